What follows belongs to an exercise in optimizing a design on an open flow for small area, a short achievable clock period and few clock cycles per item; a production flow would make more cautious choices. In this exercise RTL edits were held to simulation tests only and were not proved equivalent to the original. Runs are listed by start time; runs that overlapped did not see each other's results, and the first one shown may already differ from the original design. Some runs may be left out. An edit can pass the tests and still lose a function that they never use. Power and IR drop assume default switching activity.

$ cat run.sh
#!/bin/bash
# synth_recipe.tcl (not shown) runs the flow's synth.tcl, then flattens the netlist and writes it again
# the make line also repeats each setting of config.mk as NAME=value (left out here)
make -C /OpenROAD-flow-scripts/flow DESIGN_CONFIG=/design/flow/config.mk WORK_HOME=/design/flow/orfs CLKGATE_MAP_FILE= SYNTH_SCRIPT=/design/flow/synth_recipe.tcl finish
$ cat config.mk
export PLATFORM = sky130hd
export DESIGN_NAME = sliding_window_trend_stats_top
export DESIGN_NICKNAME = sliding_window_trend_stats_top
export VERILOG_FILES = /design/flow/design.v
export SDC_FILE = /design/flow/constraint.sdc
export NUM_CORES = 4
export LEC_CHECK = 0
export CAP_MARGIN = 20
export CORE_MARGIN = 2
export CORE_UTILIZATION = 40
export SLEW_MARGIN = 20
$ cat design.v
package swts_pkg;
  localparam int WindowMaxDef = 64;
  localparam int SampleW      = 8;
  localparam int CountW       = 7;
  localparam int CfgReset     = 10;
  localparam int PredMax      = 110;
  localparam int NumU      = 16;
  localparam int NumStages = 9;
  function automatic int ucut(input int s);
    if (s <= 7) ucut = 2 * s;
    else if (s == 8) ucut = 15;
    else ucut = NumU;
  endfunction
  typedef struct packed {
    logic               v;
    logic [6:0]         n;
    logic [7:0]         x;
    logic [15:0]        omn, omx, mmn, mmx;   
    logic [7:0]         pmn, pmx;             
    logic [13:0]        s;
    logic signed [18:0] t;
    logic               sgn;
    logic [7:0]         mn, mx;
    logic [15:0]        d;
    logic [15:0]        srem;
    logic [17:0]        slow;
    logic [17:0]        q0;
    logic [16:0]        d3;
    logic [5:0]         s2;
    logic [5:0]         arem;
    logic [7:0]         n3;
    logic [17:0]        alow;
    logic               r1nz;
    logic signed [24:0] f;
    logic [15:0]        avg;
    logic signed [16:0] slope;
    logic [15:0]        pred;
  } pay_t;
  localparam int PayW = 344;   
  function automatic logic [15:0] dtab(input logic [6:0] n);
    case (n)
      7'd2: dtab = 16'd1;
      7'd3: dtab = 16'd4;
      7'd4: dtab = 16'd10;
      7'd5: dtab = 16'd20;
      7'd6: dtab = 16'd35;
      7'd7: dtab = 16'd56;
      7'd8: dtab = 16'd84;
      7'd9: dtab = 16'd120;
      7'd10: dtab = 16'd165;
      7'd11: dtab = 16'd220;
      7'd12: dtab = 16'd286;
      7'd13: dtab = 16'd364;
      7'd14: dtab = 16'd455;
      7'd15: dtab = 16'd560;
      7'd16: dtab = 16'd680;
      7'd17: dtab = 16'd816;
      7'd18: dtab = 16'd969;
      7'd19: dtab = 16'd1140;
      7'd20: dtab = 16'd1330;
      7'd21: dtab = 16'd1540;
      7'd22: dtab = 16'd1771;
      7'd23: dtab = 16'd2024;
      7'd24: dtab = 16'd2300;
      7'd25: dtab = 16'd2600;
      7'd26: dtab = 16'd2925;
      7'd27: dtab = 16'd3276;
      7'd28: dtab = 16'd3654;
      7'd29: dtab = 16'd4060;
      7'd30: dtab = 16'd4495;
      7'd31: dtab = 16'd4960;
      7'd32: dtab = 16'd5456;
      7'd33: dtab = 16'd5984;
      7'd34: dtab = 16'd6545;
      7'd35: dtab = 16'd7140;
      7'd36: dtab = 16'd7770;
      7'd37: dtab = 16'd8436;
      7'd38: dtab = 16'd9139;
      7'd39: dtab = 16'd9880;
      7'd40: dtab = 16'd10660;
      7'd41: dtab = 16'd11480;
      7'd42: dtab = 16'd12341;
      7'd43: dtab = 16'd13244;
      7'd44: dtab = 16'd14190;
      7'd45: dtab = 16'd15180;
      7'd46: dtab = 16'd16215;
      7'd47: dtab = 16'd17296;
      7'd48: dtab = 16'd18424;
      7'd49: dtab = 16'd19600;
      7'd50: dtab = 16'd20825;
      7'd51: dtab = 16'd22100;
      7'd52: dtab = 16'd23426;
      7'd53: dtab = 16'd24804;
      7'd54: dtab = 16'd26235;
      7'd55: dtab = 16'd27720;
      7'd56: dtab = 16'd29260;
      7'd57: dtab = 16'd30856;
      7'd58: dtab = 16'd32509;
      7'd59: dtab = 16'd34220;
      7'd60: dtab = 16'd35990;
      7'd61: dtab = 16'd37820;
      7'd62: dtab = 16'd39711;
      7'd63: dtab = 16'd41664;
      7'd64: dtab = 16'd43680;
      default: dtab = 16'd0;
    endcase
  endfunction
  function automatic logic [7:0] min8(input logic [7:0] a, input logic [7:0] b);
    min8 = (a < b) ? a : b;
  endfunction
  function automatic logic [7:0] max8(input logic [7:0] a, input logic [7:0] b);
    max8 = (a > b) ? a : b;
  endfunction
  function automatic logic [16:0] d3tab(input logic [6:0] n);
    case (n)
      7'd2: d3tab = 17'd3;
      7'd3: d3tab = 17'd12;
      7'd4: d3tab = 17'd30;
      7'd5: d3tab = 17'd60;
      7'd6: d3tab = 17'd105;
      7'd7: d3tab = 17'd168;
      7'd8: d3tab = 17'd252;
      7'd9: d3tab = 17'd360;
      7'd10: d3tab = 17'd495;
      7'd11: d3tab = 17'd660;
      7'd12: d3tab = 17'd858;
      7'd13: d3tab = 17'd1092;
      7'd14: d3tab = 17'd1365;
      7'd15: d3tab = 17'd1680;
      7'd16: d3tab = 17'd2040;
      7'd17: d3tab = 17'd2448;
      7'd18: d3tab = 17'd2907;
      7'd19: d3tab = 17'd3420;
      7'd20: d3tab = 17'd3990;
      7'd21: d3tab = 17'd4620;
      7'd22: d3tab = 17'd5313;
      7'd23: d3tab = 17'd6072;
      7'd24: d3tab = 17'd6900;
      7'd25: d3tab = 17'd7800;
      7'd26: d3tab = 17'd8775;
      7'd27: d3tab = 17'd9828;
      7'd28: d3tab = 17'd10962;
      7'd29: d3tab = 17'd12180;
      7'd30: d3tab = 17'd13485;
      7'd31: d3tab = 17'd14880;
      7'd32: d3tab = 17'd16368;
      7'd33: d3tab = 17'd17952;
      7'd34: d3tab = 17'd19635;
      7'd35: d3tab = 17'd21420;
      7'd36: d3tab = 17'd23310;
      7'd37: d3tab = 17'd25308;
      7'd38: d3tab = 17'd27417;
      7'd39: d3tab = 17'd29640;
      7'd40: d3tab = 17'd31980;
      7'd41: d3tab = 17'd34440;
      7'd42: d3tab = 17'd37023;
      7'd43: d3tab = 17'd39732;
      7'd44: d3tab = 17'd42570;
      7'd45: d3tab = 17'd45540;
      7'd46: d3tab = 17'd48645;
      7'd47: d3tab = 17'd51888;
      7'd48: d3tab = 17'd55272;
      7'd49: d3tab = 17'd58800;
      7'd50: d3tab = 17'd62475;
      7'd51: d3tab = 17'd66300;
      7'd52: d3tab = 17'd70278;
      7'd53: d3tab = 17'd74412;
      7'd54: d3tab = 17'd78705;
      7'd55: d3tab = 17'd83160;
      7'd56: d3tab = 17'd87780;
      7'd57: d3tab = 17'd92568;
      7'd58: d3tab = 17'd97527;
      7'd59: d3tab = 17'd102660;
      7'd60: d3tab = 17'd107970;
      7'd61: d3tab = 17'd113460;
      7'd62: d3tab = 17'd119133;
      7'd63: d3tab = 17'd124992;
      7'd64: d3tab = 17'd131040;
      default: d3tab = 17'd0;
    endcase
  endfunction
  function automatic logic [17:0] r4step(input logic [15:0] rem, input logic [1:0] nb,
                                         input logic [15:0] d, input logic [16:0] d3);
    logic [17:0] r4;
    logic [18:0] s1, s2, s3;
    r4 = {rem, nb};
    s1 = {1'b0, r4} - {3'b0, d};
    s2 = {1'b0, r4} - {2'b0, d, 1'b0};
    s3 = {1'b0, r4} - {2'b0, d3};
    if (!s3[18])      r4step = {2'd3, s3[15:0]};
    else if (!s2[18]) r4step = {2'd2, s2[15:0]};
    else if (!s1[18]) r4step = {2'd1, s1[15:0]};
    else              r4step = {2'd0, r4[15:0]};
  endfunction
  function automatic logic [7:0] avstep(input logic [5:0] rem, input logic [1:0] nb,
                                        input logic [6:0] n, input logic [7:0] n3);
    logic [7:0] r4;
    logic [8:0] s1, s2, s3;
    r4 = {rem, nb};
    s1 = {1'b0, r4} - {2'b0, n};
    s2 = {1'b0, r4} - {1'b0, n, 1'b0};
    s3 = {1'b0, r4} - {1'b0, n3};
    if (!s3[8])      avstep = {2'd3, s3[5:0]};
    else if (!s2[8]) avstep = {2'd2, s2[5:0]};
    else if (!s1[8]) avstep = {2'd1, s1[5:0]};
    else             avstep = {2'd0, r4[5:0]};
  endfunction
  function automatic pay_t ustep(input pay_t pi, input int u);
    pay_t p;
    logic [17:0] a;
    logic [17:0] st;
    logic [7:0]  av;
    logic [21:0] n2;
    logic [22:0] qq;
    logic [17:0] ar;
    logic [16:0] mag;
    p = pi;
    if (u == 0) begin
      p.mn   = min8(min8(min8(pi.omn[15:8], pi.omn[7:0]), min8(pi.mmn[15:8], pi.mmn[7:0])), pi.pmn);
      p.mx   = max8(max8(max8(pi.omx[15:8], pi.omx[7:0]), max8(pi.mmx[15:8], pi.mmx[7:0])), pi.pmx);
      p.sgn  = pi.t[18];
      a      = pi.t[18] ? 18'(-pi.t) : 18'(pi.t);
      p.d    = dtab(pi.n);
      p.d3   = d3tab(pi.n);
      p.srem = {7'd0, a[17:9]};
      p.slow = {a[8:0], 9'd0};
      p.arem = {1'b0, pi.s[13:9]};
      p.alow = {pi.s[8:0], 9'd0};
      p.n3   = {1'b0, pi.n} + {pi.n, 1'b0};
    end else if (u <= 9) begin
      st     = r4step(pi.srem, pi.slow[17:16], pi.d, pi.d3);
      p.srem = st[15:0];
      p.slow = {pi.slow[15:0], st[17:16]};
      av     = avstep(pi.arem, pi.alow[17:16], pi.n, pi.n3);
      p.arem = av[5:0];
      p.alow = {pi.alow[15:0], av[7:6]};
    end else if (u == 10) begin
      p.q0   = pi.slow;
      n2     = {pi.srem, 6'd0} - {4'd0, pi.srem, 2'd0};
      p.srem = n2[21:6];
      p.s2   = n2[5:0];
    end else if (u <= 13) begin
      st     = r4step(pi.srem, pi.s2[5:4], pi.d, pi.d3);
      p.srem = st[15:0];
      p.s2   = {pi.s2[3:0], st[17:16]};
    end else if (u == 14) begin
      qq     = {pi.q0[16:0], 6'd0} - {4'd0, pi.q0[16:0], 2'd0} + {17'd0, pi.s2};
      p.r1nz = |pi.srem;
      p.f    = $signed({8'd0, pi.x, 9'd0}) +
               (pi.sgn ? -$signed({2'b0, qq} + {24'd0, p.r1nz}) : $signed({2'b0, qq}));
      ar     = {1'b0, pi.alow[16:0]} + 18'd1;
      p.avg  = ar[16:1];
      mag    = 17'(({1'b0, pi.q0} + 19'd1) >> 1);
      p.slope = pi.sgn ? -$signed(mag) : $signed(mag);
    end else begin
      if (pi.n < 7'd2) begin
        p.pred  = {pi.x, 8'd0};
        p.slope = '0;
      end else if (pi.f < 0) begin
        p.pred  = '0;
      end else if (pi.f > 25'sd56320 || (pi.f == 25'sd56320 && pi.r1nz)) begin
        p.pred  = 16'(PredMax * 256);
      end else begin
        p.pred  = 16'((pi.f + 25'sd1) >>> 1);
      end
    end
    ustep = p;
  endfunction
endpackage
module sliding_window_trend_stats_top (
  input  logic        clk,
  input  logic        rst_n,
  input  logic        in_valid,
  output logic        in_ready,
  input  logic [7:0]  in_sample_temp,
  output logic        out_valid,
  input  logic        out_ready,
  output logic [6:0]  out_fill_count,
  output logic        out_stats_valid,
  output logic [15:0] out_avg_q8,
  output logic [7:0]  out_min_temp,
  output logic [7:0]  out_max_temp,
  output logic signed [16:0] out_slope_q8,
  output logic [15:0] out_pred_q8,
  input  logic        cfg_we,
  input  logic [6:0]  cfg_wdata
);
  localparam int NS = swts_pkg::NumStages;
  logic [6:0] wlen_r, eff_w;
  always_comb begin
    if (wlen_r < 7'd2) eff_w = 7'd2;
    else if (wlen_r > 7'd64) eff_w = 7'd64;
    else eff_w = wlen_r;
  end
  logic ov_r, sv_r, adv;
  assign adv = ~sv_r;
  logic       iv_r;
  logic [7:0] ix_r;
  logic [6:0] ieff_r;
  logic       pok_r;   
  logic       plt_r;   
  logic       pg2_r;   
  logic       pg4_r;   
  logic       acc;
  assign in_ready = ~iv_r | (adv & pok_r);
  assign acc      = in_valid & in_ready;
  logic [511:0] mem_r;
  logic [5:0]   head_r, tail_r;
  logic [6:0]   n_r;
  logic [7:0]   pmin_r, pmax_r;
  logic [63:0]  bmin_r, bmax_r;
  logic op_go, op_pop, op_push, op_slide, op_wr, pop4, pop2;
  assign op_go    = iv_r & adv;
  assign op_pop   = op_go & ~pok_r;
  assign op_push  = op_go & plt_r;
  assign op_slide = op_go & pok_r & ~plt_r;
  assign op_wr    = op_go & pok_r;
  assign pop4     = pg4_r & (tail_r[2:0] <= 3'd4);
  assign pop2     = ~pop4 & pg2_r & (tail_r[2:0] <= 3'd6);
  logic [2:0] kdrop;
  assign kdrop = pop4 ? 3'd4 : pop2 ? 3'd2 : 3'd1;
  logic [6:0] n_nx;
  always_comb begin
    n_nx = n_r;
    if (op_pop) n_nx = n_r - {4'd0, kdrop};
    else if (op_push) n_nx = n_r + 7'd1;
  end
  logic signed [7:0] gap_new, gap_old;
  assign gap_new = $signed({1'b0, n_nx}) - $signed({1'b0, eff_w});
  assign gap_old = $signed({1'b0, n_nx}) - $signed({1'b0, ieff_r});
  logic [63:0] blk;
  logic [7:0]  b0, b1, b2, b3;
  assign blk = mem_r[tail_r[5:3]*64 +: 64];
  assign b0  = blk[tail_r[2:0]*8 +: 8];
  assign b1  = blk[3'(tail_r[2:0] + 3'd1)*8 +: 8];
  assign b2  = blk[3'(tail_r[2:0] + 3'd2)*8 +: 8];
  assign b3  = blk[3'(tail_r[2:0] + 3'd3)*8 +: 8];
  always_ff @(posedge clk) begin
    if (!rst_n) begin
      wlen_r <= 7'(swts_pkg::CfgReset);
      iv_r   <= 1'b0;
      head_r <= '0;
      tail_r <= '0;
      n_r    <= '0;
    end else begin
      if (cfg_we) wlen_r <= cfg_wdata;
      if (acc) iv_r <= 1'b1;
      else if (op_wr) iv_r <= 1'b0;
      if (op_wr) head_r <= head_r + 6'd1;
      if (op_pop) tail_r <= tail_r + {3'd0, kdrop};
      else if (op_slide) tail_r <= tail_r + 6'd1;
      n_r <= n_nx;
    end
  end
  always_ff @(posedge clk) begin
    if (acc) begin
      ix_r   <= in_sample_temp;
      ieff_r <= eff_w;
    end
    pok_r <= acc ? (gap_new <= 0) : (gap_old <= 0);
    plt_r <= acc ? (gap_new < 0) : (gap_old < 0);
    pg2_r <= acc ? (gap_new >= 2) : (gap_old >= 2);
    pg4_r <= acc ? (gap_new >= 4) : (gap_old >= 4);
  end
  logic [7:0] wmin, wmax;
  assign wmin = (head_r[2:0] == 3'd0 || ix_r < pmin_r) ? ix_r : pmin_r;
  assign wmax = (head_r[2:0] == 3'd0 || ix_r > pmax_r) ? ix_r : pmax_r;
  always_ff @(posedge clk) begin
    if (op_wr) begin
      for (int j = 0; j < 64; j++)
        if (head_r == 6'(j)) mem_r[j*8 +: 8] <= ix_r;
      pmin_r <= wmin;
      pmax_r <= wmax;
      if (head_r[2:0] == 3'd7)
        for (int b = 0; b < 8; b++)
          if (head_r[5:3] == 3'(b)) begin
            bmin_r[b*8 +: 8] <= wmin;
            bmax_r[b*8 +: 8] <= wmax;
          end
    end
  end
  logic [1:0]         c1;    
  logic [9:0]         y1;
  logic signed [10:0] z1, ds1;
  always_comb begin
    c1  = 2'd0;
    y1  = {2'd0, ix_r};
    z1  = '0;
    ds1 = $signed({3'd0, ix_r});
    if (~pok_r) begin
      if (pop4) begin
        c1  = 2'd2;
        y1  = 10'(b0) + 10'(b1) + 10'(b2) + 10'(b3);
        z1  = 11'sd3 * $signed({3'd0, b0}) + $signed({3'd0, b1}) - $signed({3'd0, b2})
            - 11'sd3 * $signed({3'd0, b3});
      end else if (pop2) begin
        c1  = 2'd1;
        y1  = 10'(b0) + 10'(b1);
        z1  = $signed({3'd0, b0}) - $signed({3'd0, b1});
      end else begin
        y1  = {2'd0, b0};
      end
      ds1 = -$signed({1'b0, y1});
    end else if (~plt_r) begin
      c1  = 2'd1;
      y1  = 10'(b0) + 10'(ix_r);
      z1  = $signed({3'd0, b0}) - $signed({3'd0, ix_r});
      ds1 = $signed({3'd0, ix_r}) - $signed({3'd0, b0});
    end
  end
  logic       r1v, r1pop;
  logic [1:0] r1c;
  logic [9:0] r1y;
  logic signed [10:0] r1z, r1ds;
  logic [7:0] r1x;
  logic [6:0] r1n;
  always_ff @(posedge clk) begin
    if (!rst_n) r1v <= 1'b0;
    else if (adv) r1v <= op_go;
    if (adv) begin
      r1pop <= ~pok_r;
      r1c   <= c1;
      r1y   <= y1;
      r1z   <= z1;
      r1ds  <= ds1;
      r1x   <= ix_r;
      r1n   <= n_r;
    end
  end
  logic [13:0]        s_r;
  logic signed [18:0] t_r;
  logic signed [21:0] t_nx;
  logic [13:0]        s_nx;
  logic [16:0]        ny;
  logic [16:0]        cs;
  always_comb begin
    ny   = r1n * r1y;
    cs   = {3'd0, s_r} << r1c;
    t_nx = 22'(t_r) - $signed({5'd0, cs}) + $signed({5'd0, ny}) + 22'(r1z);
    s_nx = s_r + 14'(r1ds);
  end
  always_ff @(posedge clk) begin
    if (!rst_n) begin
      s_r <= '0;
      t_r <= '0;
    end else if (adv && r1v) begin
      s_r <= s_nx;
      t_r <= 19'(t_nx);
    end
  end
  logic [5:0] head_nx, tail_nx, hs_n;
  logic [2:0] hb_n, hp_n, tb_n, tp_n, kb_n;
  logic       cont_n;
  logic [7:0] omask_nx, mmask_nx, omask_r, mmask_r;
  logic       pmask_r;
  always_comb begin
    head_nx = head_r + {5'd0, op_wr};
    tail_nx = tail_r;
    if (op_pop) tail_nx = tail_r + {3'd0, kdrop};
    else if (op_slide) tail_nx = tail_r + 6'd1;
    hs_n   = head_nx - 6'd1;
    hb_n   = hs_n[5:3];
    hp_n   = hs_n[2:0];
    tb_n   = tail_nx[5:3];
    tp_n   = tail_nx[2:0];
    cont_n = n_nx <= {3'd0, hp_n} + 7'd1;
    kb_n   = hb_n - tb_n;
    for (int p = 0; p < 8; p++) begin
      omask_nx[p] = 3'(p) >= tp_n && (!cont_n || 3'(p) <= hp_n);
      mmask_nx[p] = !cont_n && (kb_n == 3'd0 ? 3'(p) != tb_n
                                             : 3'(3'(p) - tb_n - 3'd1) < kb_n - 3'd1);
    end
  end
  always_ff @(posedge clk) begin
    omask_r <= omask_nx;
    mmask_r <= mmask_nx;
    pmask_r <= !cont_n;
  end
  logic [63:0] olo, ohi, mlo, mhi;
  logic [15:0] omn, omx, mmn, mmx;
  logic [7:0]  pmn, pmx;
  always_comb begin
    for (int p = 0; p < 8; p++) begin
      olo[p*8 +: 8] = omask_r[p] ? blk[p*8 +: 8] : 8'hff;
      ohi[p*8 +: 8] = omask_r[p] ? blk[p*8 +: 8] : 8'h00;
      mlo[p*8 +: 8] = mmask_r[p] ? bmin_r[p*8 +: 8] : 8'hff;
      mhi[p*8 +: 8] = mmask_r[p] ? bmax_r[p*8 +: 8] : 8'h00;
    end
    omn = min_tree(olo);
    omx = max_tree(ohi);
    mmn = min_tree(mlo);
    mmx = max_tree(mhi);
    pmn = pmask_r ? pmin_r : 8'hff;
    pmx = pmask_r ? pmax_r : 8'h00;
  end
  function automatic logic [15:0] min_tree(input logic [63:0] v);
    logic [7:0] a0, a1, a2, a3;
    a0 = swts_pkg::min8(v[7:0],   v[15:8]);
    a1 = swts_pkg::min8(v[23:16], v[31:24]);
    a2 = swts_pkg::min8(v[39:32], v[47:40]);
    a3 = swts_pkg::min8(v[55:48], v[63:56]);
    min_tree = {swts_pkg::min8(a0, a1), swts_pkg::min8(a2, a3)};
  endfunction
  function automatic logic [15:0] max_tree(input logic [63:0] v);
    logic [7:0] a0, a1, a2, a3;
    a0 = swts_pkg::max8(v[7:0],   v[15:8]);
    a1 = swts_pkg::max8(v[23:16], v[31:24]);
    a2 = swts_pkg::max8(v[39:32], v[47:40]);
    a3 = swts_pkg::max8(v[55:48], v[63:56]);
    max_tree = {swts_pkg::max8(a0, a1), swts_pkg::max8(a2, a3)};
  endfunction
  swts_pkg::pay_t pin;
  logic r2v;
  logic [6:0] r2n;
  logic [7:0] r2x, r2pmn, r2pmx;
  logic [15:0] r2omn, r2omx, r2mmn, r2mmx;
  always_ff @(posedge clk) begin
    if (!rst_n) r2v <= 1'b0;
    else if (adv) r2v <= r1v & ~r1pop;
    if (adv) begin
      r2n   <= n_r;
      r2x   <= r1x;
      r2omn <= omn;
      r2omx <= omx;
      r2mmn <= mmn;
      r2mmx <= mmx;
      r2pmn <= pmn;
      r2pmx <= pmx;
    end
  end
  always_comb begin
    pin     = '0;
    pin.v   = r2v;
    pin.n   = r2n;
    pin.x   = r2x;
    pin.omn = r2omn;
    pin.omx = r2omx;
    pin.mmn = r2mmn;
    pin.mmx = r2mmx;
    pin.pmn = r2pmn;
    pin.pmx = r2pmx;
    pin.s   = s_r;
    pin.t   = t_r;
  end
  localparam int PW = swts_pkg::PayW;
  logic [(NS+1)*PW-1:0] pbv;
  swts_pkg::pay_t pl;
  assign pbv[PW-1:0] = pin;
  for (genvar s = 0; s < NS; s++) begin : g_st
    swts_div_stage #(.S(s), .REG(s < NS - 1)) u_st (
      .clk(clk), .rst_n(rst_n), .en(adv), .d_i(pbv[s*PW +: PW]), .q_o(pbv[(s+1)*PW +: PW])
    );
  end
  assign pl = pbv[NS*PW +: PW];
  logic [71:0] res, out_r, skid_r;
  assign res = {pl.n, pl.avg, pl.mn, pl.mx, pl.slope, pl.pred};
  logic inc, out_en;
  assign inc    = adv & pl.v;
  assign out_en = ~ov_r | out_ready;
  always_ff @(posedge clk) begin
    if (!rst_n) begin
      ov_r <= 1'b0;
      sv_r <= 1'b0;
    end else if (sv_r) begin
      if (out_en) sv_r <= 1'b0;
    end else begin
      if (out_en) ov_r <= inc;
      else if (inc) sv_r <= 1'b1;
    end
  end
  always_ff @(posedge clk) begin
    if (out_en) out_r <= sv_r ? skid_r : res;
    if (!sv_r && !out_en) skid_r <= res;
  end
  assign out_valid = ov_r;
  assign {out_fill_count, out_avg_q8, out_min_temp, out_max_temp, out_slope_q8, out_pred_q8} = out_r;
  assign out_stats_valid = out_fill_count >= 7'd2;
endmodule
module swts_div_stage #(
  parameter int S   = 0,
  parameter bit REG = 1
) (
  input  logic           clk,
  input  logic           rst_n,
  input  logic           en,
  input  swts_pkg::pay_t d_i,
  output swts_pkg::pay_t q_o
);
  localparam int U0 = swts_pkg::ucut(S);
  localparam int U1 = swts_pkg::ucut(S + 1);
  swts_pkg::pay_t c;
  always_comb begin
    c = d_i;
    for (int u = U0; u < U1; u++) c = swts_pkg::ustep(c, u);
  end
  if (REG) begin : g_reg
    always_ff @(posedge clk) begin
      if (en) q_o <= c;
      if (!rst_n) q_o.v <= 1'b0;
    end
  end else begin : g_comb
    assign q_o = c;
  end
endmodule
$ cat constraint.sdc
create_clock -name core_clock -period 11.0 [get_ports {clk}]
set_input_delay 2.2000 -clock core_clock [delete_from_list [all_inputs] [get_ports {clk}]]
set_output_delay 2.2000 -clock core_clock [all_outputs]
set_load 0.01 [all_outputs]
==> impl_metrics.json, run 1 <==
{
  "yosys-top-cells-area": "edfxtp_1, ha_1, xnor2_1",
  "tightest_slew_ns": 1.14,
  "pre_cts_ws_ns": 2.16,
  "yosysWarningCount": 10,
  "min_period_over_period_pct": 82.4,
  "rows": 207,
  "setup_ws_ns": 1.93,
  "hold_viol_final": 0,
  "cp_common_cell": "a21oi_1",
  "fmax_mhz": 110,
  "numCtsBuffers": 218,
  "gr-total-overflow": 0,
  "die_w_um": 569,
  "synth.mux.area_fraction_pct": 7.18,
  "min_path_type": "register to register",
  "outcome": "complete, no violations",
  "cts_hold_buf": 0,
  "synth_compound_area_share_pct": 13.4,
  "cp.arrival_ns": 9.73,
  "synth_cell_types": 111,
  "clk_path_buf_depth": 4,
  "cts.sinks": 1942,
  "seq_area_frac_synth_pct": 44.7,
  "synth_seq_cells": 1942,
  "cts_resized": 0,
  "synthDominantCellAreaShare_pct": 42.8,
  "first_global_vias": 88700,
  "via_count": 89100,
  "coreArea_mm2": 0.318,
  "async_flop_share_pct": 0,
  "die_h_um": 569,
  "maxCapViolations": 0,
  "grt_pass1_wl_um": 514000,
  "period_minus_slack_ns": 9.07,
  "antenna_left": 0,
  "drive_gt1_share_pct": 7.61,
  "met1_length_um": 149000,
  "viasPerCell": 5.49,
  "dp_hpwl_um": 252000,
  "routed_wl_um": 332000,
  "synth_xor_area_share_pct": 4.92,
  "netlist_instances": 11800,
  "synth_comb_area_leader": "adder cells",
  "maxSlewViolCount": 0,
  "layout_commonest_cell": "edfxtp_1",
  "start_kind": "register",
  "synth_fa_ha_area_share_pct": 14.7,
  "critical_path_class": "register to register",
  "clockRootBuffer": "clkbuf_16",
  "antenna_found_initial": 11,
  "setup_viol": 0,
  "port-buffer-count": 94,
  "track_usage_pct": 20.1,
  "initial_utilization_pct": 40.1,
  "slowest_delay_ns": 0.69,
  "route.met3.wl_um": 15100,
  "rsz0062_at_grt": "false",
  "routedWlPerCell_um": 20.5,
  "ys.flop_type": "edfxtp_1",
  "maxSlewHeadroom_pct": 23.6,
  "die_area_mm2": 0.324,
  "synth_edf_count": 1817,
  "synthSimpleGateAreaFrac_pct": 10.8,
  "first_iter_violations": 6755,
  "clk_transition_reported_paths_ns": 0.06,
  "final_nets": 13300,
  "routed-wl-met2_um": 157000,
  "cp_max_fo": 32,
  "layout_common_cells": "edfxtp_1, ha_1, inv_1",
  "setup-tns-final_ns": 0,
  "skew_ns": 0.0708,
  "cp-end-kind": "register",
  "io_pins": 95,
  "syn-num-nets": 13200,
  "hold_ws_ns": 0.412,
  "tritoncts": "done",
  "dr.pass1.iters": 8,
  "slowest_stage": "nor2_1",
  "syn-cell-area_mm2": 0.128,
  "crit_required_ns": 11.67,
  "syn_avg_cell_area_um2": 10.9,
  "syn_to_final_growth_pct": 10.3,
  "htreeDepth": 4,
  "drc": 0,
  "yosysTopAreaCell": "edfxtp_1",
  "fillCellCount": 29100,
  "place.gp.congestion": 0.902,
  "grt_start_max_net_pins": 194,
  "postCtsSetupRepairBufs": 0,
  "clkLatencyLatePin_ns": 0.93,
  "top_layer_used": "met5"
}
-- logic make-up (layout without fill, tap and decap cells) --
family | count (synthesis) | after routing
AOI/OAI and AO/OA | 2693 | 2693
DFF | 1942 | 1942
other | 0 | 5
buffers and inverters | 1439 | 1719
muxes | 686 | 686
xor gates and xnor gates | 714 | 714
and+or+nand+nor | 2883 | 2883
adders and majority gates | 1402 | 1402
-- metal layers --
layer | GRT usage, % | up-vias
li1 | - | 43000
met1 | 27.1 | 43400
met2 | 33.8 | 2151
met3 | 2.09 | 501
met4 | 6.55 | 4
met5 | 0 | -
-- final cells by class --
class | count | area (µm²) | share of cell area [%]
Multi-Input combinational cell | 8378 | 65200 | 46.3
Sequential cell | 1942 | 57100 | 40.6
Clock buffer | 271 | 5780 | 4.10
Tap cell | 4180 | 5230 | 3.72
Inverter | 1097 | 4130 | 2.93
Timing Repair Buffer | 227 | 2000 | 1.42
Clock inverter | 124 | 1290 | 0.920
Antenna cell | 5 | 12.5 | 0.00889
-- through the flow --
step	area [µm²]	cells	util (%)
finish	141000	16200	44.3
floorplan	128000	11800	-
detailed placement	134000	15800	42.0
global placement	134000	15800	42.0
CTS	141000	16200	44.3
global route	141000	16200	44.3
-- worst max-delay path: cells and delay by family, from the launching register on --
family                     cells  cell delay (ns)
buffers and inverters          3             0.74
AOI/OAI and AO/OA             20             4.84
DFF                            1             0.47
and+or+nand+nor                4             1.75
adders and majority gates      3             1.07
-- state kept, by name, summed over array words and instances (netlist names), 10 cells and up --
register	count
bmax_r	64
g_st.u_st.c	32
bmin_r	64
r2omx	16
r1ds	10
r1z	11
skid_r	72
t_r	19
r2omn	16
r2mmn	16
out_r	72
mem_r	512
r1y	10
s_r	14
r2mmx	16
g_st.u_st.q_o	873
-- cells in the mapped netlist (84+ instances only) --
| library cell | n |
|---|---|
| nor2_1 | 713 |
| xor2_1 | 235 |
| nor3_1 | 162 |
| a21boi_0 | 100 |
| nor2b_1 | 206 |
| mux4_2 | 164 |
| o21a_1 | 145 |
| a21o_1 | 312 |
| o21ai_0 | 687 |
| a21oi_1 | 700 |
| mux2i_1 | 334 |
| nand3_1 | 188 |
| dfxtp_1 | 125 |
| inv_1 | 1088 |
| mux2_2 | 185 |
| nand2_1 | 932 |
| and2_1 | 123 |
| xnor2_1 | 477 |
| clkbuf_1 | 257 |
| fa_1 | 158 |
| ha_1 | 1243 |
| o21bai_1 | 84 |
| nand2b_1 | 211 |
| o211ai_1 | 100 |
| edfxtp_1 | 1817 |
-- path summary, 6_finish.rpt --
path	startpoint	to	slack [ns]	cells past startpoint
setup / recovery	g_st[5].u_st.q_o[182]$_DFFE_PN_	g_st[6].u_st.q_o[180]$_DFFE_PN_	1.93	30
hold / removal	g_st[2].u_st.q_o[76]$_SDFFCE_PN1N_	g_st[3].u_st.q_o[80]$_DFFE_PN_	0.41	0
setup reg to reg	g_st[5].u_st.q_o[182]$_DFFE_PN_	g_st[6].u_st.q_o[180]$_DFFE_PN_	1.93	30
hold reg to reg	g_st[2].u_st.q_o[76]$_SDFFCE_PN1N_	g_st[3].u_st.q_o[80]$_DFFE_PN_	0.41	0
Testbench counts, summed over its fixed seeds: cycles 3,018, items 2,560.
Power of run 1 is not shown: default switching activity piles up to over one toggle a cycle in this logic, so the estimate is an artifact.
==> run 2: changes to the inputs <==
--- a/design.v
+++ b/design.v
@@ -4,31 +4,23 @@
   localparam int CountW       = 7;
   localparam int CfgReset     = 10;
   localparam int PredMax      = 110;
-  localparam int NumU      = 16;
-  localparam int NumStages = 9;
-  function automatic int ucut(input int s);
-    if (s <= 7) ucut = 2 * s;
-    else if (s == 8) ucut = 15;
-    else ucut = NumU;
-  endfunction
+  localparam int NumStages = 16;
   typedef struct packed {
     logic               v;
     logic [6:0]         n;
     logic [7:0]         x;
-    logic [15:0]        omn, omx, mmn, mmx;   
-    logic [7:0]         pmn, pmx;             
+    logic [7:0]         mn, mx;
     logic [13:0]        s;
     logic signed [18:0] t;
     logic               sgn;
-    logic [7:0]         mn, mx;
     logic [15:0]        d;
+    logic [16:0]        d3;
     logic [15:0]        srem;
     logic [17:0]        slow;
-    logic [17:0]        q0;
-    logic [16:0]        d3;
+    logic [16:0]        q0;
+    logic [24:0]        g;
     logic [5:0]         s2;
     logic [5:0]         arem;
-    logic [7:0]         n3;
     logic [17:0]        alow;
     logic               r1nz;
     logic signed [24:0] f;
@@ -36,7 +28,7 @@
     logic signed [16:0] slope;
     logic [15:0]        pred;
   } pay_t;
-  localparam int PayW = 344;   
+  localparam int PayW = 280;   
   function automatic logic [15:0] dtab(input logic [6:0] n);
     case (n)
       7'd2: dtab = 16'd1;
@@ -193,10 +185,11 @@
     else              r4step = {2'd0, r4[15:0]};
   endfunction
   function automatic logic [7:0] avstep(input logic [5:0] rem, input logic [1:0] nb,
-                                        input logic [6:0] n, input logic [7:0] n3);
-    logic [7:0] r4;
+                                        input logic [6:0] n);
+    logic [7:0] r4, n3;
     logic [8:0] s1, s2, s3;
     r4 = {rem, nb};
+    n3 = {1'b0, n} + {n, 1'b0};
     s1 = {1'b0, r4} - {2'b0, n};
     s2 = {1'b0, r4} - {1'b0, n, 1'b0};
     s3 = {1'b0, r4} - {1'b0, n3};
@@ -205,54 +198,63 @@
     else if (!s1[8]) avstep = {2'd1, s1[5:0]};
     else             avstep = {2'd0, r4[5:0]};
   endfunction
+  function automatic pay_t avg2(input pay_t pi);
+    pay_t p;
+    logic [7:0] av;
+    p = pi;
+    av     = avstep(p.arem, p.alow[17:16], p.n);
+    p.arem = av[5:0];
+    p.alow = {p.alow[15:0], av[7:6]};
+    avg2 = p;
+  endfunction
   function automatic pay_t ustep(input pay_t pi, input int u);
     pay_t p;
     logic [17:0] a;
     logic [17:0] st;
-    logic [7:0]  av;
     logic [21:0] n2;
-    logic [22:0] qq;
+    logic [22:0] q60;
     logic [17:0] ar;
     logic [16:0] mag;
     p = pi;
+    if (u == 6) begin
+      p.arem = {1'b0, pi.s[13:9]};
+      p.alow = {pi.s[8:0], 9'd0};
+    end
+    if (u >= 6 && u <= 14) p = avg2(p);
     if (u == 0) begin
-      p.mn   = min8(min8(min8(pi.omn[15:8], pi.omn[7:0]), min8(pi.mmn[15:8], pi.mmn[7:0])), pi.pmn);
-      p.mx   = max8(max8(max8(pi.omx[15:8], pi.omx[7:0]), max8(pi.mmx[15:8], pi.mmx[7:0])), pi.pmx);
       p.sgn  = pi.t[18];
       a      = pi.t[18] ? 18'(-pi.t) : 18'(pi.t);
       p.d    = dtab(pi.n);
       p.d3   = d3tab(pi.n);
       p.srem = {7'd0, a[17:9]};
       p.slow = {a[8:0], 9'd0};
-      p.arem = {1'b0, pi.s[13:9]};
-      p.alow = {pi.s[8:0], 9'd0};
-      p.n3   = {1'b0, pi.n} + {pi.n, 1'b0};
     end else if (u <= 9) begin
       st     = r4step(pi.srem, pi.slow[17:16], pi.d, pi.d3);
       p.srem = st[15:0];
       p.slow = {pi.slow[15:0], st[17:16]};
-      av     = avstep(pi.arem, pi.alow[17:16], pi.n, pi.n3);
-      p.arem = av[5:0];
-      p.alow = {pi.alow[15:0], av[7:6]};
     end else if (u == 10) begin
-      p.q0   = pi.slow;
+      p.q0   = pi.slow[16:0];
       n2     = {pi.srem, 6'd0} - {4'd0, pi.srem, 2'd0};
       p.srem = n2[21:6];
       p.s2   = n2[5:0];
+      mag    = 17'(({1'b0, pi.slow[16:0]} + 18'd1) >> 1);
+      p.slope = pi.sgn ? -$signed(mag) : $signed(mag);
     end else if (u <= 13) begin
       st     = r4step(pi.srem, pi.s2[5:4], pi.d, pi.d3);
       p.srem = st[15:0];
       p.s2   = {pi.s2[3:0], st[17:16]};
+      if (u == 11) begin
+        q60  = {pi.q0, 6'd0} - {4'd0, pi.q0, 2'd0};
+        p.g  = {2'd0, q60};
+      end
+      if (u == 12) p.g = pi.sgn ? {8'd0, pi.x, 9'd0} - pi.g : {8'd0, pi.x, 9'd0} + pi.g;
     end else if (u == 14) begin
-      qq     = {pi.q0[16:0], 6'd0} - {4'd0, pi.q0[16:0], 2'd0} + {17'd0, pi.s2};
       p.r1nz = |pi.srem;
-      p.f    = $signed({8'd0, pi.x, 9'd0}) +
-               (pi.sgn ? -$signed({2'b0, qq} + {24'd0, p.r1nz}) : $signed({2'b0, qq}));
+      p.f    = pi.sgn ? $signed(pi.g - {19'd0, pi.s2} - {24'd0, p.r1nz})
+                      : $signed(pi.g + {19'd0, pi.s2});
+    end else begin
       ar     = {1'b0, pi.alow[16:0]} + 18'd1;
       p.avg  = ar[16:1];
-      mag    = 17'(({1'b0, pi.q0} + 19'd1) >> 1);
-      p.slope = pi.sgn ? -$signed(mag) : $signed(mag);
-    end else begin
       if (pi.n < 7'd2) begin
         p.pred  = {pi.x, 8'd0};
         p.slope = '0;
@@ -325,16 +327,27 @@
     if (op_pop) n_nx = n_r - {4'd0, kdrop};
     else if (op_push) n_nx = n_r + 7'd1;
   end
-  logic signed [7:0] gap_new, gap_old;
-  assign gap_new = $signed({1'b0, n_nx}) - $signed({1'b0, eff_w});
-  assign gap_old = $signed({1'b0, n_nx}) - $signed({1'b0, ieff_r});
+  logic signed [7:0] gw, gi;
+  assign gw = $signed({1'b0, n_r}) - $signed({1'b0, eff_w});
+  assign gi = $signed({1'b0, n_r}) - $signed({1'b0, ieff_r});
+  function automatic logic [3:0] nflags(input logic signed [7:0] g, input logic dpush,
+                                        input logic dpop1, input logic dpop2, input logic dpop4);
+    if (dpush)      nflags = {g <= -1, g <= -2, g >= 1, g >= 3};
+    else if (dpop1) nflags = {g <= 1,  g <= 0,  g >= 3, g >= 5};
+    else if (dpop2) nflags = {g <= 2,  g <= 1,  g >= 4, g >= 6};
+    else if (dpop4) nflags = {g <= 4,  g <= 3,  g >= 6, g >= 8};
+    else            nflags = {g <= 0,  g <= -1, g >= 2, g >= 4};
+  endfunction
+  logic [3:0] fl_new, fl_old;
+  assign fl_new = nflags(gw, op_push, op_pop & ~pop2 & ~pop4, op_pop & pop2, op_pop & pop4);
+  assign fl_old = nflags(gi, op_push, op_pop & ~pop2 & ~pop4, op_pop & pop2, op_pop & pop4);
   logic [63:0] blk;
-  logic [7:0]  b0, b1, b2, b3;
+  logic [7:0]  a0, a1, a2, a3;
   assign blk = mem_r[tail_r[5:3]*64 +: 64];
-  assign b0  = blk[tail_r[2:0]*8 +: 8];
-  assign b1  = blk[3'(tail_r[2:0] + 3'd1)*8 +: 8];
-  assign b2  = blk[3'(tail_r[2:0] + 3'd2)*8 +: 8];
-  assign b3  = blk[3'(tail_r[2:0] + 3'd3)*8 +: 8];
+  assign a0  = blk[tail_r[2:0]*8 +: 8];
+  assign a1  = blk[3'(tail_r[2:0] + 3'd1)*8 +: 8];
+  assign a2  = blk[3'(tail_r[2:0] + 3'd2)*8 +: 8];
+  assign a3  = blk[3'(tail_r[2:0] + 3'd3)*8 +: 8];
   always_ff @(posedge clk) begin
     if (!rst_n) begin
       wlen_r <= 7'(swts_pkg::CfgReset);
@@ -357,10 +370,7 @@
       ix_r   <= in_sample_temp;
       ieff_r <= eff_w;
     end
-    pok_r <= acc ? (gap_new <= 0) : (gap_old <= 0);
-    plt_r <= acc ? (gap_new < 0) : (gap_old < 0);
-    pg2_r <= acc ? (gap_new >= 2) : (gap_old >= 2);
-    pg4_r <= acc ? (gap_new >= 4) : (gap_old >= 4);
+    {pok_r, plt_r, pg2_r, pg4_r} <= acc ? fl_new : fl_old;
   end
   logic [7:0] wmin, wmax;
   assign wmin = (head_r[2:0] == 3'd0 || ix_r < pmin_r) ? ix_r : pmin_r;
@@ -379,119 +389,218 @@
           end
     end
   end
-  logic [1:0]         c1;    
-  logic [9:0]         y1;
-  logic signed [10:0] z1, ds1;
+  logic        r1v, r1pop, r1pop2, r1pop4, r1push, r1slide;
+  logic [7:0]  b0, b1, b2, b3;
+  logic [7:0]  r1x;
+  logic [6:0]  r1n;
+  logic [63:0] blk_r;
+  always_ff @(posedge clk) begin
+    if (!rst_n) r1v <= 1'b0;
+    else if (adv) r1v <= op_go;
+    if (adv) begin
+      r1pop   <= ~pok_r;
+      r1pop2  <= pop2;
+      r1pop4  <= pop4;
+      r1push  <= plt_r;
+      r1slide <= pok_r & ~plt_r;
+      b0      <= a0;
+      b1      <= a1;
+      b2      <= a2;
+      b3      <= a3;
+      r1x     <= ix_r;
+      r1n     <= n_r;
+      blk_r   <= blk;
+    end
+  end
+  logic [1:0]         c2;    
+  logic [9:0]         y2;
+  logic signed [8:0]  d1, d2;
   always_comb begin
-    c1  = 2'd0;
-    y1  = {2'd0, ix_r};
-    z1  = '0;
-    ds1 = $signed({3'd0, ix_r});
-    if (~pok_r) begin
-      if (pop4) begin
-        c1  = 2'd2;
-        y1  = 10'(b0) + 10'(b1) + 10'(b2) + 10'(b3);
-        z1  = 11'sd3 * $signed({3'd0, b0}) + $signed({3'd0, b1}) - $signed({3'd0, b2})
-            - 11'sd3 * $signed({3'd0, b3});
-      end else if (pop2) begin
-        c1  = 2'd1;
-        y1  = 10'(b0) + 10'(b1);
-        z1  = $signed({3'd0, b0}) - $signed({3'd0, b1});
+    c2 = 2'd0;
+    y2 = {2'd0, r1x};
+    d1 = '0;
+    d2 = '0;
+    if (r1pop) begin
+      if (r1pop4) begin
+        c2 = 2'd2;
+        y2 = (10'(b0) + 10'(b1)) + (10'(b2) + 10'(b3));
+        d1 = $signed({1'b0, b0}) - $signed({1'b0, b3});
+        d2 = $signed({1'b0, b1}) - $signed({1'b0, b2});
+      end else if (r1pop2) begin
+        c2 = 2'd1;
+        y2 = 10'(b0) + 10'(b1);
+        d1 = $signed({1'b0, b0}) - $signed({1'b0, b1});
       end else begin
-        y1  = {2'd0, b0};
+        y2 = {2'd0, b0};
       end
-      ds1 = -$signed({1'b0, y1});
-    end else if (~plt_r) begin
-      c1  = 2'd1;
-      y1  = 10'(b0) + 10'(ix_r);
-      z1  = $signed({3'd0, b0}) - $signed({3'd0, ix_r});
-      ds1 = $signed({3'd0, ix_r}) - $signed({3'd0, b0});
+    end else if (r1slide) begin
+      c2 = 2'd1;
+      y2 = 10'(b0) + 10'(r1x);
+      d1 = $signed({1'b0, b0}) - $signed({1'b0, r1x});
     end
   end
-  logic       r1v, r1pop;
-  logic [1:0] r1c;
-  logic [9:0] r1y;
-  logic signed [10:0] r1z, r1ds;
-  logic [7:0] r1x;
-  logic [6:0] r1n;
+  logic [5:0] hs;
+  logic [2:0] hb, hp, tb, tp, kb;
+  logic       cont;
+  logic [7:0] omask, mmask;
+  always_comb begin
+    hs   = head_r - 6'd1;
+    hb   = hs[5:3];
+    hp   = hs[2:0];
+    tb   = tail_r[5:3];
+    tp   = tail_r[2:0];
+    cont = n_r <= {3'd0, hp} + 7'd1;
+    kb   = hb - tb;
+    for (int p = 0; p < 8; p++) begin
+      omask[p] = 3'(p) >= tp && (!cont || 3'(p) <= hp);
+      mmask[p] = !cont && (kb == 3'd0 ? 3'(p) != tb : 3'(3'(p) - tb - 3'd1) < kb - 3'd1);
+    end
+  end
+  logic               r2v, r2pop, r2slide, r2p4;
+  logic [1:0]         r2c;
+  logic [9:0]         r2y;
+  logic signed [8:0]  r2d1, r2d2;
+  logic [6:0]         r2n, r2nn;
+  logic [7:0]         r2x, r2pmn, r2pmx, r2om, r2mm;
   always_ff @(posedge clk) begin
-    if (!rst_n) r1v <= 1'b0;
-    else if (adv) r1v <= op_go;
+    if (!rst_n) r2v <= 1'b0;
+    else if (adv) r2v <= r1v;
     if (adv) begin
-      r1pop <= ~pok_r;
-      r1c   <= c1;
-      r1y   <= y1;
-      r1z   <= z1;
-      r1ds  <= ds1;
-      r1x   <= ix_r;
-      r1n   <= n_r;
+      r2pop   <= r1pop;
+      r2slide <= r1slide;
+      r2p4    <= r1pop & r1pop4;
+      r2c     <= c2;
+      r2y     <= y2;
+      r2d1    <= d1;
+      r2d2    <= d2;
+      r2n     <= r1n;
+      r2nn    <= n_r;
+      r2x     <= r1x;
+      r2om    <= omask;
+      r2mm    <= mmask;
+      r2pmn   <= cont ? 8'hff : pmin_r;
+      r2pmx   <= cont ? 8'h00 : pmax_r;
+    end
+  end
+  logic [63:0] olo, ohi, mlo, mhi;
+  logic [15:0] omn, omx, mmn, mmx;
+  logic [9:0][18:0] pp;
+  logic [18:0] l1s0, l1c0, l1s1, l1c1, l1s2, l1c2, l2s0, l2c0, l2s1, l2c1, l3s, l3c, l4s, l4c,
+               pzs, pzc;
+  logic [13:0] ds3;
+  always_comb begin
+    for (int p = 0; p < 8; p++) begin
+      olo[p*8 +: 8] = r2om[p] ? blk_r[p*8 +: 8] : 8'hff;
+      ohi[p*8 +: 8] = r2om[p] ? blk_r[p*8 +: 8] : 8'h00;
+      mlo[p*8 +: 8] = r2mm[p] ? bmin_r[p*8 +: 8] : 8'hff;
+      mhi[p*8 +: 8] = r2mm[p] ? bmax_r[p*8 +: 8] : 8'h00;
+    end
+    omn = min_tree(olo);
+    omx = max_tree(ohi);
+    mmn = min_tree(mlo);
+    mmx = max_tree(mhi);
+    for (int b = 0; b < 7; b++) pp[b] = r2n[b] ? 19'({r2y, 9'd0} >> (9 - b)) : 19'd0;
+    pp[7] = 19'(r2d1);
+    pp[8] = 19'(r2d2);
+    pp[9] = r2p4 ? 19'(r2d1) << 1 : 19'd0;
+    {l1s0, l1c0} = csa(pp[0], pp[1], pp[2]);
+    {l1s1, l1c1} = csa(pp[3], pp[4], pp[5]);
+    {l1s2, l1c2} = csa(pp[6], pp[7], pp[8]);
+    {l2s0, l2c0} = csa(l1s0, l1c0, l1s1);
+    {l2s1, l2c1} = csa(l1c1, l1s2, l1c2);
+    {l3s, l3c}   = csa(l2s0, l2c0, l2s1);
+    {l4s, l4c}   = csa(l3s, l3c, l2c1);
+    {pzs, pzc}   = csa(l4s, l4c, pp[9]);
+    if (r2pop) ds3 = -{4'd0, r2y};
+    else if (r2slide) ds3 = -(14'(r2d1));
+    else ds3 = {4'd0, r2y};
+  end
+  function automatic logic [37:0] csa(input logic [18:0] a, input logic [18:0] b,
+                                      input logic [18:0] c);
+    csa = {a ^ b ^ c, 19'(((a & b) | (a & c) | (b & c)) << 1)};
+  endfunction
+  logic               r3v, r3pop;
+  logic [1:0]         r3c;
+  logic [18:0]        r3pzs, r3pzc;
+  logic [13:0]        r3ds;
+  logic [6:0]         r3nn;
+  logic [7:0]         r3x, r3pmn, r3pmx;
+  logic [15:0]        r3omn, r3omx, r3mmn, r3mmx;
+  always_ff @(posedge clk) begin
+    if (!rst_n) r3v <= 1'b0;
+    else if (adv) r3v <= r2v;
+    if (adv) begin
+      r3pop <= r2pop;
+      r3c   <= r2c;
+      r3pzs <= pzs;
+      r3pzc <= pzc;
+      r3ds  <= ds3;
+      r3nn  <= r2nn;
+      r3x   <= r2x;
+      r3pmn <= r2pmn;
+      r3pmx <= r2pmx;
+      r3mmn <= mmn;
+      r3mmx <= mmx;
+      r3omn <= omn;
+      r3omx <= omx;
+    end
+  end
+  logic               r5v, r5pop;
+  logic [1:0]         r5c;
+  logic [18:0]        r5pz;
+  logic [13:0]        r5ds;
+  logic [6:0]         r5nn;
+  logic [7:0]         r5x, r5pmn, r5pmx, r5omn, r5omx, r5mmn, r5mmx;
+  always_ff @(posedge clk) begin
+    if (!rst_n) r5v <= 1'b0;
+    else if (adv) r5v <= r3v;
+    if (adv) begin
+      r5pop <= r3pop;
+      r5c   <= r3c;
+      r5pz  <= r3pzs + r3pzc;
+      r5ds  <= r3ds;
+      r5nn  <= r3nn;
+      r5x   <= r3x;
+      r5pmn <= r3pmn;
+      r5pmx <= r3pmx;
+      r5omn <= swts_pkg::min8(r3omn[15:8], r3omn[7:0]);
+      r5omx <= swts_pkg::max8(r3omx[15:8], r3omx[7:0]);
+      r5mmn <= swts_pkg::min8(r3mmn[15:8], r3mmn[7:0]);
+      r5mmx <= swts_pkg::max8(r3mmx[15:8], r3mmx[7:0]);
     end
   end
   logic [13:0]        s_r;
   logic signed [18:0] t_r;
   logic signed [21:0] t_nx;
-  logic [13:0]        s_nx;
-  logic [16:0]        ny;
   logic [16:0]        cs;
   always_comb begin
-    ny   = r1n * r1y;
-    cs   = {3'd0, s_r} << r1c;
-    t_nx = 22'(t_r) - $signed({5'd0, cs}) + $signed({5'd0, ny}) + 22'(r1z);
-    s_nx = s_r + 14'(r1ds);
+    cs   = {3'd0, s_r} << r5c;
+    t_nx = 22'(t_r) - $signed({5'd0, cs}) + 22'($signed(r5pz));
   end
   always_ff @(posedge clk) begin
     if (!rst_n) begin
       s_r <= '0;
       t_r <= '0;
-    end else if (adv && r1v) begin
-      s_r <= s_nx;
+    end else if (adv && r5v) begin
+      s_r <= s_r + r5ds;
       t_r <= 19'(t_nx);
     end
   end
-  logic [5:0] head_nx, tail_nx, hs_n;
-  logic [2:0] hb_n, hp_n, tb_n, tp_n, kb_n;
-  logic       cont_n;
-  logic [7:0] omask_nx, mmask_nx, omask_r, mmask_r;
-  logic       pmask_r;
-  always_comb begin
-    head_nx = head_r + {5'd0, op_wr};
-    tail_nx = tail_r;
-    if (op_pop) tail_nx = tail_r + {3'd0, kdrop};
-    else if (op_slide) tail_nx = tail_r + 6'd1;
-    hs_n   = head_nx - 6'd1;
-    hb_n   = hs_n[5:3];
-    hp_n   = hs_n[2:0];
-    tb_n   = tail_nx[5:3];
-    tp_n   = tail_nx[2:0];
-    cont_n = n_nx <= {3'd0, hp_n} + 7'd1;
-    kb_n   = hb_n - tb_n;
-    for (int p = 0; p < 8; p++) begin
-      omask_nx[p] = 3'(p) >= tp_n && (!cont_n || 3'(p) <= hp_n);
-      mmask_nx[p] = !cont_n && (kb_n == 3'd0 ? 3'(p) != tb_n
-                                             : 3'(3'(p) - tb_n - 3'd1) < kb_n - 3'd1);
-    end
-  end
+  logic [7:0] fmn, fmx;
+  assign fmn = swts_pkg::min8(r5omn, swts_pkg::min8(r5mmn, r5pmn));
+  assign fmx = swts_pkg::max8(r5omx, swts_pkg::max8(r5mmx, r5pmx));
+  logic       r4v;
+  logic [6:0] r4n;
+  logic [7:0] r4x, r4mn, r4mx;
   always_ff @(posedge clk) begin
-    omask_r <= omask_nx;
-    mmask_r <= mmask_nx;
-    pmask_r <= !cont_n;
-  end
-  logic [63:0] olo, ohi, mlo, mhi;
-  logic [15:0] omn, omx, mmn, mmx;
-  logic [7:0]  pmn, pmx;
-  always_comb begin
-    for (int p = 0; p < 8; p++) begin
-      olo[p*8 +: 8] = omask_r[p] ? blk[p*8 +: 8] : 8'hff;
-      ohi[p*8 +: 8] = omask_r[p] ? blk[p*8 +: 8] : 8'h00;
-      mlo[p*8 +: 8] = mmask_r[p] ? bmin_r[p*8 +: 8] : 8'hff;
-      mhi[p*8 +: 8] = mmask_r[p] ? bmax_r[p*8 +: 8] : 8'h00;
+    if (!rst_n) r4v <= 1'b0;
+    else if (adv) r4v <= r5v & ~r5pop;
+    if (adv) begin
+      r4n  <= r5nn;
+      r4x  <= r5x;
+      r4mn <= fmn;
+      r4mx <= fmx;
     end
-    omn = min_tree(olo);
-    omx = max_tree(ohi);
-    mmn = min_tree(mlo);
-    mmx = max_tree(mhi);
-    pmn = pmask_r ? pmin_r : 8'hff;
-    pmx = pmask_r ? pmax_r : 8'h00;
   end
   function automatic logic [15:0] min_tree(input logic [63:0] v);
     logic [7:0] a0, a1, a2, a3;
@@ -510,37 +619,15 @@
     max_tree = {swts_pkg::max8(a0, a1), swts_pkg::max8(a2, a3)};
   endfunction
   swts_pkg::pay_t pin;
-  logic r2v;
-  logic [6:0] r2n;
-  logic [7:0] r2x, r2pmn, r2pmx;
-  logic [15:0] r2omn, r2omx, r2mmn, r2mmx;
-  always_ff @(posedge clk) begin
-    if (!rst_n) r2v <= 1'b0;
-    else if (adv) r2v <= r1v & ~r1pop;
-    if (adv) begin
-      r2n   <= n_r;
-      r2x   <= r1x;
-      r2omn <= omn;
-      r2omx <= omx;
-      r2mmn <= mmn;
-      r2mmx <= mmx;
-      r2pmn <= pmn;
-      r2pmx <= pmx;
-    end
-  end
   always_comb begin
-    pin     = '0;
-    pin.v   = r2v;
-    pin.n   = r2n;
-    pin.x   = r2x;
-    pin.omn = r2omn;
-    pin.omx = r2omx;
-    pin.mmn = r2mmn;
-    pin.mmx = r2mmx;
-    pin.pmn = r2pmn;
-    pin.pmx = r2pmx;
-    pin.s   = s_r;
-    pin.t   = t_r;
+    pin    = '0;
+    pin.v  = r4v;
+    pin.n  = r4n;
+    pin.x  = r4x;
+    pin.mn = r4mn;
+    pin.mx = r4mx;
+    pin.s  = s_r;
+    pin.t  = t_r;
   end
   localparam int PW = swts_pkg::PayW;
   logic [(NS+1)*PW-1:0] pbv;
@@ -552,8 +639,8 @@
     );
   end
   assign pl = pbv[NS*PW +: PW];
-  logic [71:0] res, out_r, skid_r;
-  assign res = {pl.n, pl.avg, pl.mn, pl.mx, pl.slope, pl.pred};
+  logic [72:0] res, out_r, skid_r;
+  assign res = {pl.n, pl.n >= 7'd2, pl.avg, pl.mn, pl.mx, pl.slope, pl.pred};
   logic inc, out_en;
   assign inc    = adv & pl.v;
   assign out_en = ~ov_r | out_ready;
@@ -573,8 +660,8 @@
     if (!sv_r && !out_en) skid_r <= res;
   end
   assign out_valid = ov_r;
-  assign {out_fill_count, out_avg_q8, out_min_temp, out_max_temp, out_slope_q8, out_pred_q8} = out_r;
-  assign out_stats_valid = out_fill_count >= 7'd2;
+  assign {out_fill_count, out_stats_valid, out_avg_q8, out_min_temp, out_max_temp, out_slope_q8,
+          out_pred_q8} = out_r;
 endmodule
 module swts_div_stage #(
   parameter int S   = 0,
@@ -586,13 +673,8 @@
   input  swts_pkg::pay_t d_i,
   output swts_pkg::pay_t q_o
 );
-  localparam int U0 = swts_pkg::ucut(S);
-  localparam int U1 = swts_pkg::ucut(S + 1);
   swts_pkg::pay_t c;
-  always_comb begin
-    c = d_i;
-    for (int u = U0; u < U1; u++) c = swts_pkg::ustep(c, u);
-  end
+  assign c = swts_pkg::ustep(d_i, S);
   if (REG) begin : g_reg
     always_ff @(posedge clk) begin
       if (en) q_o <= c;
==> impl_metrics.json, run 2 <==
{
  "crit_required_ns": 8.80,
  "min_period_over_period_pct": 48.1,
  "path_cells": "inv_1 > o21ai_0 > clkdlybuf4s50_1",
  "syn-num-nets": 15200,
  "maxCapViolations": 0,
  "critical_path_class": "register to output pin",
  "dp_hpwl_um": 272000,
  "routedWlPerCell_um": 18.8,
  "async_flop_share_pct": 0,
  "port-buffer-count": 94,
  "drive_gt1_share_pct": 7.42,
  "synth_comb_area_leader": "adder cells",
  "maxSlewHeadroom_pct": 22.0,
  "netlist_instances": 13700,
  "final_nets": 15400,
  "die_h_um": 647,
  "gr-total-overflow": 0,
  "synth_compound_area_share_pct": 11.0,
  "io_pins": 95,
  "antenna_left": 0,
  "synth.most_common_cell": "edfxtp_1",
  "htreeDepth": 5,
  "cp-end-kind": "output pin",
  "largest_register_ffs": 1675,
  "ys.flop_type": "edfxtp_1",
  "tightest_slew_ns": 1.17,
  "synthTopCellsByCount": "edfxtp_1, ha_1, inv_1, nand2_1, nor2_1",
  "initial_utilization_pct": 40.1,
  "syn_to_final_growth_pct": 11.3,
  "skew_ns": 0.0832,
  "synth.mux.area_fraction_pct": 5.50,
  "seq_area_frac_synth_pct": 54.5,
  "synth_cell_types": 102,
  "hold_viol_final": 0,
  "regToRegStartpoint": "r2mm[2]$_DFFE_PN_",
  "synth_seq_cells": 3029,
  "cp.arrival_ns": 3.09,
  "cts_hold_buf": 0,
  "top_regs": "g_st.u_st.q_o (1675), mem_r (512)",
  "synth_xor_area_share_pct": 3.99,
  "first_global_vias": 98600,
  "place.gp.congestion": 0.887,
  "yosysWarningCount": 17,
  "dr.pass1.iters": 6,
  "setup_viol": 0,
  "postCtsSetupRepairBufs": 0,
  "drc": 0,
  "critical_path_buf_inv_count": 2,
  "min-delay-start": "g_st[13].u_st.q_o[271]$_DFFE_PN_",
  "grt_pass1_wl_um": 573000,
  "outcome": "complete, no violations",
  "power_leakage_nw": 72.3,
  "setup-tns-final_ns": 0,
  "maxSlewViolCount": 0,
  "r2r_slack_ns": 5.97,
  "ir_drop_mv": 0.165,
  "min_path_type": "register to register",
  "grt_start_max_net_pins": 192,
  "cts.sinks": 3029,
  "placed_area_mm2": 0.173,
  "yosysTopAreaCell": "edfxtp_1",
  "syn_avg_cell_area_um2": 12.1,
  "coreArea_mm2": 0.412,
  "power_density_mw_per_mm2": 261,
  "first_iter_violations": 7488,
  "clockRootBuffer": "clkbuf_16",
  "layout.cells.non_filler": 19600,
  "cts_resized": 0,
  "final_area_mm2": 0.184,
  "clkLatencyLatePin_ns": 1.00,
  "routed_wl_um": 369000,
  "tritoncts": "done",
  "fmax_mhz": 189,
  "crit_family": "compound AO/OA/AOI/OAI gates",
  "track_usage_pct": 17.4,
  "viasPerCell": 5.16,
  "layout_commonest_cell": "edfxtp_1",
  "period_minus_slack_ns": 5.29,
  "crit_path_start": "pok_r$_DFF_P_",
  "yosys-top-cells-area": "edfxtp_1, ha_1, inv_1",
  "rows": 236,
  "top_register": "g_st.u_st.q_o",
  "clk_transition_reported_paths_ns": 0.06,
  "clk_path_buf_depth": 4,
  "hold_ws_ns": 0.396,
  "slowest_delay_ns": 0.89,
  "synth_edf_count": 2943,
  "die_area_mm2": 0.418,
  "via_count": 101000,
  "synth_fa_ha_area_share_pct": 12.1,
  "rsz0062_at_grt": "false",
  "layout_common_cells": "edfxtp_1, ha_1, inv_1",
  "slowest_stage": "o21ai_0",
  "die_w_um": 647,
  "syn-cell-area_mm2": 0.165,
  "antenna_found_initial": 9,
  "synthSimpleGateAreaFrac_pct": 9.22,
  "final_util_pct": 44.6,
  "dp_cells": 19000,
  "numCtsBuffers": 333,
  "start_kind": "register",
  "synthDominantCellAreaShare_pct": 53.5,
  "cp_max_fo": 4
}
-- run 2: power breakdown --
part           internal [W]  total [W]  switching, W
sequential           0.0158     0.0174       0.00162
combinational       0.00862     0.0193        0.0107
clock               0.00659     0.0113       0.00467
-- run 2: final timing paths --
kind                                 endpoint  cells past startpoint
min reg2reg  g_st[14].u_st.q_o[271]$_DFFE_PN_                      0
min          g_st[14].u_st.q_o[271]$_DFFE_PN_                      0
max reg2reg                r3mmx[8]$_DFFE_PN_                     21
max                                  in_ready                      3
-- run 2: worst register-to-register path: stages, from the launching register on --
cell,delay [ns]
edfxtp_1,0.75
nand2_1,0.16
inv_1,0.09
ha_1,0.23
nor2b_1,0.13
o21a_1,0.16
o21ai_0,0.16
nand2b_1,0.07
a21oi_1,0.15
o21ai_0,0.09
o21ai_1,0.53
nor2_1,0.09
a31oi_1,0.23
ha_1,0.28
nor2b_1,0.13
o21a_1,0.16
o21ai_0,0.14
nand2b_1,0.07
a21oi_1,0.13
o21ai_0,0.08
o21ai_1,0.53
mux2_2,0.41
-- run 2: per-stage QoR --
stage	power (W)	setup slack, ns
after detailed placement	0.0369	6.00
after floorplan	0.0322	0.607
final	0.0480	5.71
after global routing	0.0516	5.36
after global placement	0.0367	6.02
after CTS	0.0484	5.62
-- run 2: area by class of cell --
type | instances | area [µm²]
Antenna cell | 3 | 7.51
Clock buffer | 429 | 8910
Fill cell | 37700 | 228000
Sequential cell | 3029 | 90100
Multi-Input combinational cell | 9006 | 69100
Timing Repair Buffer | 193 | 1790
Tap cell | 5474 | 6850
Clock inverter | 177 | 2220
Inverter | 1293 | 4860
-- run 2: per-layer routing --
metal	up-vias	routed length (µm)	track usage (%)	part of all wire (%)
li1	50300	-	-	-
met3	565	13400	1.90	3.6
met1	48400	165000	22.9	45
met5	-	0	0	0
met2	1855	178000	29.7	48
met4	0	13400	6.09	3.6
-- run 2: cells by family (layout without fill, tap and decap cells) --
group                      after synthesis  in the layout
adders and majority gates             1487           1487
buffers and inverters                 1624           2092
other                                    0              3
xor gates and xnor gates               753            753
AOI/OAI and AO/OA                     2851           2851
muxes                                  679            679
and+or+nand+nor                       3236           3236
DFF                                   3029           3029
Testbench counts for the RTL of run 2, summed over its fixed seeds: cycles 3,338, items 2,560.
==> run 3: changes to the inputs <==
--- a/design.v
+++ b/design.v
@@ -7,6 +7,7 @@
   localparam int NumStages = 16;
   typedef struct packed {
     logic               v;
+    logic               tag;   
     logic [6:0]         n;
     logic [7:0]         x;
     logic [7:0]         mn, mx;
@@ -28,7 +29,7 @@
     logic signed [16:0] slope;
     logic [15:0]        pred;
   } pay_t;
-  localparam int PayW = 280;   
+  localparam int PayW = 281;   
   function automatic logic [15:0] dtab(input logic [6:0] n);
     case (n)
       7'd2: dtab = 16'd1;
@@ -294,8 +295,8 @@
     else if (wlen_r > 7'd64) eff_w = 7'd64;
     else eff_w = wlen_r;
   end
-  logic ov_r, sv_r, adv;
-  assign adv = ~sv_r;
+  logic ov_r, rc_v, hold_r, adv;
+  assign adv = ~rc_v & ~hold_r;
   logic       iv_r;
   logic [7:0] ix_r;
   logic [6:0] ieff_r;
@@ -621,7 +622,7 @@
   swts_pkg::pay_t pin;
   always_comb begin
     pin    = '0;
-    pin.v  = r4v;
+    pin.v  = r4v & adv;
     pin.n  = r4n;
     pin.x  = r4x;
     pin.mn = r4mn;
@@ -631,33 +632,51 @@
   end
   localparam int PW = swts_pkg::PayW;
   logic [(NS+1)*PW-1:0] pbv;
-  swts_pkg::pay_t pl;
-  assign pbv[PW-1:0] = pin;
+  swts_pkg::pay_t pl, rc, p0;
+  assign p0 = rc_v ? rc : pin;
+  assign pbv[PW-1:0] = p0;
   for (genvar s = 0; s < NS; s++) begin : g_st
     swts_div_stage #(.S(s), .REG(s < NS - 1)) u_st (
-      .clk(clk), .rst_n(rst_n), .en(adv), .d_i(pbv[s*PW +: PW]), .q_o(pbv[(s+1)*PW +: PW])
+      .clk(clk), .rst_n(rst_n), .d_i(pbv[s*PW +: PW]), .q_o(pbv[(s+1)*PW +: PW])
     );
   end
   assign pl = pbv[NS*PW +: PW];
-  logic [72:0] res, out_r, skid_r;
+  logic [72:0] res, out_r;
   assign res = {pl.n, pl.n >= 7'd2, pl.avg, pl.mn, pl.mx, pl.slope, pl.pred};
-  logic inc, out_en;
-  assign inc    = adv & pl.v;
-  assign out_en = ~ov_r | out_ready;
+  logic       out_free, deliver, recirc;
+  logic [3:0] cnt_r;
+  logic [4:0] tcnt_r, tcnt_nx;
+  assign out_free = ~ov_r | out_ready;
+  assign deliver  = pl.v & out_free & (cnt_r == 4'd0);
+  assign recirc   = pl.v & ~deliver;
+  assign tcnt_nx  = tcnt_r + {4'd0, recirc & ~pl.tag} - {4'd0, deliver & pl.tag};
   always_ff @(posedge clk) begin
     if (!rst_n) begin
-      ov_r <= 1'b0;
-      sv_r <= 1'b0;
-    end else if (sv_r) begin
-      if (out_en) sv_r <= 1'b0;
+      ov_r   <= 1'b0;
+      rc_v   <= 1'b0;
+      cnt_r  <= '0;
+      tcnt_r <= '0;
+      hold_r <= 1'b0;
     end else begin
-      if (out_en) ov_r <= inc;
-      else if (inc) sv_r <= 1'b1;
+      if (out_free) ov_r <= deliver;
+      rc_v <= recirc;
+      if (recirc && cnt_r == 4'd0) cnt_r <= 4'(NS - 1);
+      else if (cnt_r != 4'd0) cnt_r <= cnt_r - 4'd1;
+      tcnt_r <= tcnt_nx;
+      hold_r <= tcnt_nx != 5'd0;
     end
   end
   always_ff @(posedge clk) begin
-    if (out_en) out_r <= sv_r ? skid_r : res;
-    if (!sv_r && !out_en) skid_r <= res;
+    if (out_free) out_r <= res;
+    rc     <= '0;
+    rc.v   <= 1'b1;
+    rc.tag <= 1'b1;
+    rc.n   <= pl.n;
+    rc.x   <= pl.x;
+    rc.mn  <= pl.mn;
+    rc.mx  <= pl.mx;
+    rc.s   <= pl.s;
+    rc.t   <= pl.t;
   end
   assign out_valid = ov_r;
   assign {out_fill_count, out_stats_valid, out_avg_q8, out_min_temp, out_max_temp, out_slope_q8,
@@ -669,7 +688,6 @@
 ) (
   input  logic           clk,
   input  logic           rst_n,
-  input  logic           en,
   input  swts_pkg::pay_t d_i,
   output swts_pkg::pay_t q_o
 );
@@ -677,7 +695,7 @@
   assign c = swts_pkg::ustep(d_i, S);
   if (REG) begin : g_reg
     always_ff @(posedge clk) begin
-      if (en) q_o <= c;
+      q_o <= c;
       if (!rst_n) q_o.v <= 1'b0;
     end
   end else begin : g_comb
==> flow/run.sh (new file) <==
#!/bin/bash
set -euo pipefail
MARGIN=${SWTS_SETUP_MARGIN:-7.0}
bash standard.sh synth > synth.log 2>&1
bash standard.sh SETUP_SLACK_MARGIN=$MARGIN finish > layout.log 2>&1
==> standard.sh (new file) <==
#!/bin/bash
# synth_recipe.tcl (not shown) runs the flow's synth.tcl, then flattens the netlist and writes it again
# the make line also repeats each setting of config.mk as NAME=value (left out here)
make -C /OpenROAD-flow-scripts/flow DESIGN_CONFIG=/design/flow/config.mk WORK_HOME=/design/flow/orfs CLKGATE_MAP_FILE= SYNTH_SCRIPT=/design/flow/synth_recipe.tcl "${@:-finish}"
removed: run.sh
==> impl_metrics.json, run 3 <==
{
  "grt_start_max_net_pins": 77,
  "cts_hold_buf": 0,
  "dp_hpwl_um": 268000,
  "path_cells": "or2_4 > clkinv_16 > nand2_4 > nand2_4 > buf_6",
  "synth_seq_cells": 3421,
  "async_flop_share_pct": 0,
  "regToRegStartpoint": "r2mm[1]$_DFFE_PP_",
  "top_regs": "g_st.u_st.q_o (2066), mem_r (512), out_r (73)",
  "layout_common_cells": "dfxtp_1, ha_1, inv_1",
  "yosysTopAreaCell": "dfxtp_1",
  "fmax_mhz": 243,
  "start_kind": "register",
  "ir_drop_mv": 0.179,
  "clk_transition_reported_paths_ns": 0.06,
  "final_nets": 16000,
  "drive_gt1_share_pct": 9.54,
  "grt_pass1_wl_um": 563000,
  "cp.depth": 5,
  "antenna_found_initial": 33,
  "numCtsBuffers": 356,
  "cp.arrival_ns": 1.92,
  "syn-cell-area_mm2": 0.156,
  "setup_viol": 0,
  "clk_path_buf_depth": 4,
  "die_h_um": 628,
  "netlist_instances": 14100,
  "routed_wl_um": 365000,
  "slowest_stage": "dfxtp_2",
  "power_density_mw_per_mm2": 281,
  "initial_utilization_pct": 40.1,
  "min_period_over_period_pct": 37.5,
  "crit_path_end": "in_ready",
  "crit_required_ns": 8.80,
  "dp_cells": 19100,
  "place.gp.congestion": 0.916,
  "slowest_delay_ns": 0.32,
  "skew_ns": 0.0644,
  "total_power_w": 0.0498,
  "hold_viol_final": 0,
  "outcome": "complete, no violations",
  "track_usage_pct": 17.9,
  "setup-tns-final_ns": 0,
  "final_util_pct": 45.6,
  "die_w_um": 628,
  "r2r-end": "r3mmn[9]$_DFFE_PP_",
  "yosys-top-cells-area": "dfxtp_1, edfxtp_1, ha_1",
  "maxCapViolations": 0,
  "synthTopCellsByCount": "dfxtp_1, ha_1, inv_1, edfxtp_1, nand2_1",
  "ff2ff_path_depth": 16,
  "io_pins": 95,
  "synthDominantCellAreaShare_pct": 28.4,
  "antenna_left": 0,
  "first_global_vias": 97700,
  "routedWlPerCell_um": 18.3,
  "power_leakage_nw": 71.9,
  "die_area_mm2": 0.395,
  "largest_register_ffs": 2066,
  "rows": 229,
  "layout_commonest_cell": "dfxtp_1",
  "via_count": 102000,
  "cts.sinks": 3421,
  "syn-num-nets": 15600,
  "dr.pass1.iters": 6,
  "cp_max_fo": 8,
  "crit_family": "simple AND/OR/NAND/NOR gates",
  "synth.most_common_cell": "dfxtp_1",
  "cp-end-kind": "output pin",
  "clkLatencyLatePin_ns": 0.95,
  "cp_common_cell": "nand2_4",
  "critical_path_class": "register to output pin",
  "crit_path_start": "hold_r$_SDFF_PN0_",
  "first_iter_violations": 6912,
  "maxSlewViolCount": 0,
  "seq_area_frac_synth_pct": 51.7,
  "drc": 0,
  "ys.flop_type": "dfxtp_1",
  "syn_avg_cell_area_um2": 11.1,
  "tightest_slew_ns": 1.18,
  "port-buffer-count": 94,
  "synth_edf_count": 1210,
  "final_area_mm2": 0.177,
  "tritoncts": "done",
  "critical_path_buf_inv_count": 2,
  "viasPerCell": 5.09,
  "coreArea_mm2": 0.389,
  "top_register": "g_st.u_st.q_o",
  "min_path_type": "register to register",
  "yosysWarningCount": 17,
  "synth_cell_types": 109,
  "period_minus_slack_ns": 4.12,
  "placed_area_mm2": 0.163,
  "maxSlewHeadroom_pct": 21.1,
  "clockRootBuffer": "clkbuf_16",
  "htreeDepth": 5,
  "gr-total-overflow": 0,
  "layout.cells.non_filler": 20000,
  "syn_to_final_growth_pct": 13.7,
  "r2r_slack_ns": 7.12,
  "rsz0062_at_grt": "true"
}
==> run 3: cell count changes after synthesis, sizes merged, moves of 28 or more <==
cell | previous run | this run
o211ai | 76 | 121
dfxtp | 86 | 2211
mux2 | 178 | 127
nand2 | 1009 | 981
nor2 | 870 | 933
o21a | 161 | 195
edfxtp | 2943 | 1210
a31oi | 158 | 200
mux2i | 335 | 271
buf | 68 | 109
clkbuf | 263 | 230
inv | 1289 | 1228
==> run 3: cell type report <==
class | instances | area, µm²
Fill cell | 35800 | 211000
Sequential cell | 3421 | 80600
Multi-Input combinational cell | 9108 | 70100
Clock buffer | 464 | 9930
Tap cell | 5197 | 6500
Inverter | 1229 | 4650
Timing Repair Buffer | 363 | 3100
Clock inverter | 191 | 2130
Timing Repair inverter | 3 | 43.8
Antenna cell | 6 | 15.0
==> run 3: logic make-up after synthesis <==
family / count (synthesis) / synth area share (%)
DFF: 3421 / 51.7
and+or+nand+nor: 3311 / 10.0
AOI/OAI and AO/OA: 2973 / 12.2
buffers and inverters: 1568 / 3.83
adders and majority gates: 1491 / 12.8
xor gates and xnor gates: 769 / 4.32
muxes: 563 / 5.05
==> run 3: metrics by stage <==
stage	setup slack [ns]	hold slack (ns)
floorplan	6.56	0.310
global route	6.76	0.265
detailed placement	5.99	0.312
CTS	6.70	0.251
global placement	5.96	0.310
finish	6.88	0.266
==> run 3: worst min-delay path by stage <==
stage                     cells past startpoint                              to                           start
after floorplan                               0  g_st[10].u_st.q_o[182]$_DFF_P_   g_st[9].u_st.q_o[182]$_DFF_P_
after detailed placement                      0  g_st[12].u_st.q_o[253]$_DFF_P_  g_st[11].u_st.q_o[253]$_DFF_P_
after global placement                        0   g_st[8].u_st.q_o[270]$_DFF_P_   g_st[7].u_st.q_o[270]$_DFF_P_
after CTS                                     0   g_st[14].u_st.q_o[23]$_DFF_P_   g_st[13].u_st.q_o[23]$_DFF_P_
after global routing                          0   g_st[14].u_st.q_o[18]$_DFF_P_   g_st[13].u_st.q_o[18]$_DFF_P_
final                                         0   g_st[14].u_st.q_o[23]$_DFF_P_   g_st[13].u_st.q_o[23]$_DFF_P_
==> run 3: repair_timing <==
action | in CTS | in global routing
resized for setup | 132 | 152
setup buffers | 84 | 101
setup endpoints to repair | 273 | 162
pin swaps | 6 | 27
gates cloned | 2 | 5
==> run 3: power by group <==
part           internal, W  switching, W
registers           0.0157       0.00160
clock network      0.00705       0.00514
logic              0.00919        0.0111
total               0.0319        0.0178
==> run 3: per-layer routing <==
metal,up-vias,routed length [µm],GRT usage [%]
met1,48300,167000,24.2
met4,16,11000,5.13
met2,2189,169000,29.7
met5,-,117,0
li1,50500,-,-
met3,605,18300,2.70
Testbench counts for the RTL of run 3, summed over its fixed seeds: cycles 3,338, items 2,560.
==> run 4: changes to the inputs <==
--- a/design.v
+++ b/design.v
@@ -297,6 +297,9 @@
   end
   logic ov_r, rc_v, hold_r, adv;
   assign adv = ~rc_v & ~hold_r;
+  logic       out_free, deliver, recirc;
+  logic [3:0] cnt_r;
+  logic [4:0] tcnt_r, tcnt_nx;
   logic       iv_r;
   logic [7:0] ix_r;
   logic [6:0] ieff_r;
@@ -305,7 +308,8 @@
   logic       pg2_r;   
   logic       pg4_r;   
   logic       acc;
-  assign in_ready = ~iv_r | (adv & pok_r);
+  logic       in_ready_r;   
+  assign in_ready = in_ready_r;
   assign acc      = in_valid & in_ready;
   logic [511:0] mem_r;
   logic [5:0]   head_r, tail_r;
@@ -353,6 +357,7 @@
     if (!rst_n) begin
       wlen_r <= 7'(swts_pkg::CfgReset);
       iv_r   <= 1'b0;
+      in_ready_r <= 1'b1;
       head_r <= '0;
       tail_r <= '0;
       n_r    <= '0;
@@ -360,6 +365,7 @@
       if (cfg_we) wlen_r <= cfg_wdata;
       if (acc) iv_r <= 1'b1;
       else if (op_wr) iv_r <= 1'b0;
+      in_ready_r <= ~(acc | (iv_r & ~op_wr)) | (~recirc & (tcnt_nx == 5'd0) & (acc ? fl_new[3] : fl_old[3]));
       if (op_wr) head_r <= head_r + 6'd1;
       if (op_pop) tail_r <= tail_r + {3'd0, kdrop};
       else if (op_slide) tail_r <= tail_r + 6'd1;
@@ -643,9 +649,6 @@
   assign pl = pbv[NS*PW +: PW];
   logic [72:0] res, out_r;
   assign res = {pl.n, pl.n >= 7'd2, pl.avg, pl.mn, pl.mx, pl.slope, pl.pred};
-  logic       out_free, deliver, recirc;
-  logic [3:0] cnt_r;
-  logic [4:0] tcnt_r, tcnt_nx;
   assign out_free = ~ov_r | out_ready;
   assign deliver  = pl.v & out_free & (cnt_r == 4'd0);
   assign recirc   = pl.v & ~deliver;
==> flow/run.sh (replaced) <==
#!/bin/bash
set -euo pipefail
MARGIN=${SWTS_SETUP_MARGIN:-7.5}
bash standard.sh synth > synth.log 2>&1
bash standard.sh SETUP_SLACK_MARGIN=$MARGIN finish > layout.log 2>&1
==> impl_metrics.json, run 4 <==
{
  "netlist_instances": 14100,
  "ir_drop_mv": 0.164,
  "drc": 0,
  "hold_viol_final": 0,
  "cp_max_fo": 4,
  "maxSlewViolCount": 0,
  "syn_avg_cell_area_um2": 11.0,
  "final_util_pct": 46.7,
  "synth.most_common_cell": "dfxtp_1",
  "htreeDepth": 5,
  "maxSlewHeadroom_pct": 23.7,
  "drive_gt1_share_pct": 13.9,
  "largest_register_ffs": 2066,
  "crit_required_ns": 11.72,
  "rsz0062_at_grt": "true",
  "setup-tns-final_ns": 0,
  "dr.pass1.iters": 8,
  "regArea_mm2": 0.0807,
  "synth_edf_count": 1210,
  "outcome": "complete, no violations",
  "async_flop_share_pct": 0,
  "syn_to_final_growth_pct": 16.1,
  "syn-num-nets": 15600,
  "r2r_slack_ns": 7.23,
  "syn-cell-area_mm2": 0.155,
  "clockRootBuffer": "clkbuf_16",
  "cp.arrival_ns": 4.49,
  "gr-total-overflow": 0,
  "first_iter_violations": 6867,
  "tritoncts": "done",
  "grt_pass1_wl_um": 563000,
  "rows": 228,
  "die_w_um": 627,
  "placed_area_mm2": 0.163,
  "coreArea_mm2": 0.386,
  "critical_path_class": "register to register",
  "first_global_vias": 99300,
  "dp_hpwl_um": 259000,
  "top_register": "g_st.u_st.q_o",
  "port-buffer-count": 94,
  "synthDominantCellAreaShare_pct": 28.5,
  "setup_ws_ns": 7.23,
  "die_area_mm2": 0.393,
  "clk_transition_reported_paths_ns": 0.06,
  "final_area_mm2": 0.180,
  "antenna_left": 0,
  "fmax_mhz": 265,
  "initial_utilization_pct": 40.2,
  "synth_cell_types": 105,
  "ys.flop_type": "dfxtp_1",
  "yosysWarningCount": 17,
  "tightest_slew_ns": 1.12,
  "setup_viol": 0,
  "numCtsBuffers": 358,
  "clkLatencyLatePin_ns": 0.97,
  "routedWlPerCell_um": 18.1,
  "track_usage_pct": 17.9,
  "place.gp.congestion": 0.886,
  "cts.sinks": 3422,
  "seq_area_frac_synth_pct": 51.9,
  "cp-end-kind": "register",
  "synthTopCellsByCount": "dfxtp_1, ha_1, edfxtp_1, inv_1, nand2_1",
  "routed_wl_um": 364000,
  "min_path_type": "register to register",
  "power_density_mw_per_mm2": 289,
  "multi_input_area_mm2": 0.0719,
  "power_leakage_nw": 72.5,
  "start_kind": "register",
  "grt_start_max_net_pins": 84,
  "pre_cts_ws_ns": 5.83,
  "yosys-top-cells-area": "dfxtp_1, edfxtp_1, ha_1",
  "synth_seq_cells": 3422,
  "top_regs": "g_st.u_st.q_o (2066), mem_r (512), out_r (73)",
  "antenna_found_initial": 13,
  "yosysTopAreaCell": "dfxtp_1",
  "via_count": 102000,
  "die_h_um": 627,
  "maxCapViolations": 0,
  "fillCellCount": 35200,
  "final_nets": 16100,
  "layout_common_cells": "dfxtp_1, ha_1, edfxtp_1",
  "viasPerCell": 5.07,
  "min_period_over_period_pct": 34.3,
  "layout_commonest_cell": "dfxtp_1",
  "skew_ns": 0.0753,
  "clk_path_buf_depth": 4,
  "io_pins": 95,
  "period_minus_slack_ns": 3.77
}
[run 4: cell types whose count changed in the layout (fill, tap and decap cells not counted), sizes merged, moves of 27 or more]
cell and delta:
inv -63, dlygate4sd2 -69, o21a -32, mux2i -61, nor2 +44, nand2b -34
a21boi -27, buf +219, a21oi +76, o211ai +36, a31oi -37
[run 4: layer usage]
metal  wire (µm)  global-route usage, %
met5          11                      0
met4       12600                   6.30
met3       15800                   2.00
met2      169000                   29.5
met1      167000                   24.5
[run 4: final timing paths]
path,from,end,depth (start not counted)
worst min register to register,g_st[0].u_st.q_o[227]$_DFF_P_,g_st[1].u_st.q_o[227]$_DFF_P_,0
worst max register to register,r2om[4]$_DFFE_PP_,r3omx[0]$_DFFE_PP_,20
worst min-delay path,g_st[0].u_st.q_o[227]$_DFF_P_,g_st[1].u_st.q_o[227]$_DFF_P_,0
worst max-delay path,r2om[4]$_DFFE_PP_,r3omx[0]$_DFFE_PP_,20
[run 4: layout make-up]
class / count / share of cell area [%]
flip-flops and latches: 3422 / 44.7
multi-input cells: 9127 / 39.8
clock buffers: 453 / 5.42
well taps: 5175 / 3.59
inverters: 1189 / 2.51
repair buffers: 511 / 2.50
clock inverters: 205 / 1.36
diodes: 30 / 0.0416
repair inverters: 3 / 0.0125
[run 4: worst max-delay path, cell delays in order, from the launching register on]
cell	delay (ns)
edfxtp_1	0.44
buf_6	0.15
nand2_4	0.07
inv_4	0.04
ha_4	0.23
nor2b_4	0.12
o21a_1	0.18
o21ai_1	0.13
nand2b_1	0.08
a21oi_2	0.13
o21ai_2	0.08
o21ai_4	0.10
buf_6	0.14
buf_4	0.12
mux2i_1	0.33
ha_1	0.30
a21o_1	0.16
a21oi_1	0.15
o21ai_1	0.12
o21ai_4	0.12
mux2_4	0.32
[run 4: where the power goes]
group | internal [W] | switching (W) | leakage (nW) | total, W
registers | 0.0158 | 0.00157 | 30.2 | 0.0174
logic | 0.0102 | 0.0122 | 36.4 | 0.0225
clock network | 0.00710 | 0.00520 | 5.91 | 0.0123
[run 4: cell families after synthesis]
logic type,Yosys count,synth area share (%)
flops,3422,51.9
simple gates,3314,9.95
compound gates,3045,12.5
buf+inv,1535,3.78
fa+ha+maj,1492,12.9
xor+xnor,766,4.32
mux,500,4.68
[run 4: timing repair]
action,in CTS,in global routing
setup endpoints to repair,1014,647
pin swaps,133,190
hold buffers,0,0
gates resized for setup,658,439
cloned,14,9
hold endpoints to repair,0,0
setup buffers,208,108
[run 4: metrics by stage]
step	hold slack (ns)	total power [W]	cells
2_1_floorplan	0.310	0.0330	14100
3_3_place_gp	0.310	0.0373	19100
3_5_place_dp	0.312	0.0376	19100
4_1_cts	0.281	0.0513	20000
5_1_grt	0.282	0.0559	20100
6_report	0.278	0.0521	20100
Testbench counts for the RTL of run 4, summed over its fixed seeds: cycles 3,338, items 2,560.
==> run 5: changes to the inputs <==
--- a/config.mk
+++ b/config.mk
@@ -8,4 +8,6 @@
 export CAP_MARGIN = 20
 export CORE_MARGIN = 2
 export CORE_UTILIZATION = 40
+export CTS_CLUSTER_DIAMETER = 100
+export CTS_CLUSTER_SIZE = 24
 export SLEW_MARGIN = 20
==> impl_metrics.json, run 5 <==
{
  "grt_pass1_wl_um": 554000,
  "largest_register_ffs": 2066,
  "routed_wl_um": 361000,
  "yosysWarningCount": 17,
  "syn-cell-area_mm2": 0.155,
  "yosysTopAreaCell": "dfxtp_1",
  "ys.flop_type": "dfxtp_1",
  "multi_input_area_mm2": 0.0724,
  "grt_start_max_net_pins": 84,
  "fmax_mhz": 265,
  "drive_gt1_share_pct": 12.6,
  "clk_path_buf_depth": 4,
  "track_usage_pct": 17.7,
  "maxCapViolations": 0,
  "tightest_slew_ns": 1.09,
  "cts_hold_buf": 0,
  "synthTopCellsByCount": "dfxtp_1, ha_1, edfxtp_1, inv_1, nand2_1",
  "top_register": "g_st.u_st.q_o",
  "setup-tns-final_ns": 0,
  "cp.arrival_ns": 4.45,
  "cp_max_fo": 8,
  "synth_fa_ha_area_share_pct": 12.9,
  "outcome": "complete, no violations",
  "skew_ns": 0.0962,
  "fillCellCount": 35700,
  "routedWlPerCell_um": 18.3,
  "syn_avg_cell_area_um2": 11.0,
  "die_h_um": 627,
  "hold_viol_final": 0,
  "first_iter_violations": 6623,
  "place.gp.congestion": 0.886,
  "crit_required_ns": 11.68,
  "htreeDepth": 4,
  "synth_cell_types": 105,
  "antenna_left": 0,
  "dr.pass1.iters": 6,
  "initial_utilization_pct": 40.2,
  "antenna_found_initial": 15,
  "synth_seq_cells": 3422,
  "layout_common_cells": "dfxtp_1, ha_1, edfxtp_1",
  "cp-end-kind": "register",
  "regArea_mm2": 0.0807,
  "first_global_vias": 97200,
  "die_area_mm2": 0.393,
  "io_pins": 95,
  "maxSlewHeadroom_pct": 25.6,
  "synth_comb_area_leader": "adder cells",
  "viasPerCell": 5.11,
  "top_regs": "g_st.u_st.q_o (2066), mem_r (512), out_r (73)",
  "drc": 0,
  "seq_area_frac_synth_pct": 51.9,
  "synth_xor_area_share_pct": 4.32,
  "synth.mux.area_fraction_pct": 4.68,
  "synthSimpleGateAreaFrac_pct": 9.95,
  "layout_commonest_cell": "dfxtp_1",
  "numCtsBuffers": 178,
  "rsz0062_at_grt": "true",
  "rows": 228,
  "power_density_mw_per_mm2": 272,
  "dp_hpwl_um": 259000,
  "placed_area_mm2": 0.163,
  "via_count": 101000,
  "ir_drop_mv": 0.151,
  "final_nets": 16000,
  "synth.most_common_cell": "dfxtp_1",
  "maxSlewViolCount": 0,
  "coreArea_mm2": 0.386,
  "synthDominantCellAreaShare_pct": 28.5,
  "syn-num-nets": 15600,
  "syn_to_final_growth_pct": 12.2,
  "die_w_um": 627,
  "synth_edf_count": 1210,
  "yosys-top-cells-area": "dfxtp_1, edfxtp_1, ha_1",
  "period_minus_slack_ns": 3.78,
  "critical_path_class": "register to register",
  "async_flop_share_pct": 0,
  "layout.cells.non_filler": 19800,
  "port-buffer-count": 94,
  "clkLatencyLatePin_ns": 0.96,
  "start_kind": "register",
  "netlist_instances": 14100,
  "synth_compound_area_share_pct": 12.5,
  "clk_transition_reported_paths_ns": 0.10,
  "gr-total-overflow": 0,
  "cts.sinks": 3422,
  "setup_viol": 0,
  "clockRootBuffer": "clkbuf_16",
  "power_leakage_nw": 69.4,
  "dp_cells": 19100,
  "min_period_over_period_pct": 34.3,
  "final_area_mm2": 0.174,
  "min_path_type": "register to register",
  "tritoncts": "done"
}
## run 5: cell types whose count changed in the layout (fill, tap and decap cells not counted), sizes merged
cell	before	now
o22a	22	24
buf	487	503
o21ai	740	739
diode	30	29
inv	1204	1203
clkbuf	456	232
bufinv	30	4
clkinvlp	32	9
clkinv	131	28
## run 5: worst paths after layout
kind | from | cells after the start | slack, ns | to
max | r2mm[6]$_DFFE_PP_ | 19 | 7.22 | r3mmx[7]$_DFFE_PP_
min | g_st[4].u_st.q_o[241]$_DFF_P_ | 0 | 0.28 | g_st[5].u_st.q_o[241]$_DFF_P_
max reg2reg | r2mm[6]$_DFFE_PP_ | 19 | 7.22 | r3mmx[7]$_DFFE_PP_
min reg2reg | g_st[4].u_st.q_o[241]$_DFF_P_ | 0 | 0.28 | g_st[5].u_st.q_o[241]$_DFF_P_
## run 5: where the power goes
| part | switching, W | total [W] | internal [W] |
|---|---|---|---|
| clock network | 0.00419 | 0.00739 | 0.00320 |
| logic | 0.0124 | 0.0227 | 0.0104 |
| registers | 0.00158 | 0.0173 | 0.0158 |
| total | 0.0181 | 0.0475 | 0.0293 |
## run 5: logic make-up (layout without fill, tap and decap cells)
group                    after synthesis  after routing
AND/OR/NAND/NOR                     3314           3314
flip-flops                          3422           3422
buffers and inverters               1535           2000
AO/OA/AOI/OAI                       3045           3056
adder cells (fa/ha/maj)             1492           1492
multiplexers                         500            500
other                                  0             29
XOR/XNOR                             766            766
## run 5: final cells by class
type                            instances  area share [%]
Antenna cell                           29          0.0416
Clock buffer                          230            2.68
Clock inverter                         52           0.446
Inverter                             1189            2.59
Multi-Input combinational cell       9128            41.5
Sequential cell                      3422            46.3
Tap cell                             5175            3.71
Timing Repair Buffer                  526            2.70
Timing Repair inverter                  3          0.0129
## run 5: routing by layer
layer | vias to the layer above | GRT usage [%] | share of wire [%]
li1 | 50300 | - | -
met1 | 48300 | 24.4 | 46
met2 | 1887 | 29.1 | 46
met3 | 509 | 1.86 | 3.9
met4 | 6 | 5.65 | 3.3
met5 | - | 0.123 | 0.026
## run 5: timing repair
action                                   CTS  global route
endpoints found under the hold margin      0             0
setup buffers                            213           115
pin swaps                                160           233
resized for setup                        703           551
endpoints found under the setup margin  1013           536
gates cloned                              11            15
## run 5: worst max-delay path: stages, from the launching register on
cell and delay (ns):
edfxtp_1 0.52, buf_12 0.18, buf_8 0.13, buf_4 0.14, nand2_2 0.07, inv_2 0.05
ha_4 0.26, and3_1 0.19, nand3_2 0.09, o21ai_4 0.31, buf_6 0.18, mux2i_4 0.30
ha_4 0.18, nor2b_4 0.04, o21ai_2 0.11, nand2b_1 0.08, a21oi_2 0.15, o21ai_2 0.09
o21a_4 0.15, mux2_4 0.30
## run 5: per-stage QoR
stage               hold slack [ns]  power, W  utilization [%]  setup slack, ns
floorplan                     0.310    0.0330                -             5.65
global placement              0.310    0.0373             42.1             5.89
detailed placement            0.312    0.0376             42.1             5.83
CTS                           0.273    0.0463             44.3             7.11
global route                  0.280    0.0511             45.1             7.05
finish                        0.278    0.0475             45.1             7.22
==> run 6: changes to the inputs <==
--- a/config.mk
+++ b/config.mk
@@ -9,5 +9,5 @@
 export CORE_MARGIN = 2
 export CORE_UTILIZATION = 40
 export CTS_CLUSTER_DIAMETER = 100
-export CTS_CLUSTER_SIZE = 24
+export CTS_CLUSTER_SIZE = 20
 export SLEW_MARGIN = 20
==> impl_metrics.json, run 6 <==
{
  "cp_max_fo": 1,
  "cts_hold_buf": 0,
  "clk_transition_reported_paths_ns": 0.09,
  "power_density_mw_per_mm2": 274,
  "die_h_um": 627,
  "syn_to_final_growth_pct": 12.5,
  "first_iter_violations": 6740,
  "cts.sinks": 3422,
  "layout_commonest_cell": "dfxtp_1",
  "die_area_mm2": 0.393,
  "initial_utilization_pct": 40.2,
  "gr-total-overflow": 0,
  "via_count": 101000,
  "synth_edf_count": 1210,
  "antenna_found_initial": 15,
  "io_pins": 95,
  "dp_hpwl_um": 259000,
  "dr.pass1.iters": 6,
  "synth_cell_types": 105,
  "critical_path_buf_inv_count": 1,
  "gr-usage-met1_pct": 24.3,
  "hold_viol_final": 0,
  "path_cells": "buf_2",
  "outcome": "complete, no violations",
  "setup-tns-final_ns": 0,
  "layout_common_cells": "dfxtp_1, ha_1, edfxtp_1",
  "layout.cells.non_filler": 19800,
  "met3_usage_pct": 1.88,
  "drc": 0,
  "slowest_delay_ns": 0.45,
  "cp-end-kind": "output pin",
  "slowest_stage": "edfxtp_1",
  "total_power_w": 0.0478,
  "grt_pass1_wl_um": 557000,
  "start_kind": "register",
  "crit_family": "flip-flops",
  "critical_path_class": "register to output pin",
  "viasPerCell": 5.11,
  "ir_drop_mv": 0.208,
  "top_regs": "g_st.u_st.q_o (2066), mem_r (512), out_r (73)",
  "port-buffer-count": 94,
  "clockRootBuffer": "clkbuf_16",
  "maxSlewHeadroom_pct": 24.4,
  "period_minus_slack_ns": 3.81,
  "clkLatencyLatePin_ns": 1.00,
  "setup_viol": 0,
  "maxCapViolations": 0,
  "busiest_layer": "met2",
  "track_usage_pct": 17.8,
  "min_path_type": "register to register",
  "grtUsageMet2_pct": 29.4,
  "place.gp.congestion": 0.886,
  "fillCellCount": 35800,
  "tightest_slew_ns": 1.12,
  "netlist_instances": 14100,
  "die_w_um": 627,
  "crit_required_ns": 8.80,
  "synth.most_common_cell": "dfxtp_1",
  "yosys-top-cells-area": "dfxtp_1, edfxtp_1, ha_1",
  "rsz0062_at_grt": "true",
  "clk_path_buf_depth": 4,
  "largest_register_ffs": 2066,
  "maxSlewViolCount": 0,
  "syn-cell-area_mm2": 0.155,
  "synth_seq_cells": 3422,
  "async_flop_share_pct": 0,
  "grt_start_max_net_pins": 84,
  "dp_cells": 19100,
  "power_leakage_nw": 69.7,
  "top_register": "g_st.u_st.q_o",
  "yosysTopAreaCell": "dfxtp_1",
  "tritoncts": "done",
  "synthDominantCellAreaShare_pct": 28.5,
  "final_nets": 16000,
  "rows": 228,
  "htreeDepth": 4,
  "syn-num-nets": 15600,
  "antenna_left": 0,
  "drive_gt1_share_pct": 12.3,
  "routedWlPerCell_um": 18.2,
  "skew_ns": 0.105,
  "routed_wl_um": 361000,
  "min_period_over_period_pct": 34.6,
  "coreArea_mm2": 0.386,
  "seq_area_frac_synth_pct": 51.9,
  "yosysWarningCount": 17,
  "synthTopCellsByCount": "dfxtp_1, ha_1, edfxtp_1, inv_1, nand2_1",
  "ys.flop_type": "dfxtp_1",
  "cp.arrival_ns": 1.61,
  "fmax_mhz": 262,
  "syn_avg_cell_area_um2": 11.0,
  "first_global_vias": 97600,
  "numCtsBuffers": 203
}
-- run 6: cell count changes in the layout (fill, tap and decap cells not counted), sizes merged --
cell | before | now
diode | 29 | 28
clkbuf | 232 | 283
clkinvlp | 9 | 10
inv | 1203 | 1192
clkinv | 28 | 23
o22a | 24 | 22
bufinv | 4 | 3
o21ai | 739 | 741
buf | 503 | 517
-- run 6: worst paths after layout --
| check | start | endpoint | slack [ns] | depth (start not counted) |
|---|---|---|---|---|
| worst max-delay path | out_r[15]$_DFFE_PN_ | out_pred_q8[15] | 7.19 | 1 |
| worst min-delay path | g_st[8].u_st.q_o[218]$_DFF_P_ | g_st[9].u_st.q_o[218]$_DFF_P_ | 0.25 | 0 |
| worst max register to register | r2om[4]$_DFFE_PP_ | r3omx[0]$_DFFE_PP_ | 7.23 | 23 |
| worst min register to register | g_st[8].u_st.q_o[218]$_DFF_P_ | g_st[9].u_st.q_o[218]$_DFF_P_ | 0.25 | 0 |
-- run 6: kinds of logic after synthesis --
| kind of cell | after synthesis | share of synthesized area [%] |
|---|---|---|
| buf+inv | 1535 | 3.78 |
| compound gates | 3045 | 12.5 |
| fa+ha+maj | 1492 | 12.9 |
| xor+xnor | 766 | 4.32 |
| simple gates | 3314 | 9.95 |
| flops | 3422 | 51.9 |
| mux | 500 | 4.68 |
-- run 6: layer usage --
metal	vias up	part of all wire [%]	wire, µm
li1	50400	-	-
met4	8	3.2	11500
met1	48300	46	167000
met2	1905	46	168000
met3	481	4.1	14700
met5	-	0.029	105
-- run 6: layout make-up --
type / count / area (µm²) / share of cell area, %
Timing Repair inverter: 3 / 22.5 / 0.0129
Multi-Input combinational cell: 9128 / 72200 / 41.3
Clock buffer: 282 / 5450 / 3.12
Antenna cell: 28 / 70.1 / 0.0401
Clock inverter: 36 / 584 / 0.334
Sequential cell: 3422 / 80700 / 46.2
Tap cell: 5175 / 6470 / 3.70
Inverter: 1189 / 4510 / 2.58
Timing Repair Buffer: 539 / 4760 / 2.72
-- run 6: stage by stage --
| step | util [%] | hold WS, ns | setup slack, ns | cell area, µm² |
|---|---|---|---|---|
| floorplan | - | 0.310 | 5.65 | 156000 |
| global placement | 42.1 | 0.310 | 5.89 | 163000 |
| detailed placement | 42.1 | 0.312 | 5.83 | 163000 |
| CTS | 44.5 | 0.246 | 7.07 | 172000 |
| global route | 45.2 | 0.255 | 7.10 | 175000 |
| finish | 45.2 | 0.249 | 7.19 | 175000 |
-- run 6: report_power, final --
group / internal (W) / switching (W) / total (W)
clock: 0.00359 / 0.00424 / 0.00783
combinational: 0.0103 / 0.0123 / 0.0227
sequential: 0.0158 / 0.00158 / 0.0173
-- run 6: repair_timing --
| item | CTS | global route |
|---|---|---|
| endpoints found under the setup margin | 1000 | 535 |
| pin swaps | 132 | 193 |
| cloned | 17 | 10 |
| setup buffers | 226 | 114 |
| gates resized for setup | 701 | 462 |
==> run 7: changes to the inputs <==
--- a/config.mk
+++ b/config.mk
@@ -7,7 +7,7 @@
 export LEC_CHECK = 0
 export CAP_MARGIN = 20
 export CORE_MARGIN = 2
-export CORE_UTILIZATION = 40
+export CORE_UTILIZATION = 55
 export CTS_CLUSTER_DIAMETER = 100
 export CTS_CLUSTER_SIZE = 20
 export SLEW_MARGIN = 20
==> impl_metrics.json, run 7 <==
{
  "gr-total-overflow": 0,
  "synth_seq_cells": 3422,
  "ff2ff_path_depth": 23,
  "port-buffer-count": 94,
  "syn_to_final_growth_pct": 11.9,
  "coreArea_mm2": 0.282,
  "power_density_mw_per_mm2": 281,
  "place.gp.congestion": 0.905,
  "synth_xor_area_share_pct": 4.32,
  "synth_cell_types": 105,
  "rows": 195,
  "synth_edf_count": 1210,
  "slowest_delay_ns": 0.58,
  "maxCapViolations": 0,
  "gr-usage-met1_pct": 37.1,
  "internal-power_w": 0.0300,
  "hold_depth": 0,
  "synthTopCellsByCount": "dfxtp_1, ha_1, edfxtp_1, inv_1, nand2_1",
  "synthSimpleGateAreaFrac_pct": 9.95,
  "first_global_vias": 101000,
  "syn_avg_cell_area_um2": 11.0,
  "crit_family": "flip-flops",
  "grt_pass1_wl_um": 577000,
  "synthDominantCellAreaShare_pct": 28.5,
  "min_path_type": "register to register",
  "viasPerCell": 5.63,
  "clockRootBuffer": "clkbuf_16",
  "synth.most_common_cell": "dfxtp_1",
  "layout_common_cells": "dfxtp_1, ha_1, edfxtp_1",
  "critical_path_class": "register to output pin",
  "yosys-top-cells-area": "dfxtp_1, edfxtp_1, ha_1",
  "first_iter_violations": 7663,
  "final_nets": 16000,
  "ys.flop_type": "dfxtp_1",
  "period_minus_slack_ns": 3.87,
  "async_flop_share_pct": 0,
  "ir_drop_mv": 0.214,
  "cts.sinks": 3422,
  "synth_fa_ha_area_share_pct": 12.9,
  "crit_required_ns": 8.80,
  "track_usage_pct": 25.4,
  "clkPwrFrac_pct": 15.4,
  "critical_path_buf_inv_count": 1,
  "p_sw_share_pct": 38.6,
  "synth_compound_area_share_pct": 12.5,
  "outcome": "complete, no violations",
  "cp.arrival_ns": 1.67,
  "die_area_mm2": 0.287,
  "antenna_left": 0,
  "synth_comb_area_leader": "adder cells",
  "setup_viol": 0,
  "placed_area_mm2": 0.161,
  "skew_ns": 0.0515,
  "initial_utilization_pct": 55.2,
  "maxSlewHeadroom_pct": 15.7,
  "io_pins": 95,
  "cp_max_fo": 1,
  "cp.depth": 1,
  "path_cells": "buf_6",
  "seq_power_share_pct": 35.7,
  "grt_start_max_net_pins": 140,
  "maxSlewViolCount": 0,
  "numCtsBuffers": 197,
  "setup-tns-final_ns": 0,
  "rsz0062_at_grt": "true",
  "power_leakage_nw": 69.9,
  "dr.pass1.iters": 6,
  "die_h_um": 535,
  "syn-cell-area_mm2": 0.155,
  "drive_gt1_share_pct": 13.2,
  "clk_transition_reported_paths_ns": 0.07,
  "cp-end-kind": "output pin",
  "slowest_stage": "edfxtp_1",
  "netlist_instances": 14100,
  "busiest_layer": "met2",
  "p_comb_share_pct": 49.0,
  "seq_area_frac_synth_pct": 51.9,
  "largest_register_ffs": 2066,
  "htreeDepth": 4,
  "antenna_found_initial": 19,
  "fmax_mhz": 258,
  "yosysTopAreaCell": "dfxtp_1",
  "start_kind": "register",
  "routed_wl_um": 374000,
  "clk_path_buf_depth": 4,
  "met3_usage_pct": 2.51,
  "syn-num-nets": 15600,
  "tritoncts": "done",
  "clkLatencyLatePin_ns": 0.91,
  "drc": 0,
  "tightest_slew_ns": 1.26,
  "min_period_over_period_pct": 35.2,
  "dp_hpwl_um": 271000,
  "synth.mux.area_fraction_pct": 4.68,
  "hold_viol_final": 0,
  "power.switching_w": 0.0188,
  "die_w_um": 535,
  "layout_commonest_cell": "dfxtp_1",
  "yosysWarningCount": 17,
  "final_area_mm2": 0.174,
  "routedWlPerCell_um": 20.3,
  "top_register": "g_st.u_st.q_o",
  "via_count": 103000,
  "top_regs": "g_st.u_st.q_o (2066), mem_r (512), out_r (73)",
  "grtUsageMet2_pct": 40.3
}
## run 7: worst paths after layout
kind,start,end,slack [ns]
worst max-delay path,out_r[12]$_DFFE_PN_,out_pred_q8[12],7.13
worst min-delay path,g_st[13].u_st.q_o[237]$_DFF_P_,g_st[14].u_st.q_o[237]$_DFF_P_,0.30
worst max register to register,r2mm[0]$_DFFE_PP_,r3mmx[8]$_DFFE_PP_,7.21
worst min register to register,g_st[13].u_st.q_o[237]$_DFF_P_,g_st[14].u_st.q_o[237]$_DFF_P_,0.30
## run 7: area by class of cell
cell class / instances / area (µm²)
diodes: 9 / 22.5
clock buffers: 279 / 5330
clock inverters: 23 / 342
fillers: 22600 / 108000
inverters: 1189 / 4520
multi-input cells: 9131 / 73100
flip-flops and latches: 3422 / 80700
well taps: 3743 / 4680
repair buffers: 574 / 5110
repair inverters: 2 / 17.5
## run 7: through the flow
stage / utilization (%) / hold slack [ns] / power, W / setup WS [ns] / std cells
2_1_floorplan: - / 0.310 / 0.0330 / 5.65 / 14100
3_3_place_gp: 57.1 / 0.310 / 0.0374 / 5.58 / 17700
3_5_place_dp: 57.1 / 0.312 / 0.0380 / 5.67 / 17700
4_1_cts: 60.2 / 0.296 / 0.0469 / 7.06 / 18200
5_1_grt: 61.7 / 0.308 / 0.0523 / 7.01 / 18400
6_report: 61.7 / 0.299 / 0.0488 / 7.13 / 18400
## run 7: power groups by stage
| stage | clock network (W) | logic, W | registers [W] |
|---|---|---|---|
| 4_1_cts | 0.00774 | 0.0217 | 0.0174 |
| 6_report | 0.00750 | 0.0239 | 0.0174 |
| 3_3_place_gp | 0 | 0.0196 | 0.0177 |
| 2_1_floorplan | 0 | 0.0161 | 0.0169 |
| 3_5_place_dp | 0 | 0.0202 | 0.0178 |
| 5_1_grt | 0.00817 | 0.0265 | 0.0177 |
## run 7: timing repair
item | CTS | global route
hold buffers | 0 | 0
pin swaps | 151 | 287
setup buffers | 215 | 168
cloned | 12 | 11
setup endpoints to repair | 874 | 740
resized for setup | 681 | 680
## run 7: routing by layer
metal / part of all wire [%] / up-vias
met5: 0.0083 / -
li1: - / 50400
met2: 45 / 2516
met1: 47 / 50000
met3: 5.2 / 503
met4: 2.8 / 4
## run 7: kinds of logic after synthesis
| group | count (synthesis) |
|---|---|
| adder cells (fa/ha/maj) | 1492 |
| buffers and inverters | 1535 |
| AO/OA/AOI/OAI | 3045 |
| XOR/XNOR | 766 |
| multiplexers | 500 |
| AND/OR/NAND/NOR | 3314 |
| flip-flops | 3422 |
## run 7: worst register-to-register path, stage by stage, from the launching register on
cell and delay [ns]:
edfxtp_1 0.41, buf_6 0.15, nand2_4 0.07, buf_6 0.12, buf_4 0.12, buf_4 0.12, buf_4 0.12, buf_4 0.12
buf_4 0.13, buf_4 0.13, buf_6 0.11, buf_4 0.12, buf_4 0.12, buf_6 0.11, mux2i_4 0.21, ha_4 0.24
nor2b_1 0.12, o21a_1 0.17, o21ai_1 0.12, nand2b_1 0.09, a21oi_2 0.15, o21ai_2 0.08, o21ai_4 0.11, mux2_4 0.32
==> run 8: changes to the inputs <==
==> flow/run.sh (replaced) <==
#!/bin/bash
set -euo pipefail
MARGIN=${SWTS_SETUP_MARGIN:-7.2}
bash standard.sh synth > synth.log 2>&1
bash standard.sh SETUP_SLACK_MARGIN=$MARGIN finish > layout.log 2>&1
==> impl_metrics.json, run 8 <==
{
  "outcome": "complete, no violations",
  "die_h_um": 535,
  "setup-tns-final_ns": 0,
  "numCtsBuffers": 197,
  "crit_required_ns": 11.81,
  "syn_to_final_growth_pct": 9.12,
  "maxSlewHeadroom_pct": 20.7,
  "slowest_stage": "dfxtp_4",
  "layout_commonest_cell": "dfxtp_1",
  "hold_viol_final": 0,
  "dp_hpwl_um": 276000,
  "setup_viol": 0,
  "fillCellCount": 23000,
  "critical_path_class": "register to register",
  "initial_utilization_pct": 55.2,
  "top_register": "g_st.u_st.q_o",
  "maxSlewViolCount": 0,
  "clockRootBuffer": "clkbuf_16",
  "clk_transition_reported_paths_ns": 0.08,
  "coreArea_mm2": 0.282,
  "die_area_mm2": 0.287,
  "track_usage_pct": 25.3,
  "clkPwrFrac_pct": 16.2,
  "antenna_left": 0,
  "die_w_um": 535,
  "power.switching_w": 0.0178,
  "grt_start_max_net_pins": 157,
  "routed_wl_um": 371000,
  "place.gp.congestion": 0.910,
  "min_path_type": "register to register",
  "synth.most_common_cell": "dfxtp_1",
  "slowest_delay_ns": 0.41,
  "syn_avg_cell_area_um2": 11.0,
  "routedWlPerCell_um": 20.4,
  "netlist_instances": 14100,
  "synthTopCellsByCount": "dfxtp_1, ha_1, edfxtp_1, inv_1, nand2_1",
  "gr-total-overflow": 0,
  "rows": 195,
  "setup_ws_ns": 7.15,
  "drive_gt1_share_pct": 8.84,
  "start_kind": "register",
  "viasPerCell": 5.62,
  "htreeDepth": 4,
  "yosysWarningCount": 17,
  "internal-power_w": 0.0290,
  "via_count": 102000,
  "total_power_w": 0.0468,
  "clk_path_buf_depth": 4,
  "cts.sinks": 3422,
  "cp.arrival_ns": 4.66,
  "first_iter_violations": 7130,
  "seq_area_frac_synth_pct": 51.9,
  "cp-end-kind": "register",
  "p_comb_share_pct": 46.7,
  "path_cells": "clkinv_8 > buf_16 > ha_1 > a211o_4 > and2_4 > nand2_2 > inv_2 > nor2_2 > ha_2 > inv_2 > fa_1 > a21o_1 > a21oi_2 > o21bai_1 > a21oi_1 > a21oi_1 > or3_1 > a21oi_1",
  "fmax_mhz": 260,
  "layout_common_cells": "dfxtp_1, ha_1, edfxtp_1",
  "antenna_found_initial": 20,
  "skew_ns": 0.0555,
  "syn-cell-area_mm2": 0.155,
  "power_density_mw_per_mm2": 276,
  "final_util_pct": 60.2,
  "seq_power_share_pct": 37.1,
  "power_leakage_nw": 68.6,
  "largest_register_ffs": 2066,
  "clkLatencyLatePin_ns": 0.92,
  "yosys-top-cells-area": "dfxtp_1, edfxtp_1, ha_1",
  "period_minus_slack_ns": 3.85,
  "min_period_over_period_pct": 35.0,
  "top_regs": "g_st.u_st.q_o (2066), mem_r (512), out_r (73)",
  "synthDominantCellAreaShare_pct": 28.5,
  "io_pins": 95,
  "tritoncts": "done",
  "synth_edf_count": 1210,
  "ir_drop_mv": 0.283,
  "hold_ws_ns": 0.292,
  "cp_common_cell": "a21oi_1",
  "pre_cts_ws_ns": 5.12,
  "rsz0062_at_grt": "true",
  "dr.pass1.iters": 6,
  "synth_seq_cells": 3422,
  "drc": 0,
  "cp_max_fo": 41,
  "synth_cell_types": 105,
  "yosysTopAreaCell": "dfxtp_1",
  "port-buffer-count": 94,
  "ys.flop_type": "dfxtp_1",
  "async_flop_share_pct": 0,
  "grt_pass1_wl_um": 572000,
  "p_sw_share_pct": 38.1,
  "syn-num-nets": 15600,
  "tightest_slew_ns": 1.19,
  "first_global_vias": 102000,
  "maxCapViolations": 0,
  "final_nets": 15900
}
-- run 8: cell count changes in the layout (fill, tap and decap cells not counted), moves of 35 or more --
cell | previous run | this run
a21oi_1 | 729 | 810
buf_4 | 346 | 270
buf_6 | 94 | 25
nor2_1 | 892 | 958
a21oi_2 | 112 | 54
ha_1 | 1235 | 1287
nor2_2 | 60 | 16
ha_4 | 57 | 14
o21ai_0 | 586 | 628
buf_2 | 70 | 35
-- run 8: repair_timing --
item,4_1_cts,5_1_grt
setup endpoints to repair,298,260
gates resized for setup,325,286
endpoints found under the hold margin,0,0
setup buffers,132,81
gates cloned,4,7
hold buffers,0,0
pin swaps,23,88
-- run 8: final timing paths --
check	from	endpoint	slack (ns)	cells past startpoint
max	tail_r[0]$_SDFFE_PN0P_	n_r[6]$_SDFFE_PN0P_	7.15	18
min	g_st[8].u_st.q_o[216]$_DFF_P_	g_st[9].u_st.q_o[216]$_DFF_P_	0.29	0
max reg2reg	tail_r[0]$_SDFFE_PN0P_	n_r[6]$_SDFFE_PN0P_	7.15	18
min reg2reg	g_st[8].u_st.q_o[216]$_DFF_P_	g_st[9].u_st.q_o[216]$_DFF_P_	0.29	0
-- run 8: power by group through the flow --
| stage | combinational, W | clock [W] | sequential, W |
|---|---|---|---|
| floorplan | 0.0159 | 0 | 0.0169 |
| global placement | 0.0194 | 0 | 0.0177 |
| detailed placement | 0.0200 | 0 | 0.0178 |
| CTS | 0.0208 | 0.00783 | 0.0174 |
| global route | 0.0244 | 0.00828 | 0.0176 |
| finish | 0.0219 | 0.00760 | 0.0174 |
-- run 8: cell type report --
class | instances | area, µm² | area share (%)
repair inverters | 1 | 8.76 | 0.00517
flip-flops and latches | 3422 | 80700 | 47.6
multi-input cells | 9123 | 70400 | 41.6
clock buffers | 285 | 5370 | 3.16
diodes | 5 | 12.5 | 0.00738
inverters | 1189 | 4490 | 2.65
well taps | 3743 | 4680 | 2.76
clock inverters | 24 | 435 | 0.257
repair buffers | 407 | 3430 | 2.02
-- run 8: through the flow --
stage	cell area, µm²	cells
after floorplan	156000	14100
after global placement	161000	17700
after detailed placement	161000	17700
after CTS	168000	18100
after global routing	170000	18200
final	170000	18200
-- run 8: logic make-up after synthesis --
kind of cell	synth area share, %
fa+ha+maj	12.9
simple gates	9.95
xor+xnor	4.32
flops	51.9
compound gates	12.5
buf+inv	3.78
mux	4.68
-- run 8: layer usage --
layer,global-route usage (%),routed length [µm],vias up
li1,-,-,50000
met1,32.7,160000,49400
met2,43.6,179000,2265
met3,2.85,16100,595
met4,9.84,16100,12
met5,0,72,-
-- run 8: worst max-delay path: cells and delay by family, from the launching register on --
family | cells | cell delay [ns]
compound gates | 7 | 1.20
fa+ha+maj | 3 | 0.85
simple gates | 4 | 0.80
buf+inv | 4 | 0.46
flops | 1 | 0.41

==> afterwards: timing with drivers on the ports <==
How much do the figures lean on ideal ports? The routed layouts below were timed once more, with nothing changed but the port constraints. Step 1 (the two cells are an assumption about what drives the block):
set clk [get_ports {clk}]
set_driving_cell -lib_cell sky130_fd_sc_hd__clkbuf_16 $clk
set_driving_cell -lib_cell sky130_fd_sc_hd__buf_2 [delete_from_list [all_inputs] $clk]
Step 2 also shifts input and output timing later by t, the mid clock arrival at the registers, as if the neighbouring blocks saw the same clock. Slacks: ideal ports / drivers / drivers and shift; pairs: ideal ports / drivers.
| run | shift t [ns] | slack for setup (ns) | worst setup path at the end | slew at the worst register clock pin (ns) | worst data-port slew with drivers (ns) |
|---|---|---|---|---|---|
| run 1 | 0.983 | 1.933 / 1.933 / 1.933 | register to register | 0.07 / 0.07 | 0.22 |
| run 2 | 1.059 | 5.712 / 5.600 / 5.968 | register to register | 0.06 / 0.06 | 0.08 |
| run 3 | 1.028 | 6.877 / 6.771 / 6.077 | input to register | 0.07 / 0.07 | 0.29 |
| run 4 | 1.046 | 7.227 / 7.172 / 6.666 | input to register | 0.07 / 0.07 | 0.06 |
| run 5 | 1.008 | 7.224 / 7.161 / 6.604 | input to register | 0.11 / 0.11 | 0.06 |
| run 6 | 1.047 | 7.190 / 7.084 / 6.596 | input to register | 0.09 / 0.09 | 0.06 |
| run 7 | 0.982 | 7.127 / 7.032 / 6.546 | input to register | 0.09 / 0.09 | 0.05 |
| run 8 | 0.986 | 7.154 / 7.154 / 6.528 | input to register | 0.09 / 0.09 | 0.04 |
After both steps setup and hold are still met in every run listed. For run 3, which loses most, drivers alone change the setup slack by -0.106 ns; drivers and shift together by -0.800 ns.
